Background: an optimization exercise with open tools, aiming at small area. Do not read the settings as production practice.
Where RTL was checked, it was by simulation tests only, not by an equivalence proof against the original.
The runs stand in the order in which they began. Some may have run side by side, so a run need not build on the results above it, and the first need not be the original design.
Not every run is shown, and edits may drop behaviour that the tests do not exercise.
Only the layout flow was run in run 4; the RTL was not checked for function there.
No activity file was given, so power comes from the tool's default toggle rates.

--- design/flow/config.mk ---
export PLATFORM = sky130hd
export DESIGN_NAME = flight_core
export DESIGN_NICKNAME = flight_core
export VERILOG_FILES = /design/flow/design.v
export SDC_FILE = /design/flow/constraint.sdc
export NUM_CORES = 4
export LEC_CHECK = 0
export CAP_MARGIN = 20
export CORE_MARGIN = 2
export CORE_UTILIZATION = 40
export PLACE_DENSITY = 0.6
export SLEW_MARGIN = 20
--- design/flow/constraint.sdc ---
create_clock -name core_clock -period 10.0 [get_ports {clk}]
set_input_delay 2.0000 -clock core_clock [delete_from_list [all_inputs] [get_ports {clk}]]
set_output_delay 2.0000 -clock core_clock [all_outputs]
set_load 0.01 [all_outputs]
--- design/flow/design.v ---
`default_nettype none
package fc_pkg;
  typedef logic [10:0] rc_value_t;
  typedef logic signed [15:0] gyro_rate_t;
  typedef logic signed [31:0] axis_value_t;
  typedef logic [10:0] motor_cmd_t;
  typedef logic [15:0] dshot_frame_t;
  typedef enum logic [1:0] {
    THROTTLE = 2'd0,
    ROLL     = 2'd1,
    PITCH    = 2'd2,
    YAW      = 2'd3
  } axis_e;
  typedef enum logic [2:0] {
    LOOP_WAIT  = 3'd0,
    LOOP_PID   = 3'd1,
    LOOP_MIX   = 3'd2,
    LOOP_CLAMP = 3'd3,
    LOOP_APPLY = 3'd4
  } loop_state_e;
endpackage
`default_nettype wire
`timescale 1ns/1ps
`default_nettype none
module fc_rate_loop (
  input  logic               clk,
  input  logic               reset,
  input  logic               arm,
  input  logic               rc_valid,
  input  fc_pkg::rc_value_t  rc_throttle,
  input  fc_pkg::rc_value_t  rc_roll,
  input  fc_pkg::rc_value_t  rc_pitch,
  input  fc_pkg::rc_value_t  rc_yaw,
  input  logic               gyro_valid,
  input  fc_pkg::gyro_rate_t gyro_roll,
  input  fc_pkg::gyro_rate_t gyro_pitch,
  input  fc_pkg::gyro_rate_t gyro_yaw,
  output logic                    cmd_valid,
  output logic [3:0][10:0] cmd
);
  localparam int CNT_W = $clog2(4 + 1);
  localparam logic [11:0] MIX_NEG = {3'b101, 3'b011, 3'b000, 3'b110};
  fc_pkg::loop_state_e state;
  logic [CNT_W-1:0]    gyro_cnt;
  logic                trigger;
  logic [3:0][31:0] setpoint;
  logic [2:0][31:0] rate;
  logic [2:0][31:0] term;
  logic [3:0][31:0] mix_sum;
  function automatic fc_pkg::axis_value_t scale_rc(input fc_pkg::rc_value_t v);
    fc_pkg::axis_value_t wide;
    wide = $signed({21'd0, v});
    scale_rc = ((wide * 5) >>> 3) - 620;
  endfunction
  function automatic fc_pkg::axis_value_t mix_value(input logic [2:0] neg,
                                                    input fc_pkg::axis_value_t thr,
                                                    input logic [2:0][31:0] t);
    fc_pkg::axis_value_t sum;
    sum = thr;
    for (int a = 0; a < 3; a++) begin
      if (neg[a]) begin
        sum = sum - t[a];
      end else begin
        sum = sum + t[a];
      end
    end
    mix_value = sum + 1000;
  endfunction
  function automatic fc_pkg::motor_cmd_t clamp_cmd(input logic armed,
                                                   input fc_pkg::axis_value_t v);
    if (!armed || v < 0) begin
      clamp_cmd = '0;
    end else if (v > 2047) begin
      clamp_cmd = fc_pkg::motor_cmd_t'(2047);
    end else begin
      clamp_cmd = v[10:0];
    end
  endfunction
  always_ff @(posedge clk) begin
    if (reset) begin
      setpoint[fc_pkg::THROTTLE] <= -32'sd500;
      setpoint[fc_pkg::ROLL]     <= '0;
      setpoint[fc_pkg::PITCH]    <= '0;
      setpoint[fc_pkg::YAW]      <= '0;
    end else if (rc_valid) begin
      setpoint[fc_pkg::THROTTLE] <= scale_rc(rc_throttle);
      setpoint[fc_pkg::ROLL]     <= -scale_rc(rc_roll);
      setpoint[fc_pkg::PITCH]    <= -scale_rc(rc_pitch);
      setpoint[fc_pkg::YAW]      <= scale_rc(rc_yaw);
    end
  end
  assign trigger = gyro_valid && (gyro_cnt == CNT_W'(4 - 1));
  always_ff @(posedge clk) begin
    if (reset) begin
      gyro_cnt <= '0;
    end else if (gyro_valid) begin
      gyro_cnt <= trigger ? '0 : gyro_cnt + 1'b1;
    end
  end
  always_ff @(posedge clk) begin
    if (trigger && state == fc_pkg::LOOP_WAIT) begin
      rate[0] <= 32'(gyro_roll);
      rate[1] <= 32'(gyro_pitch);
      rate[2] <= 32'(gyro_yaw);
    end
  end
  always_ff @(posedge clk) begin
    if (reset) begin
      state <= fc_pkg::LOOP_WAIT;
    end else begin
      case (state)
        fc_pkg::LOOP_WAIT:  if (trigger) state <= fc_pkg::LOOP_PID;
        fc_pkg::LOOP_PID:   state <= fc_pkg::LOOP_MIX;
        fc_pkg::LOOP_MIX:   state <= fc_pkg::LOOP_CLAMP;
        fc_pkg::LOOP_CLAMP: state <= fc_pkg::LOOP_APPLY;
        default:            state <= fc_pkg::LOOP_WAIT;
      endcase
    end
  end
  always_ff @(posedge clk) begin
    if (state == fc_pkg::LOOP_PID) begin
      for (int a = 0; a < 3; a++) begin
        term[a] <= ((rate[a] - setpoint[a + 1]) * 1) >>> 0;
      end
    end
    if (state == fc_pkg::LOOP_MIX) begin
      for (int m = 0; m < 4; m++) begin
        mix_sum[m] <= mix_value(MIX_NEG[m*3 +: 3], setpoint[fc_pkg::THROTTLE], term);
      end
    end
    if (state == fc_pkg::LOOP_CLAMP) begin
      for (int m = 0; m < 4; m++) begin
        cmd[m] <= clamp_cmd(arm, mix_sum[m]);
      end
    end
  end
  assign cmd_valid = (state == fc_pkg::LOOP_APPLY);
endmodule
`default_nettype wire
`timescale 1ns/1ps
`default_nettype none
module fc_command_buffer (
  input  logic          clk,
  input  logic          reset,
  input  logic                       cmd_valid,
  input  logic [3:0][10:0]    cmd,
  output logic                       frame_valid,
  output logic [3:0][15:0] frames,
  input  logic                       frame_take
);
  function automatic fc_pkg::dshot_frame_t pack_frame(input fc_pkg::motor_cmd_t c);
    logic [11:0] upper;
    logic [3:0]  crc;
    upper = {c, 1'b0};
    crc   = upper[11:8] ^ upper[7:4] ^ upper[3:0];
    pack_frame = {upper, crc};
  endfunction
  always_ff @(posedge clk) begin
    if (reset) begin
      frame_valid <= 1'b0;
    end else if (cmd_valid) begin
      frame_valid <= 1'b1;
    end else if (frame_take) begin
      frame_valid <= 1'b0;
    end
  end
  always_ff @(posedge clk) begin
    if (cmd_valid) begin
      for (int m = 0; m < 4; m++) begin
        frames[m] <= pack_frame(cmd[m]);
      end
    end
  end
endmodule
`default_nettype wire
`timescale 1ns/1ps
`default_nettype none
module dshot_tx (
  input  logic              clk,
  input  logic              reset,
  input  logic                       frame_valid,
  input  logic [3:0][15:0] frames,
  output logic                       frame_take,
  output logic [3:0]                 motor_out
);
  typedef enum logic [1:0] {
    TX_IDLE = 2'd0,
    TX_DATA = 2'd1,
    TX_GAP  = 2'd2
  } tx_state_e;
  tx_state_e                  state;
  logic [7:0]                 tick_cnt;
  logic [3:0]                 bit_cnt;
  logic [3:0][15:0] shift_q;
  assign frame_take = (state == TX_IDLE) && frame_valid;
  always_ff @(posedge clk) begin
    if (reset) begin
      state    <= TX_IDLE;
      tick_cnt <= '0;
      bit_cnt  <= '0;
    end else begin
      case (state)
        TX_IDLE: begin
          tick_cnt <= '0;
          bit_cnt  <= '0;
          if (frame_valid) state <= TX_DATA;
        end
        TX_DATA: begin
          if (tick_cnt == 8'(8 - 1)) begin
            tick_cnt <= '0;
            bit_cnt  <= bit_cnt + 1'b1;
            if (bit_cnt == 4'd15) state <= TX_GAP;
          end else begin
            tick_cnt <= tick_cnt + 1'b1;
          end
        end
        TX_GAP: begin
          if (tick_cnt == 8'(16 - 1)) begin
            tick_cnt <= '0;
            state    <= TX_IDLE;
          end else begin
            tick_cnt <= tick_cnt + 1'b1;
          end
        end
        default: state <= TX_IDLE;
      endcase
    end
  end
  always_ff @(posedge clk) begin
    if (frame_take) begin
      shift_q <= frames;
    end else if (state == TX_DATA && tick_cnt == 8'(8 - 1)) begin
      for (int l = 0; l < 4; l++) begin
        shift_q[l] <= {shift_q[l][14:0], 1'b0};
      end
    end
  end
  always_comb begin
    for (int l = 0; l < 4; l++) begin
      motor_out[l] = (state == TX_DATA) &&
                     (tick_cnt < (shift_q[l][15] ? 8'(6)
                                                 : 8'(3)));
    end
  end
endmodule
`default_nettype wire
`timescale 1ns/1ps
`default_nettype none
module flight_core (
  input  logic               clk,
  input  logic               reset,
  input  logic               arm,
  input  logic               rc_valid,
  input  fc_pkg::rc_value_t  rc_throttle,
  input  fc_pkg::rc_value_t  rc_roll,
  input  fc_pkg::rc_value_t  rc_pitch,
  input  fc_pkg::rc_value_t  rc_yaw,
  input  logic               gyro_valid,
  input  fc_pkg::gyro_rate_t gyro_roll,
  input  fc_pkg::gyro_rate_t gyro_pitch,
  input  fc_pkg::gyro_rate_t gyro_yaw,
  output logic               motor_1,
  output logic               motor_2,
  output logic               motor_3,
  output logic               motor_4
);
  logic [3:0] motor_out;
  logic                       cmd_valid;
  logic [3:0][10:0]   cmd;
  logic                       frame_valid;
  logic [3:0][15:0] frames;
  logic                       frame_take;
  fc_rate_loop i_rate_loop (
    .clk         (clk),
    .reset       (reset),
    .arm         (arm),
    .rc_valid    (rc_valid),
    .rc_throttle (rc_throttle),
    .rc_roll     (rc_roll),
    .rc_pitch    (rc_pitch),
    .rc_yaw      (rc_yaw),
    .gyro_valid  (gyro_valid),
    .gyro_roll   (gyro_roll),
    .gyro_pitch  (gyro_pitch),
    .gyro_yaw    (gyro_yaw),
    .cmd_valid   (cmd_valid),
    .cmd         (cmd)
  );
  fc_command_buffer i_command_buffer (
    .clk    (clk),
    .reset  (reset),
    .cmd_valid   (cmd_valid),
    .cmd         (cmd),
    .frame_valid (frame_valid),
    .frames      (frames),
    .frame_take  (frame_take)
  );
  dshot_tx i_dshot_tx (
    .clk       (clk),
    .reset     (reset),
    .frame_valid (frame_valid),
    .frames    (frames),
    .frame_take (frame_take),
    .motor_out (motor_out)
  );
  assign motor_1 = motor_out[0];
  assign motor_2 = motor_out[1];
  assign motor_3 = motor_out[2];
  assign motor_4 = motor_out[3];
endmodule
`default_nettype wire
--- design/flow/run.sh ---
#!/bin/bash
# synth_recipe.tcl (not shown) runs the flow's synth.tcl, then flattens the netlist and writes it again
# the make line also repeats each setting of config.mk as NAME=value (left out here)
make -C /OpenROAD-flow-scripts/flow DESIGN_CONFIG=/design/flow/config.mk WORK_HOME=/design/flow/orfs CLKGATE_MAP_FILE= SYNTH_SCRIPT=/design/flow/synth_recipe.tcl finish
==> flow_summary.json, run 1 <==
{
  "fp.dieH_um": 337,
  "port_buffers": 100,
  "slew_headroom_pct": 31.3,
  "r2r_start": "i_rate_loop.term[0]",
  "tns_ns": 0,
  "crit_top_cell": "a21oi_1",
  "vias": 34100,
  "ys_seq_area_share_pct": 35.3,
  "holdBufCountCts": 0,
  "max_slew.worst_pin.slew_ns": 1.03,
  "synth_top_area_cell": "edfxtp_1",
  "clockRootBuffer": "clkbuf_16",
  "status": "no timing/DRC/antenna violations",
  "area_growth_pct": 10.5,
  "r2r_cells": 32,
  "use_met2_pct": 33.4,
  "power_uw": 13500,
  "end_kind": "flop",
  "fin_crit_sh_pct": 81.4,
  "skew_ns": 0.0474,
  "path_class": "reg2reg",
  "initial_core_util_pct": 40.2,
  "row_count": 122,
  "h-tree-depth": 3,
  "clock_latency_ns": 0.64,
  "hold_depth": 2,
  "grt_use_met3_pct": 1.92,
  "post-route-drc-count": 0,
  "worst_ep_arrival_time_ns": 8.51,
  "rsz0062_at_grt": "no",
  "grt_pass1_vias": 33100,
  "synthCells": 4772,
  "slew_viol_final": 0,
  "timing.rr.end": "i_rate_loop.mix_sum[95]",
  "postRouteAntennaNets": 0,
  "hold_viol_final": 0,
  "setup_viol": 0,
  "yosys-top-cells-count": "ha_1, edfxtp_1, nor2_1",
  "track_usage_pct": 19.5,
  "p_per_area_mw_per_mm2": 275,
  "required_ns": 10.37,
  "grt_max_degree": 82,
  "fin_nets": 5445,
  "cts_buffer_depth": 3,
  "grt_antenna_before_repair": 0,
  "core_mm2": 0.111,
  "cts_buffers": 66,
  "first_pass_iters": 8,
  "hp-start": "i_rate_loop.setpoint[45]",
  "r2r_setup_slack_ns": 1.86,
  "yosysMostFrequentCell": "ha_1",
  "yosys_warnings": 3,
  "holdCritPathClass": "reg2reg",
  "max_stage_delay_ns": 0.77,
  "drt-wirelength-per-cell_um": 17.7,
  "grt-ovfl-total": 0,
  "totalWireLength_mm": 112,
  "peakVddDrop_mv": 0.151,
  "drive_gt1_share_pct": 5.09,
  "grt_util_met1_pct": 26.0,
  "syn_area_mm2": 0.0445,
  "clk_pin_slew_ns": 0.06,
  "period_needed_ns": 8.14,
  "die-area_mm2": 0.114,
  "gp_congestion": 0.919,
  "ys_async_sr_fraction_pct": 0,
  "hold_end": "i_rate_loop.setpoint[45]",
  "ys_ff_latch": 563,
  "grt-busiest-layer": "met2",
  "diodes": 0,
  "critPathLaunchType": "flop",
  "dp_hpwl_mm": 91.0,
  "max_cap_violations": 0,
  "postCtsResizedCells": 0,
  "synth_flop_cell": "edfxtp_1",
  "cp_slowest_cell": "a2111oi_1",
  "synth.avg_cell_area_um2": 9.32,
  "max_clock_freq_mhz": 123,
  "post_drt_via_cell_ratio": 5.37,
  "ios": 101,
  "fin_util_pct": 44.5,
  "power_leakage_uw": 0.0196,
  "synth_edf_count": 440,
  "n_fill_cell": 10800,
  "cts_tree": "done",
  "fp.dieW_um": 337,
  "cts_setup_buffers": 0,
  "synthTopCellsByArea": "edfxtp_1, ha_1, xnor2_1, dfxtp_1, a21oi_1",
  "cp_max_fo": 10,
  "synth_cell_types": 97,
  "grt_pass1_wl_mm": 176,
  "drt_iter0_markers": 1712,
  "yosysTopAreaCellShare_pct": 29.7,
  "cts_sinks": 563
}
-- critical path, delay by kind of cell, from the launching register on --
kind / cells / cell delay (ns)
fa+ha+maj: 4 / 1.50
compound gates: 14 / 3.33
simple gates: 10 / 1.73
xor+xnor: 4 / 0.94
flops: 1 / 0.40
-- cell usage in the layout, fill, tap and decap left out, types with 37 or more instances in the layout --
cell	count
a211oi_1	50
a21o_1	113
a21oi_1	392
a31oi_1	37
clkbuf_16	66
clkdlybuf4s50_1	98
dfxtp_1	123
edfxtp_1	440
ha_1	512
inv_1	400
mux2_2	59
nand2_1	271
nand2b_1	67
nand3_1	103
nand4_1	39
nor2_1	404
nor2b_1	61
nor3_1	104
nor4_1	38
o21a_1	89
o21ai_0	189
o21bai_1	75
o31ai_1	37
xnor2_1	378
xor2_1	149
-- per-layer routing --
metal	part of all wire, %	up-vias	wire (µm)
met5	0	-	0
met2	47	677	52700
met3	3.5	160	3930
met1	47	16100	52700
met4	2.7	0	2980
li1	-	17200	-
-- state kept, by name (all words and copies together), names as in the netlist --
name and flops:
i_rate_loop.term 96, i_dshot_tx.tick_cnt 8, i_rate_loop.state 3, i_dshot_tx.bit_cnt 4, i_rate_loop.rate 48, i_rate_loop.mix_sum 128, i_rate_loop.setpoint 102, i_dshot_tx.shift_q 64
i_command_buffer.frames 60, i_rate_loop.gyro_cnt 3, i_rate_loop.cmd 44, i_dshot_tx.state 2, i_command_buffer.frame_valid 1
-- how the worst max path moves through the flow --
stage,from,endpoint,slack (ns)
after CTS,i_rate_loop.term[0],i_rate_loop.mix_sum[95],1.89
after floorplan,i_rate_loop.state[0],i_rate_loop.term[0],1.88
after detailed placement,i_rate_loop.term[0],i_rate_loop.mix_sum[95],1.87
final,i_rate_loop.term[0],i_rate_loop.mix_sum[95],1.86
after global routing,i_rate_loop.setpoint[0],i_rate_loop.mix_sum[31],1.22
after global placement,i_rate_loop.term[0],i_rate_loop.mix_sum[63],1.97
-- through the flow --
stage / worst slack, ns / hold WS [ns] / std cells / cell area [µm²]
3_3_place_gp: 1.97 / 0.430 / 6239 / 47000
5_1_grt: 1.22 / 0.460 / 6360 / 49200
3_5_place_dp: 1.87 / 0.433 / 6239 / 47000
2_1_floorplan: 1.88 / 0.416 / 4772 / 44500
6_report: 1.86 / 0.439 / 6360 / 49200
4_1_cts: 1.89 / 0.442 / 6360 / 49100
-- cell families (layout without fill, tap and decap cells) --
kind of cell	after synthesis	count (layout)	share of synthesized area, %
AOI/OAI and AO/OA	1224	1224	17.9
xor gates and xnor gates	530	530	10.5
adders and majority gates	529	529	15.2
buffers and inverters	537	637	4.55
DFF	563	563	35.3
muxes	92	92	2.24
and+or+nand+nor	1297	1297	14.4
-- report_power, final --
| group | internal (µW) | switching [µW] | total [µW] |
|---|---|---|---|
| clock network | 1400 | 1020 | 2410 |
| registers | 2970 | 61.3 | 3030 |
| logic | 3180 | 4910 | 8090 |
| total | 7550 | 5990 | 13500 |
-- final cells by class --
type | count | area [µm²] | area share, %
multi-input cells | 3672 | 26800 | 54.5
well taps | 1488 | 1860 | 3.79
flip-flops and latches | 563 | 15700 | 31.9
inverters | 400 | 1500 | 3.05
clock inverters | 33 | 397 | 0.807
repair buffers | 116 | 1110 | 2.27
clock buffers | 88 | 1790 | 3.65
==> run 2: changes to the inputs <==
==> design/flow/design.v (replaced) <==
`default_nettype none
package fc_pkg;
  typedef logic [10:0] rc_value_t;
  typedef logic signed [15:0] gyro_rate_t;
  typedef logic [10:0] motor_cmd_t;
endpackage
`default_nettype wire
`timescale 1ns/1ps
`default_nettype none
module fc_rate_loop (
  input  logic               clk,
  input  logic               reset,
  input  logic               arm,
  input  logic               rc_valid,
  input  logic [10:0]        rc_throttle,
  input  logic [10:0]        rc_roll,
  input  logic [10:0]        rc_pitch,
  input  logic [10:0]        rc_yaw,
  input  logic               gyro_valid,
  input  logic [15:0]        gyro_roll,
  input  logic [15:0]        gyro_pitch,
  input  logic [15:0]        gyro_yaw,
  output logic               cmd_valid,
  output logic [3:0][10:0]   cmd
);
  function automatic logic signed [10:0] scale_rc(input logic [10:0] v);
    logic [11:0] u;
    u = {1'b0, v[10:1]} + {4'b0, v[10:3]} + {11'b0, v[2] & v[0]};
    scale_rc = 11'(u - 12'd620);
  endfunction
  function automatic logic signed [11:0] sat12(input logic signed [17:0] x);
    if (x > 18'sd2047)       sat12 = 12'sd2047;
    else if (x < -18'sd2048) sat12 = -12'sd2048;
    else                     sat12 = x[11:0];
  endfunction
  logic        [10:0] sp_k;
  logic signed [10:0] sp_r, sp_p, sp_y;
  logic signed [10:0] nx_r, nx_p, nx_y;
  assign nx_r = rc_valid ? scale_rc(rc_roll)  : sp_r;
  assign nx_p = rc_valid ? scale_rc(rc_pitch) : sp_p;
  assign nx_y = rc_valid ? scale_rc(rc_yaw)   : sp_y;
  always_ff @(posedge clk) begin
    if (reset) begin
      sp_k <= 11'd500;
      sp_r <= '0;
      sp_p <= '0;
      sp_y <= '0;
    end else if (rc_valid) begin
      sp_k <= 11'(scale_rc(rc_throttle) + 11'sd1000);
      sp_r <= nx_r;
      sp_p <= nx_p;
      sp_y <= nx_y;
    end
  end
  logic [1:0] gyro_cnt;
  logic       trigger;
  assign trigger = gyro_valid && (gyro_cnt == 2'd3);
  always_ff @(posedge clk) begin
    if (reset)           gyro_cnt <= '0;
    else if (gyro_valid) gyro_cnt <= gyro_cnt + 1'b1;
  end
  logic [2:0] state;
  always_ff @(posedge clk) begin
    if (reset) state <= 3'd0;
    else begin
      case (state)
        3'd0:    if (trigger) state <= 3'd1;
        3'd1:    state <= 3'd2;
        3'd2:    state <= 3'd3;
        3'd3:    state <= 3'd4;
        default: state <= 3'd0;
      endcase
    end
  end
  logic signed [17:0] ta, tb, tc, td, te;
  logic signed [17:0] x1, x2, y3, x4;
  assign ta = 18'(signed'(gyro_roll))  + 18'(nx_r);
  assign tb = 18'(signed'(gyro_pitch)) + 18'(nx_p);
  assign tc = 18'(signed'(gyro_yaw))   - 18'(nx_y);
  assign td = tb + tc;
  assign te = tb - tc;
  assign x1 = ta - td;    
  assign x2 = ta + td;    
  assign y3 = ta + te;    
  assign x4 = te - ta;    
  logic signed [3:0][11:0] mix;
  logic        [10:0]      thr_q;
  logic                    arm_q;
  always_ff @(posedge clk) begin
    if (trigger && state == 3'd0) begin
      mix[0] <= sat12(x1);
      mix[1] <= sat12(x2);
      mix[2] <= sat12(y3);
      mix[3] <= sat12(x4);
    end
    if (state == 3'd2) thr_q <= sp_k;
    if (state == 3'd3) arm_q <= arm;
  end
  function automatic logic [10:0] clamp_cmd(input logic armed, input logic signed [12:0] v);
    if (!armed || v < 0)     clamp_cmd = '0;
    else if (v > 13'sd2047)  clamp_cmd = 11'd2047;
    else                     clamp_cmd = v[10:0];
  endfunction
  logic signed [12:0] thr_s;
  assign thr_s = 13'(thr_q);
  assign cmd[0] = clamp_cmd(arm_q, thr_s + 13'(signed'(mix[0])));
  assign cmd[1] = clamp_cmd(arm_q, thr_s + 13'(signed'(mix[1])));
  assign cmd[2] = clamp_cmd(arm_q, thr_s - 13'(signed'(mix[2])));
  assign cmd[3] = clamp_cmd(arm_q, thr_s + 13'(signed'(mix[3])));
  assign cmd_valid = (state == 3'd4);
endmodule
`default_nettype wire
`timescale 1ns/1ps
`default_nettype none
module fc_command_buffer (
  input  logic              clk,
  input  logic              reset,
  input  logic              cmd_valid,
  input  logic [3:0][10:0]  cmd,
  output logic              frame_valid,
  output logic [3:0][10:0]  frames,
  input  logic              frame_take
);
  always_ff @(posedge clk) begin
    if (reset)           frame_valid <= 1'b0;
    else if (cmd_valid)  frame_valid <= 1'b1;
    else if (frame_take) frame_valid <= 1'b0;
  end
  always_ff @(posedge clk) begin
    if (cmd_valid) frames <= cmd;
  end
endmodule
`default_nettype wire
`timescale 1ns/1ps
`default_nettype none
module dshot_tx (
  input  logic              clk,
  input  logic              reset,
  input  logic              frame_valid,
  input  logic [3:0][10:0]  frames,
  output logic              frame_take,
  output logic [3:0]        motor_out
);
  logic [7:0]        cnt;
  logic [3:0][10:0]  cmd_q;
  logic              idle, data;
  assign idle = cnt[7] & cnt[4];
  assign data = ~cnt[7];
  assign frame_take = idle && frame_valid;
  always_ff @(posedge clk) begin
    if (reset)     cnt <= 8'd144;
    else if (idle) cnt <= frame_valid ? 8'd0 : 8'd144;
    else           cnt <= cnt + 1'b1;
  end
  always_ff @(posedge clk) begin
    if (frame_take) cmd_q <= frames;
  end
  logic [3:0] pos;
  logic [2:0] tick;
  assign pos  = cnt[6:3];
  assign tick = cnt[2:0];
  always_comb begin
    for (int l = 0; l < 4; l++) begin
      logic [15:0] f;
      logic [11:0] x;
      x = {cmd_q[l], 1'b0};
      f = {x, x[11:8] ^ x[7:4] ^ x[3:0]};
      motor_out[l] = data && (tick < (f[4'd15 - pos] ? 3'd6 : 3'd3));
    end
  end
endmodule
`default_nettype wire
`timescale 1ns/1ps
`default_nettype none
module flight_core (
  input  logic               clk,
  input  logic               reset,
  input  logic               arm,
  input  logic               rc_valid,
  input  logic [10:0]        rc_throttle,
  input  logic [10:0]        rc_roll,
  input  logic [10:0]        rc_pitch,
  input  logic [10:0]        rc_yaw,
  input  logic               gyro_valid,
  input  logic [15:0]        gyro_roll,
  input  logic [15:0]        gyro_pitch,
  input  logic [15:0]        gyro_yaw,
  output logic               motor_1,
  output logic               motor_2,
  output logic               motor_3,
  output logic               motor_4
);
  logic [3:0]        motor_out;
  logic              cmd_valid;
  logic [3:0][10:0]  cmd;
  logic              frame_valid;
  logic [3:0][10:0]  frames;
  logic              frame_take;
  fc_rate_loop i_rate_loop (
    .clk (clk), .reset (reset), .arm (arm),
    .rc_valid (rc_valid), .rc_throttle (rc_throttle), .rc_roll (rc_roll),
    .rc_pitch (rc_pitch), .rc_yaw (rc_yaw),
    .gyro_valid (gyro_valid), .gyro_roll (gyro_roll), .gyro_pitch (gyro_pitch),
    .gyro_yaw (gyro_yaw),
    .cmd_valid (cmd_valid), .cmd (cmd)
  );
  fc_command_buffer i_command_buffer (
    .clk (clk), .reset (reset),
    .cmd_valid (cmd_valid), .cmd (cmd),
    .frame_valid (frame_valid), .frames (frames), .frame_take (frame_take)
  );
  dshot_tx i_dshot_tx (
    .clk (clk), .reset (reset),
    .frame_valid (frame_valid), .frames (frames),
    .frame_take (frame_take), .motor_out (motor_out)
  );
  assign motor_1 = motor_out[0];
  assign motor_2 = motor_out[1];
  assign motor_3 = motor_out[2];
  assign motor_4 = motor_out[3];
endmodule
`default_nettype wire
==> flow_summary.json, run 2 <==
{
  "drive_gt1_share_pct": 8.04,
  "fp.dieH_um": 225,
  "vias": 15100,
  "hold_viol_final": 0,
  "crit_top_cell": "o21ai_0",
  "r2r_cells": 29,
  "cp_num_buf_inv": 3,
  "core_mm2": 0.0479,
  "ys_async_sr_fraction_pct": 0,
  "dpl-instance-area_mm2": 0.0214,
  "most-common-layout-cells": "ha_1, inv_1, xnor2_1",
  "synthXorXnorAreaFrac_pct": 9.99,
  "max_cap_violations": 0,
  "hold_depth": 0,
  "cts_buffers": 24,
  "top_regs": "i_rate_loop.mix x48, i_command_buffer.frames x44, i_dshot_tx.cmd_q x44",
  "cts_sinks": 206,
  "max_clock_freq_mhz": 106,
  "fin_util_pct": 46.3,
  "die-area_mm2": 0.0506,
  "yosysTopAreaCellShare_pct": 22.8,
  "slew_headroom_pct": 34.6,
  "port_buffers": 100,
  "synthTopCellsByArea": "edfxtp_1, ha_1, xnor2_1, dfxtp_1, inv_1",
  "yosys.area_share.simple_pct": 12.7,
  "post-route-drc-count": 0,
  "drt_iter0_markers": 596,
  "initial_core_util_pct": 40.7,
  "slew_viol_final": 0,
  "synth_cell_types": 98,
  "synthMuxAreaShare_pct": 3.73,
  "design_area_mm2": 0.0222,
  "postRouteAntennaNets": 0,
  "layout_commonest_cell": "ha_1",
  "hp-start": "i_command_buffer.frames[25]",
  "path_class": "in2reg",
  "cp_slowest_cell": "clkdlybuf4s50_1",
  "synth_edf_count": 148,
  "critical_path.top_delay_family": "simple AND/OR/NAND/NOR gates",
  "syn_area_mm2": 0.0195,
  "synth_top_area_cell": "edfxtp_1",
  "critPathLaunchType": "input pin",
  "synth_comb_area_leader": "compound AO/OA/AOI/OAI gates",
  "max_stage_delay_ns": 0.44,
  "rsz0062_at_grt": "no",
  "met3_length_mm": 1.52,
  "yosys_warnings": 3,
  "n_fill_cell": 4558,
  "crit_cells": 32,
  "diodes": 0,
  "largest_reg_flops": 48,
  "cts_buffer_depth": 3,
  "dr_wl_met2_mm": 23.1,
  "synth_compound_area_share_pct": 19.6,
  "area_growth_pct": 13.8,
  "end_kind": "flop",
  "synth_flop_cell": "edfxtp_1",
  "regMostFlops": "i_rate_loop.mix",
  "fin_crit_sh_pct": 94.2,
  "first_pass_iters": 5,
  "post_drt_via_cell_ratio": 5.27,
  "grt_antenna_before_repair": 0,
  "synthCells": 2126,
  "critical_path.startpoint": "rc_pitch[2]",
  "synth_fa_ha_area_share_pct": 19.3,
  "ios": 101,
  "clock_latency_ns": 0.53,
  "required_ns": 10.33,
  "totalWireLength_mm": 45.6,
  "r2r_setup_slack_ns": 3.02,
  "max_slew.worst_pin.slew_ns": 0.971,
  "drt-wirelength-per-cell_um": 15.9,
  "grt_pass1_wl_mm": 74.9,
  "fin_nets": 2620,
  "status": "no timing/DRC/antenna violations",
  "setup_viol": 0,
  "synth.avg_cell_area_um2": 9.18,
  "clk_pin_slew_ns": 0.06,
  "skew_ns": 0.0165,
  "grt_pass1_vias": 15100,
  "r2r_start": "i_rate_loop.sp_y[0]",
  "cts_tree": "done",
  "dp_hpwl_mm": 38.3,
  "holdCritPathClass": "reg2reg",
  "wl_met1_mm": 19.8,
  "worst_ep_arrival_time_ns": 9.75,
  "ys_ff_latch": 206,
  "ys_seq_area_share_pct": 28.7,
  "cp_max_fo": 8,
  "h-tree-depth": 1,
  "yosys-top-cells-count": "ha_1, inv_1, xnor2_1",
  "clockRootBuffer": "clkbuf_16",
  "top_layer": "met4",
  "grt_max_degree": 49,
  "grt-ovfl-total": 0,
  "gp_congestion": 0.873,
  "fp.dieW_um": 225,
  "yosysMostFrequentCell": "ha_1",
  "row_count": 80,
  "track_usage_pct": 18.1,
  "period_needed_ns": 9.42
}
run 2: cell count changes after synthesis, moves of 173 or more:
cell / previous run / this run
nor2_1: 405 / 153
edfxtp_1: 440 / 148
xnor2_1: 378 / 169
inv_1: 400 / 227
a21oi_1: 392 / 160
ha_1: 512 / 269
run 2: metrics by stage:
stage               worst slack, ns  setup TNS [ns]  instances  hold WS, ns
floorplan                     0.768               0       2126        0.400
global placement            -0.0107         -0.0275       2822        0.405
detailed placement           -0.117           -1.29       2822        0.405
CTS                           0.376               0       2866        0.417
global route                 0.0147               0       2867        0.424
finish                        0.582               0       2867        0.414
run 2: what timing repair did:
item | CTS | global route
setup buffers | 0 | 1
hold buffers | 0 | 0
gates resized for setup | 0 | 14
setup endpoints to repair | 0 | 41
run 2: cells by family after synthesis:
| group | count (synthesis) |
|---|---|
| mux | 51 |
| simple gates | 493 |
| flops | 206 |
| buf+inv | 297 |
| xor+xnor | 220 |
| fa+ha+maj | 289 |
| compound gates | 570 |
run 2: worst paths after layout:
path,to
max reg2reg,i_rate_loop.mix[45]
min reg2reg,i_dshot_tx.cmd_q[25]
max,i_rate_loop.mix[45]
min,i_dshot_tx.cmd_q[25]
run 2: cell type report:
| class | count | area [µm²] | area share, % |
|---|---|---|---|
| inverter | 230 | 863 | 3.89 |
| sequential | 206 | 5610 | 25.2 |
| clock buffer | 29 | 641 | 2.89 |
| timing repair buffer | 149 | 1380 | 6.20 |
| clock inverter | 15 | 145 | 0.654 |
| multi-input combinational | 1623 | 12800 | 57.7 |
| tap | 615 | 769 | 3.47 |
run 2: per-layer routing:
metal  GRT usage, %  up-vias
met5              0        -
met4           5.13        0
met2           34.1      219
met1           21.3     7062
met3           2.44       62
li1               -     7768
Power of run 2 is left out: the tool's default activity adds up to more than one toggle a clock period on the data nets, which glitch-free logic cannot reach.
==> run 3: changes to the inputs <==
--- a/design/flow/design.v
+++ b/design/flow/design.v
@@ -4,9 +4,69 @@
   typedef logic signed [15:0] gyro_rate_t;
   typedef logic [10:0] motor_cmd_t;
 endpackage
-`default_nettype wire
-`timescale 1ns/1ps
-`default_nettype none
+module fc_fa (
+  input  logic a,
+  input  logic b,
+  input  logic ci,
+  output logic s,
+  output logic co
+);
+  assign s  = a ^ b ^ ci;
+  assign co = (a & b) | (ci & (a ^ b));
+endmodule
+module fc_ha (
+  input  logic a,
+  input  logic b,
+  output logic s,
+  output logic co
+);
+  assign s  = a ^ b;
+  assign co = a & b;
+endmodule
+`default_nettype wire
+`timescale 1ns/1ps
+`default_nettype none
+module fc_scale (
+  input  logic [10:0] v,
+  output logic [10:0] u
+);
+  logic [10:0] c;
+  assign c[0] = v[2] & v[0];
+  for (genvar i = 0; i < 8; i++) begin : g_fa
+    fc_fa i_fa (.a(v[i+1]), .b(v[i+3]), .ci(c[i]), .s(u[i]), .co(c[i+1]));
+  end
+  fc_ha i_ha8 (.a(v[9]),  .b(c[8]), .s(u[8]), .co(c[9]));
+  fc_ha i_ha9 (.a(v[10]), .b(c[9]), .s(u[9]), .co(c[10]));
+  assign u[10] = c[10];
+endmodule
+module fc_term (
+  input  logic [15:0] g,
+  input  logic [10:0] u,
+  output logic [16:0] t
+);
+  logic [16:0] c;
+  fc_ha i_ha0 (.a(g[0]), .b(u[0]), .s(t[0]), .co(c[1]));
+  for (genvar i = 1; i < 11; i++) begin : g_fa
+    fc_fa i_fa (.a(g[i]), .b(u[i]), .ci(c[i]), .s(t[i]), .co(c[i+1]));
+  end
+  for (genvar i = 11; i < 16; i++) begin : g_ha
+    fc_ha i_ha (.a(g[i]), .b(c[i]), .s(t[i]), .co(c[i+1]));
+  end
+  assign t[16] = g[15] ^ c[16];
+endmodule
+module fc_add18 (
+  input  logic [17:0] a,
+  input  logic [17:0] b,
+  input  logic        ci,
+  output logic [17:0] s
+);
+  logic [17:0] c;
+  assign c[0] = ci;
+  for (genvar i = 0; i < 17; i++) begin : g_fa
+    fc_fa i_fa (.a(a[i]), .b(b[i]), .ci(c[i]), .s(s[i]), .co(c[i+1]));
+  end
+  assign s[17] = a[17] ^ b[17] ^ c[17];
+endmodule
 module fc_rate_loop (
   input  logic               clk,
   input  logic               reset,
@@ -23,33 +83,23 @@
   output logic               cmd_valid,
   output logic [3:0][10:0]   cmd
 );
-  function automatic logic signed [10:0] scale_rc(input logic [10:0] v);
-    logic [11:0] u;
-    u = {1'b0, v[10:1]} + {4'b0, v[10:3]} + {11'b0, v[2] & v[0]};
-    scale_rc = 11'(u - 12'd620);
-  endfunction
-  function automatic logic signed [11:0] sat12(input logic signed [17:0] x);
-    if (x > 18'sd2047)       sat12 = 12'sd2047;
-    else if (x < -18'sd2048) sat12 = -12'sd2048;
-    else                     sat12 = x[11:0];
-  endfunction
-  logic        [10:0] sp_k;
-  logic signed [10:0] sp_r, sp_p, sp_y;
-  logic signed [10:0] nx_r, nx_p, nx_y;
-  assign nx_r = rc_valid ? scale_rc(rc_roll)  : sp_r;
-  assign nx_p = rc_valid ? scale_rc(rc_pitch) : sp_p;
-  assign nx_y = rc_valid ? scale_rc(rc_yaw)   : sp_y;
+  logic [10:0] u_t, u_r, u_p, u_y;
+  logic [10:0] sp_t, sp_r, sp_p, sp_y;
+  fc_scale i_scale_t (.v(rc_throttle), .u(u_t));
+  fc_scale i_scale_r (.v(rc_roll),     .u(u_r));
+  fc_scale i_scale_p (.v(rc_pitch),    .u(u_p));
+  fc_scale i_scale_y (.v(rc_yaw),      .u(u_y));
   always_ff @(posedge clk) begin
     if (reset) begin
-      sp_k <= 11'd500;
-      sp_r <= '0;
-      sp_p <= '0;
-      sp_y <= '0;
+      sp_t <= 11'd120;
+      sp_r <= 11'd620;
+      sp_p <= 11'd620;
+      sp_y <= 11'd620;
     end else if (rc_valid) begin
-      sp_k <= 11'(scale_rc(rc_throttle) + 11'sd1000);
-      sp_r <= nx_r;
-      sp_p <= nx_p;
-      sp_y <= nx_y;
+      sp_t <= u_t;
+      sp_r <= u_r;
+      sp_p <= u_p;
+      sp_y <= u_y;
     end
   end
   logic [1:0] gyro_cnt;
@@ -72,41 +122,65 @@
       endcase
     end
   end
-  logic signed [17:0] ta, tb, tc, td, te;
-  logic signed [17:0] x1, x2, y3, x4;
-  assign ta = 18'(signed'(gyro_roll))  + 18'(nx_r);
-  assign tb = 18'(signed'(gyro_pitch)) + 18'(nx_p);
-  assign tc = 18'(signed'(gyro_yaw))   - 18'(nx_y);
-  assign td = tb + tc;
-  assign te = tb - tc;
-  assign x1 = ta - td;    
-  assign x2 = ta + td;    
-  assign y3 = ta + te;    
-  assign x4 = te - ta;    
-  logic signed [3:0][11:0] mix;
-  logic        [10:0]      thr_q;
-  logic                    arm_q;
+  logic [47:0] rq;
+  logic [16:0] ta, tb, tnc, tc, tna;
+  logic [17:0] pd, qd, x2, nx1, y3, x4;
+  fc_term i_term_a (.g(rq[15:0]),  .u(sp_r), .t(ta));
+  fc_term i_term_b (.g(rq[31:16]), .u(sp_p), .t(tb));
+  fc_term i_term_c (.g(rq[47:32]), .u(sp_y), .t(tnc));    
+  assign tc  = ~tnc;
+  assign tna = ~ta;
+  fc_add18 i_pd  (.a({tb[16], tb}),   .b({tc[16], tc}),   .ci(1'b0), .s(pd));    
+  fc_add18 i_qd  (.a({tb[16], tb}),   .b({tnc[16], tnc}), .ci(1'b1), .s(qd));    
+  fc_add18 i_x2  (.a({ta[16], ta}),   .b(pd),             .ci(1'b0), .s(x2));    
+  fc_add18 i_nx1 (.a({tna[16], tna}), .b(pd),             .ci(1'b0), .s(nx1));   
+  fc_add18 i_y3  (.a({ta[16], ta}),   .b(qd),             .ci(1'b0), .s(y3));    
+  fc_add18 i_x4  (.a(qd),             .b({tna[16], tna}), .ci(1'b1), .s(x4));    
+  function automatic logic [11:0] sat_mix(input logic [17:0] x);
+    logic lo, hi;
+    lo = (&x[17:11]) & (x[10] | x[9]);
+    hi = ~(|x[17:12]) & ~(x[11] & (x[10] | x[9]));
+    if (lo | hi)    sat_mix = x[11:0];
+    else if (x[17]) sat_mix = 12'hA00;
+    else            sat_mix = 12'h9FF;
+  endfunction
+  function automatic logic [11:0] sat_mix3(input logic [17:0] x);
+    if (~(|x[17:12]))  sat_mix3 = x[11:0];
+    else if (x[17])    sat_mix3 = 12'h000;
+    else               sat_mix3 = 12'hFFF;
+  endfunction
+  logic [10:0] thr_q;
+  logic        arm_q;
   always_ff @(posedge clk) begin
     if (trigger && state == 3'd0) begin
-      mix[0] <= sat12(x1);
-      mix[1] <= sat12(x2);
-      mix[2] <= sat12(y3);
-      mix[3] <= sat12(x4);
-    end
-    if (state == 3'd2) thr_q <= sp_k;
+      rq <= {~gyro_yaw, gyro_pitch, gyro_roll};
+    end else if (state == 3'd1) begin
+      rq <= {sat_mix(x4), ~sat_mix3(y3), sat_mix(x2), sat_mix(~nx1)};
+    end
+    if (state == 3'd2) thr_q <= sp_t;
     if (state == 3'd3) arm_q <= arm;
   end
-  function automatic logic [10:0] clamp_cmd(input logic armed, input logic signed [12:0] v);
-    if (!armed || v < 0)     clamp_cmd = '0;
-    else if (v > 13'sd2047)  clamp_cmd = 11'd2047;
-    else                     clamp_cmd = v[10:0];
-  endfunction
-  logic signed [12:0] thr_s;
-  assign thr_s = 13'(thr_q);
-  assign cmd[0] = clamp_cmd(arm_q, thr_s + 13'(signed'(mix[0])));
-  assign cmd[1] = clamp_cmd(arm_q, thr_s + 13'(signed'(mix[1])));
-  assign cmd[2] = clamp_cmd(arm_q, thr_s - 13'(signed'(mix[2])));
-  assign cmd[3] = clamp_cmd(arm_q, thr_s + 13'(signed'(mix[3])));
+  logic [11:0] k;
+  assign k = 12'({1'b0, thr_q} + 12'hF10);
+  logic [11:0] k3;
+  assign k3 = 12'({k[11], k} + 13'd2481);
+  logic [3:0][12:0] msum;
+  for (genvar m = 0; m < 4; m++) begin : g_mot
+    logic [11:0] z, ka;
+    logic [12:0] c;
+    assign z  = rq[m*12 +: 12];
+    assign ka = (m == 2) ? k3 : k;
+    assign c[0] = 1'b0;
+    for (genvar i = 0; i < 12; i++) begin : g_fa
+      fc_fa i_fa (.a(ka[i]), .b(z[i]), .ci(c[i]), .s(msum[m][i]), .co(c[i+1]));
+    end
+    if (m == 2) begin : g_s3
+      assign msum[m][12] = ~c[12];
+    end else begin : g_s
+      assign msum[m][12] = ka[11] ^ (z[11] & (z[10] | z[9])) ^ c[12];
+    end
+    assign cmd[m] = {11{arm_q & ~msum[m][12]}} & ({11{msum[m][11]}} | msum[m][10:0]);
+  end
   assign cmd_valid = (state == 3'd4);
 endmodule
 `default_nettype wire
--- a/design/flow/config.mk
+++ b/design/flow/config.mk
@@ -10,3 +10,5 @@
 export CORE_UTILIZATION = 40
 export PLACE_DENSITY = 0.6
 export SLEW_MARGIN = 20
+export SYNTH_HIERARCHICAL = 1
+export SYNTH_MINIMUM_KEEP_SIZE = 0
==> flow_summary.json, run 3 <==
{
  "drt-wirelength-per-cell_um": 19.9,
  "hp-start": "i_command_buffer.frames[7]",
  "max_clock_freq_mhz": 103,
  "row_count": 69,
  "cp_slowest_cell": "fa_2",
  "grt_max_degree": 64,
  "required_ns": 10.35,
  "cts_tree": "done",
  "cts_sinks": 206,
  "crit_top_cell": "fa_1",
  "diodes": 0,
  "largest_reg_flops": 48,
  "fin_crit_sh_pct": 96.9,
  "synth_edf_count": 148,
  "post_drt_via_cell_ratio": 5.01,
  "most-common-layout-cells": "fa_1, nor2_1, edfxtp_1",
  "setup_viol": 0,
  "max_cap_violations": 0,
  "grt_antenna_before_repair": 0,
  "clockRootBuffer": "clkbuf_16",
  "peakVddDrop_mv": 0.170,
  "synth_flop_cell": "edfxtp_1",
  "grt-ovfl-total": 0,
  "synthTopCellsByArea": "edfxtp_1, fa_1, dfxtp_1, nor2_1, ha_1",
  "r2r_start": "i_rate_loop.rq[32]",
  "max_slew.worst_pin.slew_ns": 1.17,
  "drt_iter0_markers": 387,
  "dpl-instance-area_mm2": 0.0157,
  "holdCritPathClass": "reg2reg",
  "ys_ff_latch": 206,
  "synthCells": 1066,
  "clock_latency_ns": 0.53,
  "ys_async_sr_fraction_pct": 0,
  "design_area_mm2": 0.0166,
  "gp_congestion": 0.913,
  "status": "no timing/DRC/antenna violations",
  "slew_viol_final": 0,
  "first_pass_iters": 5,
  "area_growth_pct": 16.6,
  "totalWireLength_mm": 32.8,
  "syn_area_mm2": 0.0142,
  "port_buffers": 100,
  "top_regs": "i_rate_loop.rq x48, i_command_buffer.frames x44, i_dshot_tx.cmd_q x44",
  "cp_num_buf_inv": 1,
  "path_class": "reg2reg",
  "synth_top_area_cell": "edfxtp_1",
  "critical_path.top_delay_family": "adder cells",
  "yosysTopAreaCellShare_pct": 31.2,
  "critPathLaunchType": "flop",
  "critical_path.startpoint": "i_rate_loop.rq[32]",
  "ys_seq_area_share_pct": 39.4,
  "yosys-top-cells-count": "fa_1, nor2_1, edfxtp_1",
  "core_mm2": 0.0353,
  "end_kind": "flop",
  "tns_ns": 0,
  "postRouteAntennaNets": 0,
  "cts_buffer_depth": 3,
  "h-tree-depth": 1,
  "worst_ep_arrival_time_ns": 10.04,
  "p_per_area_mw_per_mm2": 216,
  "clk_pin_slew_ns": 0.06,
  "hold_viol_final": 0,
  "cp_max_fo": 9,
  "grt_pass1_vias": 8796,
  "synth.avg_cell_area_um2": 13.3,
  "fp.dieH_um": 193,
  "rsz0062_at_grt": "no",
  "initial_core_util_pct": 40.3,
  "layout_commonest_cell": "fa_1",
  "slew_headroom_pct": 21.5,
  "grt_pass1_wl_mm": 50.6,
  "synth_cell_types": 57,
  "yosys_warnings": 9,
  "numPlacedInstances": 1601,
  "fp.dieW_um": 193,
  "drive_gt1_share_pct": 9.70,
  "period_needed_ns": 9.69,
  "max_stage_delay_ns": 0.57,
  "track_usage_pct": 18.5,
  "ios": 101,
  "power_leakage_uw": 0.00628,
  "fin_nets": 1511,
  "die-area_mm2": 0.0371,
  "regMostFlops": "i_rate_loop.rq",
  "fin_cells": 1646,
  "cts_buffers": 24,
  "dp_hpwl_mm": 27.5,
  "skew_ns": 0.0242,
  "post-route-drc-count": 0,
  "yosysMostFrequentCell": "fa_1",
  "vias": 8252
}
-- run 3: kinds of logic (layout without fill, tap and decap cells) --
| kind of cell | after synthesis | after routing | share of synthesized area, % |
|---|---|---|---|
| and+or+nand+nor | 290 | 290 | 9.20 |
| adders and majority gates | 247 | 247 | 32.9 |
| DFF | 206 | 206 | 39.4 |
| AOI/OAI and AO/OA | 123 | 123 | 5.77 |
| buffers and inverters | 94 | 205 | 3.26 |
| muxes | 54 | 54 | 4.54 |
| xor gates and xnor gates | 50 | 50 | 4.87 |
| other | 2 | 10 | 0.0528 |
-- run 3: worst register-to-register path: stages (launching register included) --
cell and delay (ns):
edfxtp_1 0.39, ha_1 0.23, fa_1 0.38, fa_1 0.39
fa_2 0.37, fa_2 0.37, fa_2 0.37, fa_1 0.43
fa_1 0.40, fa_1 0.41, fa_2 0.57, fa_2 0.48
fa_2 0.43, fa_2 0.36, fa_1 0.39, fa_1 0.39
fa_1 0.40, fa_1 0.40, fa_1 0.39, fa_1 0.39
xor3_1 0.22, or4_4 0.52, nor3_2 0.19, a21o_2 0.21
buf_4 0.18, nand3_1 0.11, o211ai_1 0.13
-- run 3: final cells by class --
class                   instances  area [µm²]
repair buffers                116        1140
clock inverters                17         174
fillers                      3159       18700
clock buffers                  27         612
inverters                      45         169
flip-flops and latches        206        5610
multi-input cells             774        8310
well taps                     461         577
-- run 3: what timing repair did --
item,4_1_cts,5_1_grt
gates resized for setup,1,31
pin swaps,0,9
endpoints found under the setup margin,9,36
setup buffers,0,1
hold buffers,0,0
-- run 3: final timing paths --
check,to,slack [ns],depth (start not counted)
worst max-delay path,i_rate_loop.rq[44],0.31,26
worst min-delay path,i_dshot_tx.cmd_q[7],0.42,0
worst max register to register,i_rate_loop.rq[44],0.31,26
worst min register to register,i_dshot_tx.cmd_q[7],0.42,0
-- run 3: power by group --
part	switching [µW]	leakage, µW	internal, µW
sequential	32.1	0.00181	978
combinational	931	0.00410	778
clock	362	0.000374	499
-- run 3: layer usage --
metal	wire, µm	share of wire, %	vias to the layer above	global-route usage [%]
met4	1190	3.6	0	6.49
met2	16000	49	224	31.7
met5	0	0	-	0
met3	1670	5.1	57	2.82
met1	14000	43	4122	24.0
li1	-	-	3849	-
-- run 3: through the flow --
stage / worst slack (ns) / util [%] / power [µW] / hold slack [ns]
2_1_floorplan: 0.570 / - / 2090 / 0.400
3_3_place_gp: 0.0837 / 44.4 / 2660 / 0.404
3_5_place_dp: -0.0815 / 44.4 / 2660 / 0.405
4_1_cts: 0.0113 / 46.7 / 3550 / 0.419
5_1_grt: 0.0155 / 47.0 / 3810 / 0.420
6_report: 0.310 / 47.0 / 3580 / 0.416
-- run 3: per-module statistics from Yosys, one instance, submodules excluded, excerpt --
module,flip-flops and latches,times used,cells,area [µm²]
fc_rate_loop,109,1,588,5400
dshot_tx,52,1,175,2680
fc_add18,0,6,1,23.8
fc_fa,0,212,1,20.0
fc_term,0,3,1,8.76
fc_command_buffer,45,1,48,1360
fc_scale,0,4,2,13.8
fc_ha,0,26,1,12.5
==> run 4: changes to the inputs <==
--- a/design/flow/design.v
+++ b/design/flow/design.v
@@ -233,13 +233,25 @@
   logic [2:0] tick;
   assign pos  = cnt[6:3];
   assign tick = cnt[2:0];
+  logic [1:0] hi, lo;
+  assign hi = pos[3:2];
+  assign lo = pos[1:0];
   always_comb begin
     for (int l = 0; l < 4; l++) begin
-      logic [15:0] f;
-      logic [11:0] x;
-      x = {cmd_q[l], 1'b0};
-      f = {x, x[11:8] ^ x[7:4] ^ x[3:0]};
-      motor_out[l] = data && (tick < (f[4'd15 - pos] ? 3'd6 : 3'd3));
+      logic g0, g1, g2, b;
+      case (lo)
+        2'd0: begin g0 = cmd_q[l][10]; g1 = cmd_q[l][6]; g2 = cmd_q[l][2]; end
+        2'd1: begin g0 = cmd_q[l][9];  g1 = cmd_q[l][5]; g2 = cmd_q[l][1]; end
+        2'd2: begin g0 = cmd_q[l][8];  g1 = cmd_q[l][4]; g2 = cmd_q[l][0]; end
+        default: begin g0 = cmd_q[l][7]; g1 = cmd_q[l][3]; g2 = 1'b0; end
+      endcase
+      case (hi)
+        2'd0:    b = g0;
+        2'd1:    b = g1;
+        2'd2:    b = g2;
+        default: b = g0 ^ g1 ^ g2;
+      endcase
+      motor_out[l] = data && (tick < (b ? 3'd6 : 3'd3));
     end
   end
 endmodule
--- a/design/flow/config.mk
+++ b/design/flow/config.mk
@@ -8,6 +8,7 @@
 export CAP_MARGIN = 20
 export CORE_MARGIN = 2
 export CORE_UTILIZATION = 40
+export CTS_BUF_LIST = sky130_fd_sc_hd__clkbuf_4
 export PLACE_DENSITY = 0.6
 export SLEW_MARGIN = 20
 export SYNTH_HIERARCHICAL = 1
==> flow_summary.json, run 4 <==
{
  "vias": 8377,
  "syn_area_mm2": 0.0139,
  "holdCritPathClass": "reg2reg",
  "dp_hpwl_mm": 26.8,
  "drt_iter0_markers": 439,
  "cts_buffers": 56,
  "slew_headroom_pct": 30.7,
  "power_leakage_uw": 0.00611,
  "row_count": 68,
  "yosys-top-cells-count": "fa_1, nor2_1, edfxtp_1",
  "grt-ovfl-total": 0,
  "area_growth_pct": 16.6,
  "clk_pin_slew_ns": 0.07,
  "tns_ns": 0,
  "gp_congestion": 0.913,
  "ys_ff_latch": 206,
  "skew_ns": 0.0383,
  "totalWireLength_mm": 33.0,
  "synth_edf_count": 148,
  "grt_pass1_vias": 9126,
  "numPlacedInstances": 1571,
  "grt_antenna_before_repair": 1,
  "pwr-share-clk_pct": 21.2,
  "setup_viol": 0,
  "synth.avg_cell_area_um2": 13.3,
  "h-tree-depth": 2,
  "slew_viol_final": 0,
  "max_cap_violations": 0,
  "r2r_start": "i_rate_loop.rq[32]",
  "ios": 101,
  "die-area_mm2": 0.0362,
  "worst_ep_arrival_time_ns": 10.26,
  "grt_max_degree": 64,
  "largest_reg_flops": 48,
  "p_per_area_mw_per_mm2": 212,
  "critPathLaunchType": "flop",
  "cts_tree": "done",
  "peakVddDrop_mv": 0.118,
  "hold_viol_final": 0,
  "switching_share_pct": 38.5,
  "max_stage_delay_ns": 0.55,
  "drt-wirelength-per-cell_um": 19.6,
  "postRouteAntennaNets": 0,
  "ys_async_sr_fraction_pct": 0,
  "synth_cell_types": 55,
  "synth_flop_cell": "edfxtp_1",
  "ys_seq_area_share_pct": 40.4,
  "crit_top_cell": "fa_1",
  "top_regs": "i_rate_loop.rq x48, i_command_buffer.frames x44, i_dshot_tx.cmd_q x44",
  "regMostFlops": "i_rate_loop.rq",
  "layout_commonest_cell": "fa_1",
  "p_int_uw": 2110,
  "cts_sinks": 206,
  "yosysTopAreaCellShare_pct": 32.0,
  "period_needed_ns": 9.73,
  "cp_max_fo": 5,
  "cp_slowest_cell": "fa_1",
  "most-common-layout-cells": "fa_1, nor2_1, edfxtp_1",
  "synth_top_area_cell": "edfxtp_1",
  "cts_buffer_depth": 3,
  "cp_num_buf_inv": 3,
  "p_comb_share_pct": 49.3,
  "power.share.sequential_pct": 29.5,
  "switchingPower_uw": 1320,
  "max_clock_freq_mhz": 103,
  "grt_pass1_wl_mm": 51.3,
  "first_pass_iters": 5,
  "fin_cells": 1680,
  "clockRootBuffer": "clkbuf_4",
  "critical_path.startpoint": "i_rate_loop.rq[32]",
  "hp-start": "i_command_buffer.frames[38]",
  "max_slew.worst_pin.slew_ns": 1.03,
  "holdWs_ns": 0.407,
  "synthTopCellsByArea": "edfxtp_1, fa_1, dfxtp_1, nor2_1, ha_1",
  "yosysMostFrequentCell": "fa_1",
  "yosys_warnings": 9,
  "required_ns": 10.52,
  "post_drt_via_cell_ratio": 4.99,
  "track_usage_pct": 19.1,
  "path_class": "reg2reg",
  "fp.dieW_um": 190,
  "clock_latency_ns": 0.70,
  "post-route-drc-count": 0,
  "fp.dieH_um": 190,
  "status": "no timing/DRC/antenna violations",
  "port_buffers": 100,
  "core_mm2": 0.0344,
  "initial_core_util_pct": 40.4,
  "fin_crit_sh_pct": 97.3,
  "end_kind": "flop",
  "drive_gt1_share_pct": 13.2,
  "critical_path.top_delay_family": "adder cells",
  "fin_nets": 1522,
  "synthCells": 1043
}
## run 4: logic make-up after synthesis
group	Yosys count	share of synthesized area, %
flops	206	40.4
buf+inv	91	3.20
other cells	2	0.0541
compound gates	129	6.38
fa+ha+maj	247	33.7
simple gates	294	9.82
mux	40	3.61
xor+xnor	34	2.80
## run 4: repair_timing
action / CTS / global route
hold buffers: 0 / 0
resized for setup: 1 / 37
setup endpoints to repair: 9 / 33
gates cloned: 0 / 1
setup buffers: 0 / 3
pin swaps: 0 / 6
## run 4: final timing paths
check | depth (start not counted) | slack, ns | endpoint
max reg2reg | 28 | 0.27 | i_rate_loop.rq[18]
min | 0 | 0.41 | i_dshot_tx.cmd_q[38]
max | 28 | 0.27 | i_rate_loop.rq[18]
min reg2reg | 0 | 0.41 | i_dshot_tx.cmd_q[38]
## run 4: routing by layer
| metal | GRT usage, % | part of all wire (%) |
|---|---|---|
| met2 | 32.8 | 50 |
| met4 | 7.01 | 3.7 |
| met3 | 3.96 | 5.5 |
| met5 | 0 | 0 |
| met1 | 23.7 | 41 |
## run 4: Yosys stat by module, one instance, submodules excluded, excerpt
module / times used / cell area, µm²
fc_ha: 26 / 12.5
fc_add18: 6 / 23.8
fc_term: 3 / 8.76
dshot_tx: 1 / 2330
fc_fa: 212 / 20.0
fc_scale: 4 / 13.8
fc_command_buffer: 1 / 1360
fc_rate_loop: 1 / 5400
## run 4: power groups by stage
stage                     Sequential (µW)  Combinational, µW  Clock (µW)
final                                1010               1690         726
after global routing                 1010               1880         804
after CTS                            1010               1630         754
after detailed placement             1030               1610           0
after global placement               1030               1620           0
after floorplan                      1010               1080           0
## run 4: per-stage QoR
| step | cell area [µm²] | worst slack [ns] | util (%) | total power, µW |
|---|---|---|---|---|
| 2_1_floorplan | 13900 | 0.570 | - | 2090 |
| 3_3_place_gp | 15300 | 0.105 | 44.5 | 2650 |
| 3_5_place_dp | 15300 | -0.114 | 44.5 | 2640 |
| 4_1_cts | 16000 | 0.0529 | 46.6 | 3390 |
| 5_1_grt | 16200 | -0.0200 | 47.1 | 3700 |
| 6_report | 16200 | 0.269 | 47.1 | 3430 |
## run 4: worst reg2reg max path: cells and delay by family (launching register included)
kind | cells | cell delay, ns
adders and majority gates | 19 | 7.69
xor gates and xnor gates | 1 | 0.28
AOI/OAI and AO/OA | 2 | 0.23
DFF | 1 | 0.47
buffers and inverters | 3 | 0.44
and+or+nand+nor | 3 | 0.48
## run 4: area by class of cell
type | instances | area [µm²]
clock inverter | 27 | 120
antenna | 1 | 2.50
multi-input combinational | 754 | 8010
timing repair buffer | 116 | 1130
clock buffer | 77 | 578
inverter | 44 | 165
fill | 3129 | 18200
tap | 455 | 569
sequential | 206 | 5610
==> run 5: changes to the inputs <==
--- a/design/flow/design.v
+++ b/design/flow/design.v
@@ -89,19 +89,18 @@
   fc_scale i_scale_r (.v(rc_roll),     .u(u_r));
   fc_scale i_scale_p (.v(rc_pitch),    .u(u_p));
   fc_scale i_scale_y (.v(rc_yaw),      .u(u_y));
+  localparam logic [43:0] SP_RST = {11'd620, 11'd620, 11'd620, 11'd120};
+  logic [43:0] sp_q, sp_u;
+  logic        sp_ld, sp_hold;
+  assign sp_u    = {u_y, u_p, u_r, u_t};
+  assign sp_ld   = ~reset & rc_valid;
+  assign sp_hold = ~reset & ~rc_valid;
   always_ff @(posedge clk) begin
-    if (reset) begin
-      sp_t <= 11'd120;
-      sp_r <= 11'd620;
-      sp_p <= 11'd620;
-      sp_y <= 11'd620;
-    end else if (rc_valid) begin
-      sp_t <= u_t;
-      sp_r <= u_r;
-      sp_p <= u_p;
-      sp_y <= u_y;
+    for (int i = 0; i < 44; i++) begin
+      sp_q[i] <= (sp_ld & sp_u[i]) | (sp_hold & sp_q[i]) | (reset & SP_RST[i]);
     end
   end
+  assign {sp_y, sp_p, sp_r, sp_t} = sp_q;
   logic [1:0] gyro_cnt;
   logic       trigger;
   assign trigger = gyro_valid && (gyro_cnt == 2'd3);
@@ -136,26 +135,43 @@
   fc_add18 i_nx1 (.a({tna[16], tna}), .b(pd),             .ci(1'b0), .s(nx1));   
   fc_add18 i_y3  (.a({ta[16], ta}),   .b(qd),             .ci(1'b0), .s(y3));    
   fc_add18 i_x4  (.a(qd),             .b({tna[16], tna}), .ci(1'b1), .s(x4));    
-  function automatic logic [11:0] sat_mix(input logic [17:0] x);
+  logic        ld_g, ld_x;
+  assign ld_g = trigger && state == 3'd0;
+  assign ld_x = state == 3'd1;
+  function automatic logic [11:0] mix_bits(input logic sel_x, input logic sel_hi,
+                                           input logic sel_lo, input logic [11:0] x,
+                                           input logic [11:0] hi_v, input logic [11:0] lo_v);
+    for (int i = 0; i < 12; i++)
+      mix_bits[i] = (sel_x & x[i]) | (sel_hi & hi_v[i]) | (sel_lo & lo_v[i]);
+  endfunction
+  function automatic logic [2:0] win(input logic [17:0] x);
     logic lo, hi;
     lo = (&x[17:11]) & (x[10] | x[9]);
     hi = ~(|x[17:12]) & ~(x[11] & (x[10] | x[9]));
-    if (lo | hi)    sat_mix = x[11:0];
-    else if (x[17]) sat_mix = 12'hA00;
-    else            sat_mix = 12'h9FF;
-  endfunction
-  function automatic logic [11:0] sat_mix3(input logic [17:0] x);
-    if (~(|x[17:12]))  sat_mix3 = x[11:0];
-    else if (x[17])    sat_mix3 = 12'h000;
-    else               sat_mix3 = 12'hFFF;
+    win = {lo | hi, x[17], ~x[17]};
   endfunction
+  logic [17:0] x1;
+  logic [2:0]  w1, w2, w4;
+  logic        in3;
+  assign x1  = ~nx1;
+  assign w1  = win(x1);
+  assign w2  = win(x2);
+  assign w4  = win(x4);
+  assign in3 = ~(|y3[17:12]);
+  logic [47:0] rq_d;
+  assign rq_d[11:0]  = mix_bits(ld_x & w1[2], ld_x & ~w1[2] & w1[0], ld_x & ~w1[2] & w1[1],
+                                x1[11:0], 12'h9FF, 12'hA00);
+  assign rq_d[23:12] = mix_bits(ld_x & w2[2], ld_x & ~w2[2] & w2[0], ld_x & ~w2[2] & w2[1],
+                                x2[11:0], 12'h9FF, 12'hA00);
+  assign rq_d[35:24] = mix_bits(ld_x & in3, ld_x & ~in3 & ~y3[17], ld_x & ~in3 & y3[17],
+                                ~y3[11:0], 12'h000, 12'hFFF);
+  assign rq_d[47:36] = mix_bits(ld_x & w4[2], ld_x & ~w4[2] & w4[0], ld_x & ~w4[2] & w4[1],
+                                x4[11:0], 12'h9FF, 12'hA00);
   logic [10:0] thr_q;
   logic        arm_q;
   always_ff @(posedge clk) begin
-    if (trigger && state == 3'd0) begin
-      rq <= {~gyro_yaw, gyro_pitch, gyro_roll};
-    end else if (state == 3'd1) begin
-      rq <= {sat_mix(x4), ~sat_mix3(y3), sat_mix(x2), sat_mix(~nx1)};
+    if (ld_g | ld_x) begin
+      rq <= ({48{ld_g}} & {~gyro_yaw, gyro_pitch, gyro_roll}) | rq_d;
     end
     if (state == 3'd2) thr_q <= sp_t;
     if (state == 3'd3) arm_q <= arm;
--- a/design/flow/config.mk
+++ b/design/flow/config.mk
@@ -8,7 +8,9 @@
 export CAP_MARGIN = 20
 export CORE_MARGIN = 2
 export CORE_UTILIZATION = 40
-export CTS_BUF_LIST = sky130_fd_sc_hd__clkbuf_4
+export CTS_BUF_LIST = sky130_fd_sc_hd__clkbuf_8
+export CTS_CLUSTER_DIAMETER = 60
+export CTS_CLUSTER_SIZE = 16
 export PLACE_DENSITY = 0.6
 export SLEW_MARGIN = 20
 export SYNTH_HIERARCHICAL = 1
==> flow_summary.json, run 5 <==
{
  "grt_pass1_wl_mm": 51.8,
  "grt_antenna_before_repair": 0,
  "diodes": 0,
  "fp.dieW_um": 190,
  "hold_viol_final": 0,
  "vias": 8130,
  "cts_buffers": 22,
  "max_slew.worst_pin.slew_ns": 0.992,
  "most-common-layout-cells": "fa_1, edfxtp_1, nor2_1",
  "initial_core_util_pct": 40.3,
  "core_mm2": 0.0343,
  "layout_commonest_cell": "fa_1",
  "dp_hpwl_mm": 27.7,
  "n_fill_cell": 3066,
  "ys_async_sr_fraction_pct": 0,
  "fin_crit_sh_pct": 97.5,
  "cts_tree": "done",
  "peakVddDrop_mv": 0.118,
  "h-tree-depth": 1,
  "cts_sinks": 206,
  "first_pass_iters": 5,
  "cp_max_fo": 9,
  "slew_viol_final": 0,
  "max_stage_delay_ns": 0.59,
  "ys_seq_area_share_pct": 40.5,
  "drt_iter0_markers": 485,
  "post-route-drc-count": 0,
  "critical_path.top_delay_family": "adder cells",
  "crit_top_cell": "fa_1",
  "synth_edf_count": 148,
  "drive_gt1_share_pct": 12.7,
  "critPathLaunchType": "flop",
  "holdCritPathClass": "reg2reg",
  "synth_flop_cell": "edfxtp_1",
  "ys_ff_latch": 206,
  "max_clock_freq_mhz": 103,
  "cp_num_buf_inv": 1,
  "track_usage_pct": 19.4,
  "rsz0062_at_grt": "no",
  "max_cap_violations": 0,
  "holdBufCountCts": 0,
  "postRouteAntennaNets": 0,
  "die-area_mm2": 0.0361,
  "status": "no timing/DRC/antenna violations",
  "ios": 101,
  "grt_max_degree": 64,
  "power_uw": 3090,
  "multiInputGateArea_mm2": 0.00799,
  "power_leakage_uw": 0.00601,
  "syn_area_mm2": 0.0138,
  "largest_reg_flops": 48,
  "period_needed_ns": 9.75,
  "synth.avg_cell_area_um2": 13.7,
  "end_kind": "flop",
  "cp_slowest_cell": "fa_2",
  "holdWs_ns": 0.420,
  "regMostFlops": "i_rate_loop.rq",
  "yosys_warnings": 9,
  "drt-wirelength-per-cell_um": 20.9,
  "fp.dieH_um": 190,
  "clockRootBuffer": "clkbuf_8",
  "setup_viol": 0,
  "seq_area_mm2": 0.00561,
  "p_per_area_mw_per_mm2": 192,
  "clock_latency_ns": 0.56,
  "skew_ns": 0.0269,
  "row_count": 68,
  "path_class": "reg2reg",
  "cts_buffer_depth": 3,
  "yosysMostFrequentCell": "fa_1",
  "synthCells": 1010,
  "area_growth_pct": 16.5,
  "grt-ovfl-total": 0,
  "totalWireLength_mm": 33.5,
  "synth_cell_types": 68,
  "post_drt_via_cell_ratio": 5.07,
  "synth_top_area_cell": "edfxtp_1",
  "required_ns": 10.28,
  "fin_nets": 1478,
  "synthTopCellsByArea": "edfxtp_1, fa_1, dfxtp_1, nor2_1, ha_1",
  "grt_pass1_vias": 8790,
  "gp_congestion": 0.899,
  "slew_headroom_pct": 33.9,
  "yosys-top-cells-count": "fa_1, edfxtp_1, nor2_1",
  "port_buffers": 100,
  "yosysTopAreaCellShare_pct": 32.1,
  "worst_ep_arrival_time_ns": 10.03,
  "clk_pin_slew_ns": 0.09
}
-- run 5: cell count changes after synthesis, sizes merged, moves of 5 or more --
cell	before	now
nor2	152	131
a21oi	29	15
o21ai	34	20
a221o	0	9
nand2	45	36
o211ai	9	18
buf	29	24
-- run 5: kinds of logic after synthesis --
| logic type | count (synthesis) | synth area share [%] |
|---|---|---|
| mux | 39 | 3.55 |
| buf+inv | 88 | 2.92 |
| simple gates | 270 | 9.36 |
| fa+ha+maj | 247 | 33.9 |
| other cells | 2 | 0.0543 |
| flops | 206 | 40.5 |
| xor+xnor | 32 | 2.68 |
| compound gates | 126 | 7.05 |
-- run 5: path summary, 6_finish.rpt --
path | start | to | slack, ns | cells past startpoint
setup reg to reg | i_rate_loop.rq[32] | i_rate_loop.rq[12] | 0.25 | 26
hold / removal | i_command_buffer.frames[11] | i_dshot_tx.cmd_q[11] | 0.42 | 0
hold reg to reg | i_command_buffer.frames[11] | i_dshot_tx.cmd_q[11] | 0.42 | 0
setup / recovery | i_rate_loop.rq[32] | i_rate_loop.rq[12] | 0.25 | 26
-- run 5: cell type report --
cell class	instances	share of cell area, %
sequential	206	34.8
multi-input combinational	724	49.6
inverter	42	0.979
clock buffer	23	1.97
tap	455	3.53
clock inverter	17	1.09
timing repair buffer	138	8.02
-- run 5: timing repair --
action / CTS / global route
setup buffers: 1 / 0
pin swaps: 0 / 3
gates resized for setup: 15 / 26
endpoints found under the setup margin: 21 / 34
-- run 5: power breakdown --
part / switching [µW] / internal, µW
Combinational: 817 / 707
Sequential: 25.2 / 934
Clock: 328 / 281
Total: 1170 / 1920
-- run 5: metrics by stage --
step / cell area, µm² / setup slack (ns) / utilization [%] / setup TNS [ns] / instances
finish: 16100 / 0.253 / 47.0 / 0 / 1605
global route: 16100 / 0.00315 / 47.0 / 0 / 1605
CTS: 16000 / 0.00441 / 46.8 / 0 / 1605
detailed placement: 15500 / -0.155 / 45.2 / -2.26 / 1564
global placement: 15500 / -0.0246 / 45.1 / -0.269 / 1564
floorplan: 13900 / 0.515 / - / 0 / 1018
-- run 5: routing by layer --
layer / GRT usage, % / vias up / share of wire, %
li1: - / 3775 / -
met1: 24.1 / 4052 / 40
met2: 33.9 / 238 / 50
met3: 3.49 / 65 / 4.9
met4: 6.95 / 0 / 4.2
met5: 0 / - / 0
-- run 5: modules after synthesis (local to each module, per instance), excerpt --
module / cells / area (µm²) / flip-flops and latches
fc_scale: 2 / 13.8 / 0
dshot_tx: 152 / 2330 / 52
fc_fa: 1 / 20.0 / 0
fc_term: 1 / 8.76 / 0
fc_command_buffer: 48 / 1360 / 45
fc_add18: 1 / 23.8 / 0
fc_ha: 1 / 12.5 / 0
fc_rate_loop: 555 / 5350 / 109
==> run 6: changes to the inputs <==
==> design/flow/flow/run.sh (new file) <==
#!/bin/bash
# The standard layout, with the smallest buffer on the ports and a clock
# tree of small buffers without dummy loads. The make output goes to
# flow_make.log here; every tool's own log stays under orfs/logs.
set -euo pipefail
CTS="-sink_clustering_enable -repair_clock_nets -buf_list sky130_fd_sc_hd__clkbuf_4 -sink_clustering_size 12 -sink_clustering_max_diameter 60 -dont_use_dummy_load"
bash standard.sh \
  "BUFFER_PORTS_ARGS=-buffer_cell sky130_fd_sc_hd__buf_1" \
  "CTS_ARGS=$CTS" \
  finish > flow_make.log 2>&1
==> design/flow/standard.sh (new file) <==
#!/bin/bash
# synth_recipe.tcl (not shown) runs the flow's synth.tcl, then flattens the netlist and writes it again
# the make line also repeats each setting of config.mk as NAME=value (left out here)
make -C /OpenROAD-flow-scripts/flow DESIGN_CONFIG=/design/flow/config.mk WORK_HOME=/design/flow/orfs CLKGATE_MAP_FILE= SYNTH_SCRIPT=/design/flow/synth_recipe.tcl "${@:-finish}"
--- a/design/flow/config.mk
+++ b/design/flow/config.mk
@@ -8,9 +8,6 @@
 export CAP_MARGIN = 20
 export CORE_MARGIN = 2
 export CORE_UTILIZATION = 40
-export CTS_BUF_LIST = sky130_fd_sc_hd__clkbuf_8
-export CTS_CLUSTER_DIAMETER = 60
-export CTS_CLUSTER_SIZE = 16
 export PLACE_DENSITY = 0.6
 export SLEW_MARGIN = 20
 export SYNTH_HIERARCHICAL = 1
removed: design/flow/run.sh
==> flow_summary.json, run 6 <==
{
  "status": "no timing/DRC/antenna violations",
  "p_per_area_mw_per_mm2": 183,
  "syn_area_mm2": 0.0138,
  "synth_cell_types": 68,
  "max_clock_freq_mhz": 102,
  "synth_fa_ha_area_share_pct": 33.9,
  "grt_pass1_vias": 8735,
  "initial_core_util_pct": 40.3,
  "totalWireLength_mm": 32.5,
  "r2r_start": "i_rate_loop.rq[32]",
  "yosys-top-cells-count": "fa_1, edfxtp_1, nor2_1",
  "switching_share_pct": 39.2,
  "post-route-drc-count": 0,
  "holdCritPathClass": "reg2reg",
  "numPlacedInstances": 1547,
  "clockRootBuffer": "clkbuf_4",
  "skew_ns": 0.0663,
  "n_fill_cell": 3150,
  "switchingPower_uw": 1080,
  "timing.rr.end": "i_rate_loop.rq[15]",
  "slew_viol_final": 0,
  "yosysMostFrequentCell": "fa_1",
  "first_pass_iters": 4,
  "cp_num_buf_inv": 1,
  "design_area_mm2": 0.0151,
  "fp.dieW_um": 190,
  "fin_cells": 1573,
  "h-tree-depth": 1,
  "vias": 8082,
  "yosys.area_share.simple_pct": 9.36,
  "max_stage_delay_ns": 0.59,
  "port_buffers": 100,
  "gp_congestion": 0.940,
  "largest_reg_flops": 48,
  "r2r_setup_slack_ns": 0.22,
  "ios": 101,
  "core_mm2": 0.0343,
  "drt_iter0_markers": 369,
  "ys_async_sr_fraction_pct": 0,
  "synthXorXnorAreaFrac_pct": 2.68,
  "ys_ff_latch": 206,
  "cts_buffers": 25,
  "synth.avg_cell_area_um2": 13.7,
  "cts_tree": "done",
  "grt_antenna_before_repair": 2,
  "grt_pass1_wl_mm": 50.5,
  "dp_hpwl_mm": 27.0,
  "worst_ep_arrival_time_ns": 10.17,
  "grt_max_degree": 64,
  "drive_gt1_share_pct": 10.8,
  "seq_area_mm2": 0.00561,
  "synth_edf_count": 148,
  "max_slew.worst_pin.slew_ns": 0.990,
  "regMostFlops": "i_rate_loop.rq",
  "power_leakage_uw": 0.00551,
  "synth_flop_cell": "edfxtp_1",
  "required_ns": 10.39,
  "max_cap_violations": 0,
  "synth_comb_area_leader": "adder cells",
  "most-common-layout-cells": "fa_1, edfxtp_1, nor2_1",
  "r2r_cells": 26,
  "critical_path.startpoint": "i_rate_loop.rq[32]",
  "tns_ns": 0,
  "dpl-instance-area_mm2": 0.0147,
  "setup_viol": 0,
  "critical_path.top_delay_family": "adder cells",
  "clock_latency_ns": 0.68,
  "period_needed_ns": 9.78,
  "power.share.sequential_pct": 34.8,
  "fin_nets": 1463,
  "yosysTopAreaCellShare_pct": 32.1,
  "synthTopCellsByArea": "edfxtp_1, fa_1, dfxtp_1, nor2_1, ha_1",
  "cp_max_fo": 9,
  "ys_seq_area_share_pct": 40.5,
  "synthMuxAreaShare_pct": 3.55,
  "path_class": "reg2reg",
  "holdBufCountCts": 0,
  "cp_slowest_cell": "fa_2",
  "synth_top_area_cell": "edfxtp_1",
  "fp.dieH_um": 190,
  "slew_headroom_pct": 34.0,
  "fin_crit_sh_pct": 97.8,
  "clk_pin_slew_ns": 0.12,
  "row_count": 68,
  "critPathLaunchType": "flop",
  "end_kind": "flop",
  "layout_commonest_cell": "fa_1",
  "post_drt_via_cell_ratio": 5.14,
  "grt-ovfl-total": 0,
  "area_growth_pct": 8.93,
  "track_usage_pct": 18.7,
  "cts_sinks": 206,
  "cts_buffer_depth": 3,
  "peakVddDrop_mv": 0.109,
  "synth_compound_area_share_pct": 7.05,
  "yosys_warnings": 9,
  "die-area_mm2": 0.0361,
  "p_comb_share_pct": 51.5,
  "cp-endpoint": "i_rate_loop.rq[15]",
  "drt-wirelength-per-cell_um": 20.7,
  "multiInputGateArea_mm2": 0.00800,
  "synthCells": 1010,
  "holdWs_ns": 0.377,
  "pwr-share-clk_pct": 13.7,
  "p_int_uw": 1680,
  "postRouteAntennaNets": 0,
  "hold_viol_final": 0,
  "crit_cells": 26,
  "crit_top_cell": "fa_1"
}
-- run 6: cell type report --
cell class	instances	share of cell area [%]
repair buffers	120	3.59
diodes	1	0.0166
multi-input cells	724	53.1
inverters	42	1.05
flip-flops and latches	206	37.2
well taps	455	3.78
clock buffers	25	1.25
-- run 6: cells by family after synthesis --
| kind of cell | after synthesis |
|---|---|
| other | 2 |
| adder cells (fa/ha/maj) | 247 |
| flip-flops | 206 |
| XOR/XNOR | 32 |
| AND/OR/NAND/NOR | 270 |
| buffers and inverters | 88 |
| multiplexers | 39 |
| AO/OA/AOI/OAI | 126 |
-- run 6: metrics by stage --
stage	setup slack (ns)	utilization (%)	power (µW)
finish	0.220	43.9	2760
global placement	-0.0478	43.0	2330
CTS	0.0171	43.7	2730
floorplan	0.515	-	1800
detailed placement	-0.184	43.0	2330
global route	-0.00951	43.9	2930
-- run 6: power by group through the flow --
stage	clock network [µW]	logic (µW)	registers [µW]
floorplan	0	830	968
global placement	0	1350	977
detailed placement	0	1350	978
CTS	397	1380	959
global route	431	1540	962
finish	378	1420	959
-- run 6: how the worst min path moves through the flow --
stage,startpoint,cells past startpoint,end
floorplan,i_command_buffer.frames[0],0,i_dshot_tx.cmd_q[0]
global placement,i_command_buffer.frames[26],0,i_dshot_tx.cmd_q[26]
detailed placement,i_command_buffer.frames[12],0,i_dshot_tx.cmd_q[12]
CTS,i_command_buffer.frames[37],0,i_dshot_tx.cmd_q[37]
global route,i_command_buffer.frames[37],0,i_dshot_tx.cmd_q[37]
finish,i_command_buffer.frames[37],0,i_dshot_tx.cmd_q[37]
-- run 6: Yosys stat by module (local to each module, per instance), excerpt --
module / flops+latches / area, µm²
dshot_tx: 52 / 2330
fc_add18: 0 / 23.8
fc_command_buffer: 45 / 1360
fc_fa: 0 / 20.0
fc_ha: 0 / 12.5
fc_rate_loop: 109 / 5350
fc_scale: 0 / 13.8
fc_term: 0 / 8.76
-- run 6: what timing repair did --
action / CTS / global route
setup buffers: 0 / 0
pin swaps: 0 / 1
endpoints found under the setup margin: 10 / 41
gates resized for setup: 14 / 29
-- run 6: metal layers --
metal	wire length (µm)	GRT usage [%]	share of wire, %	vias up
li1	-	-	-	3735
met1	13000	22.9	40	4013
met5	13	0	0.040	-
met2	15900	31.7	49	246
met4	1740	9.06	5.3	2
met3	1820	3.97	5.6	86
==> run 7: changes to the inputs <==
==> design/flow/flow/run.sh (replaced) <==
#!/bin/bash
# The standard layout, with the smallest buffer on the ports and a clock
# tree of small buffers without dummy loads. The make output goes to
# flow_make.log here; every tool's own log stays under orfs/logs.
set -euo pipefail
CTS="-sink_clustering_enable -repair_clock_nets -buf_list sky130_fd_sc_hd__clkbuf_4 -sink_clustering_size 10 -sink_clustering_max_diameter 50 -dont_use_dummy_load"
bash standard.sh \
  "BUFFER_PORTS_ARGS=-buffer_cell sky130_fd_sc_hd__buf_1" \
  "CTS_ARGS=$CTS" \
  finish > flow_make.log 2>&1
==> flow_summary.json, run 7 <==
{
  "synth_flop_cell": "edfxtp_1",
  "holdBufCountCts": 0,
  "largest_reg_flops": 48,
  "totalWireLength_mm": 32.6,
  "status": "no timing/DRC/antenna violations",
  "end_kind": "flop",
  "yosys_warnings": 9,
  "dp_hpwl_mm": 27.0,
  "hold_depth": 0,
  "r2r_setup_slack_ns": 0.22,
  "ys_seq_area_share_pct": 40.5,
  "regMostFlops": "i_rate_loop.rq",
  "grt_antenna_before_repair": 1,
  "die-area_mm2": 0.0361,
  "rsz0062_at_grt": "no",
  "vias": 8136,
  "synthCells": 1010,
  "area_growth_pct": 9.28,
  "switching_share_pct": 38.9,
  "clockRootBuffer": "clkbuf_4",
  "yosysTopAreaCellShare_pct": 32.1,
  "synth_top_area_cell": "edfxtp_1",
  "path_class": "reg2reg",
  "r2r_cells": 24,
  "switchingPower_uw": 1080,
  "pre_cts_slack_ns": -0.184,
  "timing.rr.end": "i_rate_loop.rq[29]",
  "yosys-top-cells-count": "fa_1, edfxtp_1, nor2_1",
  "max_stage_delay_ns": 0.61,
  "p_comb_share_pct": 51.0,
  "h-tree-depth": 1,
  "synthTopCellsByArea": "edfxtp_1, fa_1, dfxtp_1, nor2_1, ha_1",
  "use_met2_pct": 31.9,
  "grt_use_met3_pct": 3.76,
  "slew_headroom_pct": 33.8,
  "clock_latency_ns": 0.74,
  "post_drt_via_cell_ratio": 5.15,
  "drt_iter0_markers": 394,
  "crit_top_cell": "fa_1",
  "row_count": 68,
  "peakVddDrop_mv": 0.102,
  "critPathLaunchType": "flop",
  "layout_commonest_cell": "fa_1",
  "crit_chain": "ha_4, fa_2, fa_1, fa_2, fa_1, buf_4, fa_1, fa_1, fa_1, fa_1, fa_1, fa_1, fa_1, fa_1, fa_1, fa_1, fa_1, fa_1, fa_1, fa_1, xor3_1, nor2_1, nand3_1, o21ai_0",
  "post-route-drc-count": 0,
  "fp.dieH_um": 190,
  "p_per_area_mw_per_mm2": 184,
  "grt-busiest-layer": "met2",
  "n_fill_cell": 3166,
  "cts_buffer_depth": 3,
  "power.share.sequential_pct": 34.4,
  "pwr-share-clk_pct": 14.6,
  "cp_slowest_cell": "fa_2",
  "critical_path.top_delay_family": "adder cells",
  "layout_setup_ws_ns": 0.222,
  "synth_cell_types": 68,
  "fp.dieW_um": 190,
  "max_slew.worst_pin.slew_ns": 0.994,
  "initial_core_util_pct": 40.3,
  "clk_pin_slew_ns": 0.11,
  "setup_viol": 0,
  "multiInputGateArea_mm2": 0.00800,
  "max_clock_freq_mhz": 102,
  "hold_viol_final": 0,
  "cts_tree": "done",
  "cts_buffers": 30,
  "grt_util_met1_pct": 22.9,
  "holdCritPathClass": "reg2reg",
  "most-common-layout-cells": "fa_1, edfxtp_1, nor2_1",
  "fin_crit_sh_pct": 97.8,
  "max_cap_violations": 0,
  "hold_end": "i_rate_loop.thr_q[3]",
  "required_ns": 10.48,
  "seq_area_mm2": 0.00561,
  "grt-ovfl-total": 0,
  "grt_max_degree": 64,
  "drt-wirelength-per-cell_um": 20.6,
  "grt_pass1_vias": 8740,
  "port_buffers": 100,
  "hp-start": "i_rate_loop.sp_q[3]",
  "period_needed_ns": 9.78,
  "tns_ns": 0,
  "worst_ep_arrival_time_ns": 10.26,
  "cp_num_buf_inv": 1,
  "ys_ff_latch": 206,
  "cts_sinks": 206,
  "syn_area_mm2": 0.0138,
  "drive_gt1_share_pct": 11.6,
  "first_pass_iters": 5,
  "core_mm2": 0.0343,
  "power_leakage_uw": 0.00554,
  "synth.avg_cell_area_um2": 13.7,
  "ios": 101,
  "slew_viol_final": 0,
  "cp_max_fo": 12,
  "track_usage_pct": 18.8,
  "synth_edf_count": 148,
  "fin_nets": 1469,
  "yosysMostFrequentCell": "fa_1",
  "gp_congestion": 0.940,
  "ys_async_sr_fraction_pct": 0,
  "skew_ns": 0.120,
  "r2r_start": "i_rate_loop.rq[32]",
  "postRouteAntennaNets": 0,
  "grt_pass1_wl_mm": 50.4,
  "p_int_uw": 1700
}
-- run 7: cell counts after synthesis --
No cell type changed its count.
-- run 7: kinds of logic (layout without fill, tap and decap cells) --
group,after synthesis,count (layout),synth area share (%)
mux,39,39,3.55
buf+inv,88,193,2.92
simple gates,270,270,9.36
compound gates,126,126,7.05
other cells,2,11,0.0543
xor+xnor,32,32,2.68
fa+ha+maj,247,247,33.9
flops,206,206,40.5
-- run 7: power by group through the flow --
stage          combinational, µW  clock [µW]  sequential [µW]
2_1_floorplan                830           0              968
3_3_place_gp                1350           0              977
3_5_place_dp                1350           0              978
4_1_cts                     1380         424              959
5_1_grt                     1550         457              962
6_report                    1420         407              959
-- run 7: metrics by stage --
step	util (%)	area [µm²]	power (µW)	instances	hold slack, ns
3_3_place_gp	43.0	14700	2330	1547	0.404
4_1_cts	43.8	15000	2760	1577	0.405
5_1_grt	44.1	15100	2970	1579	0.403
6_report	44.1	15100	2790	1579	0.400
2_1_floorplan	-	13900	1800	1018	0.400
3_5_place_dp	43.0	14700	2330	1547	0.405
-- run 7: area by class of cell --
cell class                      instances  share of cell area (%)
Inverter                               42                    1.04
Clock buffer                           30                    1.49
Multi-Input combinational cell        724                    53.0
Tap cell                              455                    3.77
Antenna cell                            1                  0.0166
Timing Repair Buffer                  121                    3.63
Sequential cell                       206                    37.1
-- run 7: per-layer routing --
layer | wire (µm) | up-vias
met5 | 0 | -
met2 | 16100 | 244
met1 | 12900 | 4063
li1 | - | 3751
met4 | 1780 | 0
met3 | 1880 | 78
-- run 7: how the worst max path moves through the flow --
stage	startpoint	to	slack (ns)	cells past startpoint
after floorplan	i_rate_loop.rq[32]	i_rate_loop.rq[14]	0.52	26
after global placement	i_rate_loop.rq[32]	i_rate_loop.rq[19]	-0.05	26
after detailed placement	i_rate_loop.rq[32]	i_rate_loop.rq[17]	-0.18	26
after CTS	i_rate_loop.rq[16]	i_rate_loop.rq[45]	0.005	26
after global routing	i_rate_loop.rq[32]	i_rate_loop.rq[17]	0.008	26
final	i_rate_loop.rq[32]	i_rate_loop.rq[29]	0.22	24
-- run 7: modules after synthesis (local to each module, per instance), a selection --
module             times used  flops+latches  area (µm²)  cells inside
fc_rate_loop                1            109        5350           555
dshot_tx                    1             52        2330           152
fc_command_buffer           1             45        1360            48
fc_add18                    6              0        23.8             1
fc_fa                     212              0        20.0             1
fc_scale                    4              0        13.8             2
fc_ha                      26              0        12.5             1
fc_term                     3              0        8.76             1
-- run 7: repair_timing --
item	4_1_cts	5_1_grt
setup buffers	0	1
setup endpoints to repair	20	40
pin swaps	0	2
gates resized for setup	13	33
==> run 8: changes to the inputs <==
--- a/design/flow/design.v
+++ b/design/flow/design.v
@@ -54,15 +54,19 @@
   end
   assign t[16] = g[15] ^ c[16];
 endmodule
-module fc_add18 (
+module fc_add18 #(parameter bit CI = 1'b0) (
   input  logic [17:0] a,
   input  logic [17:0] b,
-  input  logic        ci,
   output logic [17:0] s
 );
   logic [17:0] c;
-  assign c[0] = ci;
-  for (genvar i = 0; i < 17; i++) begin : g_fa
+  if (CI) begin : g_ci
+    assign s[0] = ~(a[0] ^ b[0]);
+    assign c[1] = a[0] | b[0];
+  end else begin : g_noci
+    fc_ha i_ha0 (.a(a[0]), .b(b[0]), .s(s[0]), .co(c[1]));
+  end
+  for (genvar i = 1; i < 17; i++) begin : g_fa
     fc_fa i_fa (.a(a[i]), .b(b[i]), .ci(c[i]), .s(s[i]), .co(c[i+1]));
   end
   assign s[17] = a[17] ^ b[17] ^ c[17];
@@ -129,12 +133,12 @@
   fc_term i_term_c (.g(rq[47:32]), .u(sp_y), .t(tnc));    
   assign tc  = ~tnc;
   assign tna = ~ta;
-  fc_add18 i_pd  (.a({tb[16], tb}),   .b({tc[16], tc}),   .ci(1'b0), .s(pd));    
-  fc_add18 i_qd  (.a({tb[16], tb}),   .b({tnc[16], tnc}), .ci(1'b1), .s(qd));    
-  fc_add18 i_x2  (.a({ta[16], ta}),   .b(pd),             .ci(1'b0), .s(x2));    
-  fc_add18 i_nx1 (.a({tna[16], tna}), .b(pd),             .ci(1'b0), .s(nx1));   
-  fc_add18 i_y3  (.a({ta[16], ta}),   .b(qd),             .ci(1'b0), .s(y3));    
-  fc_add18 i_x4  (.a(qd),             .b({tna[16], tna}), .ci(1'b1), .s(x4));    
+  fc_add18 #(.CI(1'b0)) i_pd (.a({tb[16], tb}),   .b({tc[16], tc}), .s(pd));    
+  fc_add18 #(.CI(1'b1)) i_qd (.a({tb[16], tb}),   .b({tnc[16], tnc}), .s(qd));    
+  fc_add18 #(.CI(1'b0)) i_x2 (.a({ta[16], ta}),   .b(pd), .s(x2));    
+  fc_add18 #(.CI(1'b0)) i_nx1 (.a({tna[16], tna}), .b(pd), .s(nx1));   
+  fc_add18 #(.CI(1'b0)) i_y3 (.a({ta[16], ta}),   .b(qd), .s(y3));    
+  fc_add18 #(.CI(1'b1)) i_x4 (.a(qd),             .b({tna[16], tna}), .s(x4));    
   logic        ld_g, ld_x;
   assign ld_g = trigger && state == 3'd0;
   assign ld_x = state == 3'd1;
--- a/design/flow/config.mk
+++ b/design/flow/config.mk
@@ -8,6 +8,7 @@
 export CAP_MARGIN = 20
 export CORE_MARGIN = 2
 export CORE_UTILIZATION = 40
+export GPL_TIMING_DRIVEN = 0
 export PLACE_DENSITY = 0.6
 export SLEW_MARGIN = 20
 export SYNTH_HIERARCHICAL = 1
==> flow_summary.json, run 8 <==
{
  "numPlacedInstances": 1580,
  "hold_viol_final": 0,
  "yosysMostFrequentCell": "fa_1",
  "largest_reg_flops": 48,
  "slew_headroom_pct": 36.4,
  "synth_top_area_cell": "edfxtp_1",
  "gp_congestion": 0.938,
  "syn_area_mm2": 0.0138,
  "cts_tree": "done",
  "grt-ovfl-total": 0,
  "peakVddDrop_mv": 0.117,
  "drive_gt1_share_pct": 13.0,
  "required_ns": 10.46,
  "ys_ff_latch": 206,
  "ys_seq_area_share_pct": 40.6,
  "fin_crit_sh_pct": 98.1,
  "cts_sinks": 206,
  "clockRootBuffer": "clkbuf_4",
  "clock_latency_ns": 0.70,
  "max_slew.worst_pin.slew_ns": 0.951,
  "post-route-drc-count": 0,
  "wl_met1_mm": 13.5,
  "end_kind": "flop",
  "most-common-layout-cells": "fa_1, edfxtp_1, nor2_1",
  "hp-start": "i_command_buffer.frames[37]",
  "row_count": 68,
  "grt_max_degree": 49,
  "holdBufCountCts": 0,
  "grt_antenna_before_repair": 1,
  "cts_buffers": 30,
  "post_drt_via_cell_ratio": 5.16,
  "port_buffers": 99,
  "grt_pass1_vias": 8910,
  "ys_async_sr_fraction_pct": 0,
  "max_clock_freq_mhz": 102,
  "fin_nets": 1504,
  "max_cap_violations": 0,
  "path_class": "reg2reg",
  "p_per_area_mw_per_mm2": 177,
  "h-tree-depth": 1,
  "critical_path.startpoint": "i_rate_loop.rq[32]",
  "synthTopCellsByArea": "edfxtp_1, fa_1, dfxtp_1, ha_1, nor2_1",
  "synth_edf_count": 148,
  "worst_ep_arrival_time_ns": 10.27,
  "area_growth_pct": 10.4,
  "die-area_mm2": 0.0360,
  "power_leakage_uw": 0.00565,
  "cts_buffer_depth": 3,
  "dr_wl_met2_mm": 16.0,
  "critPathLaunchType": "flop",
  "design_area_mm2": 0.0153,
  "drt-wirelength-per-cell_um": 20.5,
  "postRouteAntennaNets": 0,
  "yosysTopAreaCellShare_pct": 32.2,
  "yosys-top-cells-count": "fa_1, edfxtp_1, nor2_1",
  "synth.avg_cell_area_um2": 13.6,
  "holdCritPathClass": "reg2reg",
  "first_pass_iters": 5,
  "ios": 101,
  "power_uw": 2700,
  "cp_max_fo": 9,
  "dp_hpwl_mm": 27.9,
  "layout_commonest_cell": "fa_1",
  "synth_cell_types": 68,
  "top_layer": "met4",
  "period_needed_ns": 9.81,
  "clk_pin_slew_ns": 0.10,
  "vias": 8337,
  "setup_viol": 0,
  "initial_core_util_pct": 40.3,
  "holdWs_ns": 0.378,
  "grt_pass1_wl_mm": 51.1,
  "drt_iter0_markers": 602,
  "yosys_warnings": 9,
  "skew_ns": 0.112,
  "status": "no timing/DRC/antenna violations",
  "r2r_start": "i_rate_loop.rq[32]",
  "totalWireLength_mm": 33.1,
  "fp.dieH_um": 190,
  "dpl-instance-area_mm2": 0.0148,
  "slew_viol_final": 0,
  "core_mm2": 0.0343,
  "fp.dieW_um": 190,
  "regMostFlops": "i_rate_loop.rq",
  "met3_length_mm": 2.21,
  "synth_flop_cell": "edfxtp_1",
  "synthCells": 1017,
  "fin_cells": 1615,
  "track_usage_pct": 19.1
}
==> run 8: stage by stage <==
stage                     setup TNS, ns  setup slack [ns]  utilization [%]
final                                 0             0.191             44.5
after global routing           -0.00680          -0.00680             44.5
after CTS                             0          0.000555             44.1
after detailed placement          -6.61            -0.355             43.3
after global placement            -3.36            -0.231             43.1
after floorplan                       0             0.515                -
==> run 8: modules after synthesis (local to each module, per instance), excerpt <==
module | area, µm² | copies in the design | cells | flip-flops and latches
dshot_tx | 2330 | 1 | 152 | 52
fc_ha | 12.5 | 30 | 1 | 0
fc_scale | 13.8 | 4 | 2 | 0
fc_term | 8.76 | 3 | 1 | 0
fc_rate_loop | 5350 | 1 | 554 | 109
fc_command_buffer | 1360 | 1 | 48 | 45
fc_fa | 20.0 | 206 | 1 | 0
==> run 8: layout make-up <==
cell class | instances | area [µm²]
tap | 455 | 569
timing repair buffer | 109 | 463
inverter | 50 | 188
antenna | 2 | 5.00
buffer | 45 | 243
sequential | 206 | 5610
fill | 3136 | 19000
clock buffer | 30 | 225
multi-input combinational | 718 | 7950
==> run 8: logic make-up after synthesis <==
kind of cell	count (synthesis)	synth area share, %
muxes	39	3.55
xor gates and xnor gates	32	2.68
AOI/OAI and AO/OA	126	7.06
and+or+nand+nor	270	9.37
buffers and inverters	96	3.14
DFF	206	40.6
other	1	0.0272
adders and majority gates	247	33.6
==> run 8: worst max-delay path, stage by stage, from the launching register on <==
cell	delay [ns]
edfxtp_1	0.40
ha_1	0.22
fa_2	0.58
inv_1	0.07
fa_1	0.38
fa_2	0.35
fa_1	0.42
fa_2	0.36
fa_1	0.51
fa_1	0.44
fa_2	0.38
fa_1	0.40
fa_1	0.40
fa_1	0.40
fa_2	0.39
fa_1	0.41
fa_1	0.41
fa_2	0.36
fa_1	0.39
fa_1	0.39
fa_1	0.38
xor3_2	0.24
or4_4	0.54
nor2_2	0.12
a21o_2	0.17
a211oi_4	0.12
a221o_2	0.33
==> run 8: final timing paths <==
| check | endpoint | slack, ns | cells after the start |
|---|---|---|---|
| max | i_rate_loop.rq[16] | 0.19 | 26 |
| min | i_dshot_tx.cmd_q[37] | 0.38 | 0 |
| max reg2reg | i_rate_loop.rq[16] | 0.19 | 26 |
| min reg2reg | i_dshot_tx.cmd_q[37] | 0.38 | 0 |
==> run 8: per-layer routing <==
layer	vias to the layer above	global-route usage, %
met4	0	6.80
met3	70	3.49
li1	3828	-
met2	274	32.4
met1	4165	24.7
met5	-	0
==> run 8: report_power, final <==
| part | switching (µW) | total (µW) | internal [µW] |
|---|---|---|---|
| combinational | 735 | 1340 | 606 |
| clock | 265 | 401 | 136 |
| sequential | 23.8 | 957 | 934 |
| total | 1020 | 2700 | 1680 |
==> run 8: timing repair <==
action | 4_1_cts | 5_1_grt
setup buffers | 3 | 1
cloned | 0 | 0
gates resized for setup | 20 | 38
hold endpoints to repair | 0 | 0
pin swaps | 0 | 9
setup endpoints to repair | 32 | 32
==> run 9: changes to the inputs <==
--- a/design/flow/config.mk
+++ b/design/flow/config.mk
@@ -7,9 +7,9 @@
 export LEC_CHECK = 0
 export CAP_MARGIN = 20
 export CORE_MARGIN = 2
-export CORE_UTILIZATION = 40
+export CORE_UTILIZATION = 60
 export GPL_TIMING_DRIVEN = 0
-export PLACE_DENSITY = 0.6
+export PLACE_DENSITY = 0.75
 export SLEW_MARGIN = 20
 export SYNTH_HIERARCHICAL = 1
 export SYNTH_MINIMUM_KEEP_SIZE = 0
==> flow_summary.json, run 9 <==
{
  "status": "no timing/DRC/antenna violations",
  "dp_hpwl_mm": 26.8,
  "cp_slowest_cell": "fa_1",
  "synth_edf_count": 148,
  "pwr-share-clk_pct": 14.6,
  "grt-ovfl-total": 0,
  "grt_pass1_wl_mm": 48.9,
  "max_clock_freq_mhz": 102,
  "slew_viol_final": 0,
  "pre_cts_slack_ns": -0.311,
  "ios": 101,
  "fin_cells": 1444,
  "die-area_mm2": 0.0242,
  "period_needed_ns": 9.76,
  "layout_commonest_cell": "fa_1",
  "most-common-layout-cells": "fa_1, edfxtp_1, nor2_1",
  "p_per_area_mw_per_mm2": 177,
  "end_kind": "flop",
  "core_mm2": 0.0226,
  "holdCritPathClass": "reg2reg",
  "required_ns": 10.40,
  "power_uw": 2670,
  "fin_nets": 1504,
  "largest_reg_flops": 48,
  "h-tree-depth": 1,
  "post_drt_via_cell_ratio": 5.75,
  "clockRootBuffer": "clkbuf_4",
  "ys_seq_area_share_pct": 40.6,
  "totalWireLength_mm": 31.6,
  "synthCells": 1017,
  "dpl-instance-area_mm2": 0.0146,
  "regMostFlops": "i_rate_loop.rq",
  "ys_async_sr_fraction_pct": 0,
  "cts_sinks": 206,
  "post-route-drc-count": 0,
  "numPlacedInstances": 1411,
  "critPathLaunchType": "flop",
  "cts_buffers": 29,
  "hold_viol_final": 0,
  "n_fill_cell": 1668,
  "cts_tree": "done",
  "synthTopCellsByArea": "edfxtp_1, fa_1, dfxtp_1, ha_1, nor2_1",
  "power.share.sequential_pct": 35.9,
  "yosys_warnings": 9,
  "fin_crit_sh_pct": 97.6,
  "yosysTopAreaCellShare_pct": 32.2,
  "track_usage_pct": 27.5,
  "drive_gt1_share_pct": 12.8,
  "fin_util_pct": 66.4,
  "max_cap_violations": 0,
  "vias": 8301,
  "ys_ff_latch": 206,
  "clk_pin_slew_ns": 0.10,
  "drt-wirelength-per-cell_um": 21.9,
  "critical_path.top_delay_family": "adder cells",
  "power_leakage_uw": 0.00565,
  "gp_congestion": 0.923,
  "cts_buffer_depth": 3,
  "holdBufCountCts": 0,
  "slew_headroom_pct": 31.2,
  "skew_ns": 0.0540,
  "layout_setup_ws_ns": 0.236,
  "setup_viol": 0,
  "clock_latency_ns": 0.66,
  "port_buffers": 99,
  "postRouteAntennaNets": 0,
  "grt_max_degree": 38,
  "r2r_setup_slack_ns": 0.24,
  "synth_cell_types": 68,
  "yosysMostFrequentCell": "fa_1",
  "rsz0062_at_grt": "no",
  "yosys-top-cells-count": "fa_1, edfxtp_1, nor2_1",
  "path_class": "reg2reg",
  "peakVddDrop_mv": 0.103,
  "area_growth_pct": 8.82,
  "switching_share_pct": 37.5,
  "cp_max_fo": 9,
  "switchingPower_uw": 998,
  "synth_top_area_cell": "edfxtp_1",
  "synth.avg_cell_area_um2": 13.6,
  "grt_antenna_before_repair": 1,
  "p_int_uw": 1670,
  "design_area_mm2": 0.0150,
  "first_pass_iters": 5,
  "syn_area_mm2": 0.0138,
  "max_slew.worst_pin.slew_ns": 1.03,
  "synth_flop_cell": "edfxtp_1",
  "fp.dieW_um": 156,
  "cp_num_buf_inv": 1,
  "fp.dieH_um": 156,
  "initial_core_util_pct": 61.0,
  "drt_iter0_markers": 496,
  "row_count": 55,
  "max_stage_delay_ns": 0.53,
  "grt_pass1_vias": 8888,
  "worst_ep_arrival_time_ns": 10.16,
  "p_comb_share_pct": 49.5
}
==> run 9: cell counts after synthesis <==
No cell type changed its count.
==> run 9: area by class of cell <==
class / count / area (µm²) / area share (%)
Timing Repair Buffer: 110 / 483 / 3.21
Multi-Input combinational cell: 718 / 7930 / 52.8
Inverter: 50 / 188 / 1.25
Tap cell: 285 / 357 / 2.37
Sequential cell: 206 / 5610 / 37.3
Clock buffer: 29 / 218 / 1.45
Antenna cell: 1 / 2.50 / 0.0167
Buffer: 45 / 244 / 1.62
==> run 9: stage by stage <==
stage	setup TNS, ns	hold slack (ns)
floorplan	0	0.400
global placement	-1.93	0.402
detailed placement	-5.38	0.405
CTS	0	0.358
global route	0	0.363
finish	0	0.358
==> run 9: path summary, 6_finish.rpt <==
check | depth (start not counted) | from | endpoint
worst max register to register | 26 | i_rate_loop.rq[16] | i_rate_loop.rq[43]
worst min register to register | 0 | i_command_buffer.frames[41] | i_dshot_tx.cmd_q[41]
worst min-delay path | 0 | i_command_buffer.frames[41] | i_dshot_tx.cmd_q[41]
worst max-delay path | 26 | i_rate_loop.rq[16] | i_rate_loop.rq[43]
==> run 9: modules after synthesis (local to each module, per instance), a selection <==
module	flops+latches	cells inside	cell area, µm²	times used
fc_rate_loop	109	554	5350	1
fc_command_buffer	45	48	1360	1
dshot_tx	52	152	2330	1
fc_ha	0	1	12.5	30
fc_term	0	1	8.76	3
fc_scale	0	2	13.8	4
fc_fa	0	1	20.0	206
==> run 9: cells by family (layout without fill, tap and decap cells) <==
| logic type | Yosys count | in the layout | share of synthesized area [%] |
|---|---|---|---|
| compound gates | 126 | 126 | 7.06 |
| xor+xnor | 32 | 32 | 2.68 |
| fa+ha+maj | 247 | 247 | 33.6 |
| buf+inv | 96 | 234 | 3.14 |
| flops | 206 | 206 | 40.6 |
| mux | 39 | 39 | 3.55 |
| other cells | 1 | 5 | 0.0272 |
| simple gates | 270 | 270 | 9.37 |
==> run 9: power by group through the flow <==
stage / registers [µW] / clock network, µW / logic (µW)
global route: 960 / 439 / 1440
floorplan: 967 / 0 / 807
finish: 957 / 389 / 1320
detailed placement: 976 / 0 / 1230
CTS: 957 / 404 / 1270
global placement: 976 / 0 / 1220
==> run 9: what timing repair did <==
action	4_1_cts	5_1_grt
endpoints found under the setup margin	32	42
gates resized for setup	26	30
pin swaps	2	6
setup buffers	3	1
cloned	0	0
==> run 9: metal layers <==
layer | share of wire, % | GRT usage (%) | vias to the layer above
met5 | 0 | 0 | -
met2 | 52 | 48.6 | 248
met3 | 5.0 | 4.19 | 68
met4 | 3.2 | 8.91 | 0
met1 | 40 | 35.3 | 4155
li1 | - | - | 3830
==> run 10: changes to the inputs <==
==> design/flow/config.mk (replaced) <==
export PLATFORM = sky130hd
export DESIGN_NAME = flight_core
export DESIGN_NICKNAME = flight_core
export VERILOG_FILES = /design/flow/design.v
export SDC_FILE = /design/flow/constraint.sdc
export NUM_CORES = 4
export LEC_CHECK = 0
export CAP_MARGIN = 0
export CORE_MARGIN = 2
export CORE_UTILIZATION = 40
export PLACE_DENSITY = 0.6
export SLEW_MARGIN = 0
export SYNTH_HIERARCHICAL = 1
export SYNTH_MINIMUM_KEEP_SIZE = 0
==> flow_summary.json, run 10 <==
{
  "status": "no timing/DRC/antenna violations",
  "fp.dieH_um": 190,
  "yosysMostFrequentCell": "fa_1",
  "synth.avg_cell_area_um2": 13.6,
  "critPathLaunchType": "flop",
  "row_count": 68,
  "ios": 101,
  "cp_slowest_cell": "fa_2",
  "ys_seq_area_share_pct": 40.6,
  "fin_nets": 1489,
  "cts_buffer_depth": 3,
  "synth_flop_cell": "edfxtp_1",
  "grt_pass1_vias": 8902,
  "totalWireLength_mm": 32.8,
  "first_pass_iters": 7,
  "rsz0062_at_grt": "yes",
  "max_stage_delay_ns": 0.59,
  "required_ns": 10.44,
  "cts_buffers": 31,
  "die-area_mm2": 0.0360,
  "ys_async_sr_fraction_pct": 0,
  "setup_viol": 0,
  "hold_viol_final": 0,
  "switching_share_pct": 38.8,
  "holdWs_ns": 0.422,
  "path_class": "reg2reg",
  "port_buffers": 100,
  "synthTopCellsByArea": "edfxtp_1, fa_1, dfxtp_1, ha_1, nor2_1",
  "regMostFlops": "i_rate_loop.rq",
  "synth_cell_types": 68,
  "largest_reg_flops": 48,
  "h-tree-depth": 1,
  "clock_latency_ns": 0.74,
  "grt_max_degree": 64,
  "max_clock_freq_mhz": 102,
  "gp_congestion": 0.948,
  "track_usage_pct": 19.1,
  "end_kind": "flop",
  "core_mm2": 0.0343,
  "area_growth_pct": 10.1,
  "slew_viol_final": 0,
  "power.share.sequential_pct": 34.1,
  "p_per_area_mw_per_mm2": 185,
  "ys_ff_latch": 206,
  "pwr-share-clk_pct": 14.7,
  "synthCells": 1017,
  "postRouteAntennaNets": 0,
  "drt-wirelength-per-cell_um": 20.5,
  "max_cap_violations": 0,
  "period_needed_ns": 9.77,
  "dp_hpwl_mm": 27.2,
  "crit_top_cell": "fa_1",
  "synth_edf_count": 148,
  "grt_pass1_wl_mm": 51.2,
  "switchingPower_uw": 1090,
  "multiInputGateArea_mm2": 0.00793,
  "clk_pin_slew_ns": 0.09,
  "peakVddDrop_mv": 0.116,
  "power_leakage_uw": 0.00568,
  "slew_headroom_pct": 37.2,
  "most-common-layout-cells": "fa_1, edfxtp_1, nor2_1",
  "post-route-drc-count": 0,
  "clockRootBuffer": "clkbuf_4",
  "cp_max_fo": 9,
  "p_comb_share_pct": 51.2,
  "vias": 8231,
  "numPlacedInstances": 1563,
  "holdCritPathClass": "reg2reg",
  "max_slew.worst_pin.slew_ns": 0.942,
  "synth_top_area_cell": "edfxtp_1",
  "layout_commonest_cell": "fa_1",
  "yosysTopAreaCellShare_pct": 32.2,
  "fin_cells": 1599,
  "n_fill_cell": 3144,
  "grt-ovfl-total": 0,
  "cts_tree": "done",
  "syn_area_mm2": 0.0138,
  "initial_core_util_pct": 40.3,
  "fin_crit_sh_pct": 97.7,
  "drt_iter0_markers": 505,
  "fp.dieW_um": 190,
  "skew_ns": 0.103,
  "drive_gt1_share_pct": 12.7,
  "p_int_uw": 1720,
  "grt_antenna_before_repair": 1,
  "seq_area_mm2": 0.00561,
  "yosys-top-cells-count": "fa_1, edfxtp_1, nor2_1",
  "cts_sinks": 206,
  "yosys_warnings": 9,
  "worst_ep_arrival_time_ns": 10.21,
  "post_drt_via_cell_ratio": 5.15
}
-- run 10: per-layer routing --
| metal | routed length, µm | global-route usage, % |
|---|---|---|
| met5 | 0 | 0 |
| met4 | 1730 | 9.36 |
| met3 | 1930 | 3.17 |
| met2 | 16200 | 32.4 |
| met1 | 13000 | 23.9 |
-- run 10: final timing paths --
check | start | end | slack [ns] | cells after the start
min | i_command_buffer.frames[41] | i_dshot_tx.cmd_q[41] | 0.42 | 0
max reg2reg | i_rate_loop.rq[32] | i_rate_loop.rq[16] | 0.23 | 26
max | i_rate_loop.rq[32] | i_rate_loop.rq[16] | 0.23 | 26
min reg2reg | i_command_buffer.frames[41] | i_dshot_tx.cmd_q[41] | 0.42 | 0
-- run 10: what timing repair did --
item	in CTS	in global routing
pin swaps	0	5
endpoints found under the setup margin	22	35
cloned	0	1
resized for setup	13	32
setup buffers	1	2
hold buffers	0	0
-- run 10: modules after synthesis, one instance, submodules excluded, a selection --
| module | flops+latches | copies in the design |
|---|---|---|
| fc_rate_loop | 109 | 1 |
| dshot_tx | 52 | 1 |
| fc_scale | 0 | 4 |
| fc_ha | 0 | 30 |
| fc_term | 0 | 3 |
| fc_command_buffer | 45 | 1 |
| fc_fa | 0 | 206 |
-- run 10: area by class of cell --
class	count	area share, %
Timing Repair Buffer	137	4.50
Sequential cell	206	36.9
Inverter	50	1.23
Clock buffer	31	1.53
Multi-Input combinational cell	719	52.1
Antenna cell	1	0.0165
Tap cell	455	3.74
-- run 10: power groups by stage --
stage | registers, µW | logic, µW | clock network [µW]
final | 957 | 1440 | 413
after global routing | 960 | 1540 | 467
after CTS | 958 | 1370 | 436
after detailed placement | 977 | 1340 | 0
after global placement | 977 | 1330 | 0
after floorplan | 967 | 807 | 0
-- run 10: critical path, delay by kind of cell (launching register included) --
kind / cells / cell delay, ns
compound gates: 3 / 0.59
xor+xnor: 1 / 0.21
fa+ha+maj: 19 / 7.60
buf+inv: 1 / 0.07
flops: 1 / 0.41
simple gates: 2 / 0.64
-- run 10: cells by family after synthesis --
group	count (synthesis)	share of synthesized area [%]
simple gates	270	9.37
xor+xnor	32	2.68
mux	39	3.55
compound gates	126	7.06
buf+inv	96	3.14
other cells	1	0.0272
flops	206	40.6
fa+ha+maj	247	33.6
-- run 10: metrics by stage --
step	utilization [%]	TNS (ns)	area [µm²]	setup WS, ns	power [µW]
2_1_floorplan	-	0	13800	0.515	1770
3_3_place_gp	43.2	-0.0967	14800	-0.00774	2300
3_5_place_dp	43.2	-2.87	14800	-0.189	2310
4_1_cts	44.0	0	15100	0.0101	2760
5_1_grt	44.4	-0.0146	15200	-0.00685	2960
6_report	44.4	0	15200	0.230	2810
==> run 11: changes to the inputs <==
--- a/design/flow/config.mk
+++ b/design/flow/config.mk
@@ -7,8 +7,8 @@
 export LEC_CHECK = 0
 export CAP_MARGIN = 0
 export CORE_MARGIN = 2
-export CORE_UTILIZATION = 40
-export PLACE_DENSITY = 0.6
+export CORE_UTILIZATION = 55
+export PLACE_DENSITY = 0.7
 export SLEW_MARGIN = 0
 export SYNTH_HIERARCHICAL = 1
 export SYNTH_MINIMUM_KEEP_SIZE = 0
==> flow_summary.json, run 11 <==
{
  "initial_core_util_pct": 56.5,
  "synth_top_area_cell": "edfxtp_1",
  "ys_async_sr_fraction_pct": 0,
  "synthTopCellsByArea": "edfxtp_1, fa_1, dfxtp_1, ha_1, nor2_1",
  "max_slew.worst_pin.slew_ns": 1.17,
  "status": "no timing/DRC/antenna violations",
  "worst_ep_arrival_time_ns": 10.18,
  "postRouteAntennaNets": 0,
  "slew_headroom_pct": 21.4,
  "drt_iter0_markers": 608,
  "end_kind": "flop",
  "clock_latency_ns": 0.71,
  "cts_buffers": 30,
  "yosysMostFrequentCell": "fa_1",
  "pre_cts_slack_ns": -0.0593,
  "synth_cell_types": 68,
  "first_pass_iters": 5,
  "design_area_mm2": 0.0149,
  "max_cap_violations": 0,
  "tns_ns": 0,
  "ys_seq_area_share_pct": 40.6,
  "required_ns": 10.41,
  "cts_buffer_depth": 3,
  "synth.avg_cell_area_um2": 13.6,
  "port_buffers": 100,
  "drt-wirelength-per-cell_um": 21.8,
  "totalWireLength_mm": 31.8,
  "track_usage_pct": 25.4,
  "hold_depth": 0,
  "yosys-top-cells-count": "fa_1, edfxtp_1, nor2_1",
  "grt_pass1_vias": 9032,
  "synth_edf_count": 148,
  "syn_area_mm2": 0.0138,
  "fp.dieW_um": 162,
  "grt_antenna_before_repair": 2,
  "dp_hpwl_mm": 26.1,
  "grt-ovfl-total": 0,
  "skew_ns": 0.0673,
  "vias": 8350,
  "dpl-instance-area_mm2": 0.0146,
  "clk_pin_slew_ns": 0.10,
  "core_mm2": 0.0245,
  "ys_ff_latch": 206,
  "synthCells": 1017,
  "power_leakage_uw": 0.00562,
  "cp_max_fo": 9,
  "h-tree-depth": 1,
  "multiInputGateArea_mm2": 0.00791,
  "gp_congestion": 0.993,
  "fin_nets": 1479,
  "post_drt_via_cell_ratio": 5.73,
  "die-area_mm2": 0.0264,
  "n_fill_cell": 1957,
  "grt_pass1_wl_mm": 50.0,
  "clockRootBuffer": "clkbuf_4",
  "most-common-layout-cells": "fa_1, edfxtp_1, nor2_1",
  "r2r_start": "i_rate_loop.rq[32]",
  "fin_cells": 1458,
  "period_needed_ns": 9.77,
  "layout_setup_ws_ns": 0.231,
  "power_uw": 2700,
  "setup_viol": 0,
  "synth_flop_cell": "edfxtp_1",
  "fin_crit_sh_pct": 97.7,
  "holdCritPathClass": "reg2reg",
  "drive_gt1_share_pct": 11.5,
  "hold_viol_final": 0,
  "timing.rr.end": "i_rate_loop.rq[13]",
  "cts_tree": "done",
  "critPathLaunchType": "flop",
  "rsz0062_at_grt": "no",
  "holdBufCountCts": 0,
  "hold_end": "i_dshot_tx.cmd_q[40]",
  "grt_max_degree": 64,
  "path_class": "reg2reg",
  "layout_commonest_cell": "fa_1",
  "cts_sinks": 206,
  "max_clock_freq_mhz": 102,
  "slew_viol_final": 0,
  "peakVddDrop_mv": 0.119,
  "seq_area_mm2": 0.00561,
  "fp.dieH_um": 162,
  "largest_reg_flops": 48,
  "area_growth_pct": 8.20,
  "post-route-drc-count": 0,
  "r2r_cells": 26,
  "regMostFlops": "i_rate_loop.rq",
  "numPlacedInstances": 1423,
  "row_count": 57,
  "r2r_setup_slack_ns": 0.23,
  "hp-start": "i_command_buffer.frames[40]",
  "p_per_area_mw_per_mm2": 181,
  "yosysTopAreaCellShare_pct": 32.2,
  "ios": 101,
  "yosys_warnings": 9
}
run 11: logic make-up (layout without fill, tap and decap cells):
logic type,after synthesis,after routing,share of synthesized area [%]
AO/OA/AOI/OAI,126,126,7.06
XOR/XNOR,32,32,2.68
adder cells (fa/ha/maj),247,247,33.6
buffers and inverters,96,208,3.14
flip-flops,206,206,40.6
multiplexers,39,39,3.55
other,1,5,0.0272
AND/OR/NAND/NOR,270,271,9.37
run 11: metrics by stage:
step	util (%)	hold WS [ns]
6_report	61.1	0.373
5_1_grt	61.1	0.384
4_1_cts	60.6	0.375
3_5_place_dp	59.6	0.405
3_3_place_gp	59.6	0.402
2_1_floorplan	-	0.400
run 11: timing repair:
item / in CTS / in global routing
gates cloned: 0 / 1
pin swaps: 0 / 6
endpoints found under the setup margin: 18 / 33
resized for setup: 3 / 36
setup buffers: 1 / 2
run 11: worst max path at each step:
stage	cells past startpoint	slack [ns]	to	start
floorplan	26	0.52	i_rate_loop.rq[14]	i_rate_loop.rq[32]
global placement	25	0.06	i_rate_loop.rq[14]	i_rate_loop.rq[16]
detailed placement	25	-0.06	i_rate_loop.rq[40]	i_rate_loop.rq[16]
CTS	26	0.02	i_rate_loop.rq[13]	i_rate_loop.rq[32]
global route	26	0.007	i_rate_loop.rq[19]	i_rate_loop.rq[32]
finish	26	0.23	i_rate_loop.rq[13]	i_rate_loop.rq[32]
run 11: cell type report:
type,count,area share [%]
timing repair buffer,128,4.04
inverter,50,1.26
tap,324,2.71
antenna,1,0.0167
clock buffer,30,1.51
multi-input combinational,719,52.9
sequential,206,37.5
run 11: layer usage:
layer | routed length (µm) | share of wire (%) | GRT usage (%) | vias to the layer above
met4 | 1720 | 5.4 | 11.7 | 0
met2 | 15600 | 49 | 42.3 | 316
met3 | 2310 | 7.3 | 5.86 | 106
met5 | 0 | 0 | 0 | -
met1 | 12200 | 38 | 32.0 | 4150
li1 | - | - | - | 3778
run 11: worst max-delay path, cell delays in order, from the launching register on:
cell	delay (ns)
edfxtp_1	0.39
ha_1	0.23
fa_1	0.57
inv_1	0.09
fa_2	0.49
fa_1	0.42
fa_1	0.38
fa_1	0.38
fa_1	0.38
fa_1	0.39
fa_2	0.38
fa_1	0.39
fa_1	0.41
fa_1	0.41
fa_1	0.41
fa_2	0.36
fa_1	0.39
fa_1	0.41
fa_1	0.41
fa_1	0.39
fa_1	0.38
xor3_1	0.21
or4_4	0.53
nor2_2	0.11
a21o_2	0.17
a211oi_4	0.11
a221o_2	0.32
run 11: Yosys stat by module, one instance, submodules excluded, a selection:
module	copies in the design	cell area, µm²
fc_command_buffer	1	1360
fc_ha	30	12.5
fc_fa	206	20.0
dshot_tx	1	2330
fc_scale	4	13.8
fc_term	3	8.76
fc_rate_loop	1	5350
run 11: power by group:
part | switching [µW] | internal (µW) | total (µW)
clock | 274 | 136 | 410
sequential | 25.0 | 934 | 959
combinational | 726 | 607 | 1330
==> run 12: changes to the inputs <==
--- a/design/flow/config.mk
+++ b/design/flow/config.mk
@@ -5,10 +5,10 @@
 export SDC_FILE = /design/flow/constraint.sdc
 export NUM_CORES = 4
 export LEC_CHECK = 0
-export CAP_MARGIN = 0
+export CAP_MARGIN = 20
 export CORE_MARGIN = 2
 export CORE_UTILIZATION = 55
 export PLACE_DENSITY = 0.7
-export SLEW_MARGIN = 0
+export SLEW_MARGIN = 20
 export SYNTH_HIERARCHICAL = 1
 export SYNTH_MINIMUM_KEEP_SIZE = 0
==> flow_summary.json, run 12 <==
{
  "fp.dieH_um": 162,
  "cts_sinks": 206,
  "grt-ovfl-total": 0,
  "status": "no timing/DRC/antenna violations",
  "grt_max_degree": 64,
  "most-common-layout-cells": "fa_1, edfxtp_1, nor2_1",
  "crit_top_cell": "fa_1",
  "ys_ff_latch": 206,
  "fin_util_pct": 61.1,
  "clock_latency_ns": 0.68,
  "synth_edf_count": 148,
  "cp_max_fo": 12,
  "cts_buffers": 30,
  "fin_crit_sh_pct": 97.7,
  "ios": 101,
  "power_leakage_uw": 0.00563,
  "synth_flop_cell": "edfxtp_1",
  "syn_area_mm2": 0.0138,
  "worst_ep_arrival_time_ns": 10.24,
  "regMostFlops": "i_rate_loop.rq",
  "first_pass_iters": 5,
  "synth_cell_types": 68,
  "design_area_mm2": 0.0149,
  "yosysTopAreaCellShare_pct": 32.2,
  "synthTopCellsByArea": "edfxtp_1, fa_1, dfxtp_1, ha_1, nor2_1",
  "critical_path.top_delay_family": "adder cells",
  "pre_cts_slack_ns": -0.0719,
  "yosys-top-cells-count": "fa_1, edfxtp_1, nor2_1",
  "fp.dieW_um": 162,
  "numPlacedInstances": 1423,
  "crit_chain": "ha_1, fa_2, fa_2, buf_4, fa_1, fa_1, fa_1, fa_1, fa_1, fa_1, fa_1, fa_1, fa_1, fa_1, fa_1, fa_1, fa_1, fa_1, fa_1, fa_1, xor3_1, nor2_1, nand3_1, o21ai_0",
  "grt_antenna_before_repair": 1,
  "cts_tree": "done",
  "synth_top_area_cell": "edfxtp_1",
  "ys_seq_area_share_pct": 40.6,
  "post_drt_via_cell_ratio": 5.72,
  "dpl-instance-area_mm2": 0.0146,
  "period_needed_ns": 9.77,
  "yosysMostFrequentCell": "fa_1",
  "setup_viol": 0,
  "p_per_area_mw_per_mm2": 180,
  "vias": 8341,
  "skew_ns": 0.0675,
  "initial_core_util_pct": 56.5,
  "track_usage_pct": 25.3,
  "critPathLaunchType": "flop",
  "slew_headroom_pct": 35.1,
  "cp_slowest_cell": "fa_2",
  "gp_congestion": 0.993,
  "grt_pass1_vias": 9028,
  "hold_viol_final": 0,
  "max_cap_violations": 0,
  "holdCritPathClass": "reg2reg",
  "h-tree-depth": 1,
  "drt_iter0_markers": 499,
  "port_buffers": 100,
  "fin_cells": 1458,
  "cp_num_buf_inv": 1,
  "largest_reg_flops": 48,
  "core_mm2": 0.0245,
  "max_stage_delay_ns": 0.57,
  "dp_hpwl_mm": 26.0,
  "yosys_warnings": 9,
  "peakVddDrop_mv": 0.125,
  "required_ns": 10.47,
  "layout_commonest_cell": "fa_1",
  "slew_viol_final": 0,
  "area_growth_pct": 8.19,
  "row_count": 57,
  "rsz0062_at_grt": "no",
  "fin_nets": 1479,
  "cts_buffer_depth": 3,
  "max_clock_freq_mhz": 102,
  "ys_async_sr_fraction_pct": 0,
  "synth.avg_cell_area_um2": 13.6,
  "grt_pass1_wl_mm": 49.7,
  "postRouteAntennaNets": 0,
  "synthCells": 1017,
  "drive_gt1_share_pct": 11.4,
  "layout_setup_ws_ns": 0.226,
  "totalWireLength_mm": 31.6,
  "path_class": "reg2reg",
  "max_slew.worst_pin.slew_ns": 0.974,
  "clk_pin_slew_ns": 0.11,
  "clockRootBuffer": "clkbuf_4",
  "die-area_mm2": 0.0264,
  "post-route-drc-count": 0,
  "end_kind": "flop",
  "drt-wirelength-per-cell_um": 21.7
}
==> run 12: cell count changes in the layout (fill, tap and decap cells not counted), sizes merged <==
cell / previous run / this run
buf: 126 / 127
or3: 7 / 6
==> run 12: area by class of cell <==
cell class / count / area [µm²]
Inverter: 50 / 188
Clock buffer: 30 / 225
Timing Repair Buffer: 129 / 608
Multi-Input combinational cell: 718 / 7910
Antenna cell: 1 / 2.50
Fill cell: 1944 / 9520
Sequential cell: 206 / 5610
Tap cell: 324 / 405
==> run 12: path summary, 6_finish.rpt <==
| check | slack, ns | from | depth (start not counted) | to |
|---|---|---|---|---|
| worst max register to register | 0.23 | i_rate_loop.rq[16] | 24 | i_rate_loop.rq[30] |
| worst min register to register | 0.38 | i_command_buffer.frames[40] | 0 | i_dshot_tx.cmd_q[40] |
| worst max-delay path | 0.23 | i_rate_loop.rq[16] | 24 | i_rate_loop.rq[30] |
| worst min-delay path | 0.38 | i_command_buffer.frames[40] | 0 | i_dshot_tx.cmd_q[40] |
==> run 12: repair_timing <==
action / CTS / global route
gates resized for setup: 3 / 34
hold buffers: 0 / 0
endpoints found under the hold margin: 0 / 0
pin swaps: 0 / 5
endpoints found under the setup margin: 18 / 34
setup buffers: 1 / 3
==> run 12: logic make-up (layout without fill, tap and decap cells) <==
group           count (synthesis)  count (layout)  synth area share, %
mux                            39              39                 3.55
compound gates                126             126                 7.06
other cells                     1               5               0.0272
simple gates                  270             270                 9.37
xor+xnor                       32              32                 2.68
flops                         206             206                 40.6
fa+ha+maj                     247             247                 33.6
buf+inv                        96             209                 3.14
==> run 12: through the flow <==
| step | hold slack [ns] | TNS [ns] | power (µW) |
|---|---|---|---|
| 2_1_floorplan | 0.400 | 0 | 1770 |
| 3_3_place_gp | 0.402 | 0 | 2210 |
| 3_5_place_dp | 0.405 | -1.03 | 2230 |
| 4_1_cts | 0.375 | 0 | 2650 |
| 5_1_grt | 0.389 | 0 | 2860 |
| 6_report | 0.379 | 0 | 2690 |
==> run 12: power by group <==
part / internal (µW) / switching, µW
clock: 136 / 269
sequential: 934 / 25.1
combinational: 602 / 720
total: 1670 / 1010
==> run 12: modules after synthesis (local to each module, per instance), excerpt <==
module / cells / area (µm²) / flip-flops and latches
fc_ha: 1 / 12.5 / 0
fc_rate_loop: 554 / 5350 / 109
fc_term: 1 / 8.76 / 0
dshot_tx: 152 / 2330 / 52
fc_fa: 1 / 20.0 / 0
fc_scale: 2 / 13.8 / 0
fc_command_buffer: 48 / 1360 / 45
==> run 12: per-layer routing <==
metal	up-vias	routed length, µm	GRT usage [%]
met5	-	0	0
met4	0	1190	9.13
met3	69	2190	5.32
met2	316	16100	43.4
met1	4176	12100	32.0
li1	3780	-	-
==> run 13: changes to the inputs <==
==> design/flow/flow/run.sh (replaced) <==
#!/bin/bash
# The standard layout, with the smallest buffer on the ports and a clock
# tree of small buffers without dummy loads. The make output goes to
# flow_make.log here; every tool's own log stays under orfs/logs.
set -euo pipefail
CTS="-sink_clustering_enable -repair_clock_nets -buf_list sky130_fd_sc_hd__clkbuf_8 -sink_clustering_size 18 -sink_clustering_max_diameter 60 -dont_use_dummy_load"
bash standard.sh \
  "BUFFER_PORTS_ARGS=-buffer_cell sky130_fd_sc_hd__buf_1" \
  "CTS_ARGS=$CTS" \
  finish > flow_make.log 2>&1
==> flow_summary.json, run 13 <==
{
  "holdWs_ns": 0.379,
  "postRouteAntennaNets": 0,
  "die-area_mm2": 0.0264,
  "critPathLaunchType": "flop",
  "clk_pin_slew_ns": 0.10,
  "synthTopCellsByArea": "edfxtp_1, fa_1, dfxtp_1, ha_1, nor2_1",
  "grt_antenna_before_repair": 0,
  "cp-endpoint": "i_rate_loop.rq[14]",
  "grt_max_degree": 64,
  "ys_seq_area_share_pct": 40.6,
  "end_kind": "flop",
  "n_fill_cell": 1931,
  "area_growth_pct": 8.62,
  "numPlacedInstances": 1423,
  "yosysTopAreaCellShare_pct": 32.2,
  "synth_flop_cell": "edfxtp_1",
  "yosys_warnings": 9,
  "fin_util_pct": 61.3,
  "vias": 8276,
  "fin_crit_sh_pct": 97.8,
  "slew_viol_final": 0,
  "cts_tree": "done",
  "fp.dieW_um": 162,
  "period_needed_ns": 9.78,
  "yosys-top-cells-count": "fa_1, edfxtp_1, nor2_1",
  "max_slew.worst_pin.slew_ns": 0.972,
  "layout_commonest_cell": "fa_1",
  "timing.rr.end": "i_rate_loop.rq[14]",
  "dp_hpwl_mm": 26.0,
  "holdBufCountCts": 0,
  "worst_ep_arrival_time_ns": 10.05,
  "cts_sinks": 206,
  "yosysMostFrequentCell": "fa_1",
  "r2r_start": "i_rate_loop.rq[32]",
  "path_class": "reg2reg",
  "syn_area_mm2": 0.0138,
  "ios": 101,
  "max_clock_freq_mhz": 102,
  "grt_pass1_vias": 8953,
  "track_usage_pct": 25.2,
  "diodes": 0,
  "r2r_cells": 26,
  "drt-wirelength-per-cell_um": 21.7,
  "max_cap_violations": 0,
  "fp.dieH_um": 162,
  "h-tree-depth": 1,
  "hold_viol_final": 0,
  "status": "no timing/DRC/antenna violations",
  "most-common-layout-cells": "fa_1, edfxtp_1, nor2_1",
  "ys_async_sr_fraction_pct": 0,
  "grt-ovfl-total": 0,
  "port_buffers": 100,
  "power_leakage_uw": 0.00564,
  "post_drt_via_cell_ratio": 5.72,
  "grt_pass1_wl_mm": 49.6,
  "setup_viol": 0,
  "first_pass_iters": 5,
  "synth.avg_cell_area_um2": 13.6,
  "core_mm2": 0.0245,
  "gp_congestion": 0.993,
  "critical_path.startpoint": "i_rate_loop.rq[32]",
  "initial_core_util_pct": 56.5,
  "synth_edf_count": 148,
  "p_per_area_mw_per_mm2": 182,
  "regMostFlops": "i_rate_loop.rq",
  "peakVddDrop_mv": 0.130,
  "drive_gt1_share_pct": 10.6,
  "required_ns": 10.26,
  "slew_headroom_pct": 35.2,
  "holdCritPathClass": "reg2reg",
  "cts_buffer_depth": 3,
  "ys_ff_latch": 206,
  "synth_cell_types": 68,
  "cp_max_fo": 9,
  "r2r_setup_slack_ns": 0.22,
  "rsz0062_at_grt": "no",
  "fin_cells": 1448,
  "clock_latency_ns": 0.53,
  "skew_ns": 0.0550,
  "largest_reg_flops": 48,
  "row_count": 57,
  "cts_buffers": 21,
  "synth_top_area_cell": "edfxtp_1",
  "clockRootBuffer": "clkbuf_8",
  "fin_nets": 1470,
  "drt_iter0_markers": 509,
  "post-route-drc-count": 0,
  "seq_area_mm2": 0.00561,
  "multiInputGateArea_mm2": 0.00790,
  "synthCells": 1017,
  "totalWireLength_mm": 31.5
}
run 13: cell count changes in the layout (fill, tap and decap cells not counted), sizes merged:
cell    delta
clkbuf     -9
diode      -1
run 13: kinds of logic after synthesis:
logic type / after synthesis / synth area share, %
AND/OR/NAND/NOR: 270 / 9.37
adder cells (fa/ha/maj): 247 / 33.6
flip-flops: 206 / 40.6
AO/OA/AOI/OAI: 126 / 7.06
buffers and inverters: 96 / 3.14
multiplexers: 39 / 3.55
XOR/XNOR: 32 / 2.68
other: 1 / 0.0272
run 13: layer usage:
metal	global-route usage, %	vias up	wire length, µm
li1	-	3751	-
met1	32.0	4168	12100
met2	43.3	293	16000
met3	5.12	64	2140
met4	9.17	0	1220
met5	0	-	0
run 13: what timing repair did:
item	4_1_cts	5_1_grt
gates resized for setup	3	33
setup endpoints to repair	17	34
setup buffers	1	3
pin swaps	0	5
run 13: modules after synthesis, one instance, submodules excluded, a selection:
module             flip-flops and latches  cells inside
dshot_tx                               52           152
fc_command_buffer                      45            48
fc_fa                                   0             1
fc_ha                                   0             1
fc_rate_loop                          109           554
fc_scale                                0             2
fc_term                                 0             1
run 13: worst min-delay path by stage:
stage / from / endpoint / slack (ns) / depth (start not counted)
final: i_command_buffer.frames[16] / i_dshot_tx.cmd_q[16] / 0.38 / 0
after global routing: i_command_buffer.frames[40] / i_dshot_tx.cmd_q[40] / 0.40 / 0
after CTS: i_command_buffer.frames[16] / i_dshot_tx.cmd_q[16] / 0.38 / 0
after detailed placement: i_command_buffer.frames[40] / i_dshot_tx.cmd_q[40] / 0.40 / 0
after global placement: i_command_buffer.frames[22] / i_dshot_tx.cmd_q[22] / 0.40 / 0
after floorplan: i_command_buffer.frames[0] / i_dshot_tx.cmd_q[0] / 0.40 / 0
run 13: area by class of cell:
| cell class | count | area share (%) |
|---|---|---|
| Tap cell | 324 | 2.70 |
| Inverter | 50 | 1.25 |
| Timing Repair Buffer | 129 | 4.05 |
| Clock buffer | 21 | 1.93 |
| Multi-Input combinational cell | 718 | 52.7 |
| Sequential cell | 206 | 37.4 |
run 13: worst max-delay path, stage by stage, from the launching register on:
cell and delay (ns):
edfxtp_1 0.38, ha_1 0.22, fa_1 0.40, fa_2 0.61, inv_1 0.08, fa_2 0.49, fa_1 0.42, fa_1 0.38
fa_1 0.39, fa_1 0.39, fa_2 0.38, fa_1 0.40, fa_1 0.42, fa_1 0.40, fa_1 0.40, fa_1 0.41
fa_1 0.40, fa_2 0.37, fa_1 0.39, fa_1 0.39, fa_1 0.38, xor3_1 0.21, or4_4 0.53, nor2_2 0.12
a21o_2 0.17, a211oi_4 0.11, a221o_2 0.32
run 13: where the power goes:
| part | leakage [µW] | internal, µW | total, µW | switching (µW) |
|---|---|---|---|---|
| clock | 0.000151 | 187 | 453 | 266 |
| combinational | 0.00366 | 602 | 1320 | 721 |
| sequential | 0.00183 | 934 | 959 | 25.1 |
run 13: metrics by stage:
stage                     setup slack [ns]  instance area, µm²  power, µW  setup TNS [ns]
after floorplan                      0.515               13800       1770               0
after global placement              0.0601               14600       2210               0
after detailed placement           -0.0719               14600       2230           -1.03
after CTS                           0.0243               14900       2700               0
after global routing                0.0164               15000       2910               0
final                                0.218               15000       2740               0

==> re-timing with driven ports <==
In the flow no input, the clock included, has a driving cell. The finished layouts below were timed again as built, in two steps.
Step 1 assumes that a clkbuf_16 drives the clock port and a buf_2 every other input.
Step 2 adds t to the input delays and takes it off the output delays; t is the mean of the earliest and latest rising clock arrival at the registers after step 1. Input paths then give back, and output paths get back, about the clock's delay inside the block.
a / b / c = ideal / step 1 / step 2; a / b = the first two.
| run | t (ns) | setup slack, ns | worst hold slack (ns) | worst setup path after step 2 | worst register clock-pin slew, ns |
|---|---|---|---|---|---|
| run 1 | 0.681 | 1.856 / 1.856 / 1.856 | 0.439 / 0.439 / 0.439 | register to register | 0.06 / 0.06 |
| run 2 | 0.568 | 0.582 / 0.611 / 0.043 | 0.414 / 0.414 / 0.414 | input to register | 0.06 / 0.06 |
| run 3 | 0.573 | 0.310 / 0.310 / 0.310 | 0.416 / 0.416 / 0.416 | register to register | 0.06 / 0.06 |
| run 4 | 0.734 | 0.269 / 0.269 / 0.269 | 0.407 / 0.407 / 0.407 | register to register | 0.08 / 0.08 |
| run 5 | 0.591 | 0.253 / 0.253 / 0.253 | 0.420 / 0.420 / 0.420 | register to register | 0.09 / 0.09 |
| run 6 | 0.694 | 0.220 / 0.220 / 0.220 | 0.377 / 0.377 / 0.377 | register to register | 0.12 / 0.12 |
| run 7 | 0.728 | 0.222 / 0.222 / 0.222 | 0.400 / 0.400 / 0.400 | register to register | 0.11 / 0.11 |
| run 8 | 0.698 | 0.191 / 0.191 / 0.191 | 0.378 / 0.378 / 0.378 | register to register | 0.11 / 0.11 |
| run 9 | 0.680 | 0.236 / 0.236 / 0.236 | 0.358 / 0.358 / 0.358 | register to register | 0.11 / 0.11 |
| run 10 | 0.733 | 0.230 / 0.230 / 0.230 | 0.422 / 0.422 / 0.422 | register to register | 0.11 / 0.11 |
| run 11 | 0.724 | 0.231 / 0.231 / 0.231 | 0.373 / 0.373 / 0.373 | register to register | 0.11 / 0.11 |
| run 12 | 0.696 | 0.226 / 0.226 / 0.226 | 0.379 / 0.379 / 0.379 | register to register | 0.12 / 0.12 |
| run 13 | 0.552 | 0.218 / 0.218 / 0.218 | 0.379 / 0.379 / 0.379 | register to register | 0.10 / 0.10 |
After both steps every run listed still meets setup and hold. For run 2, which loses most, drivers alone change the setup slack by +0.029 ns; drivers and shift together by -0.539 ns.
